This design comes from an exercise in tuning for small area on the open sky130 flow, not from production work.
Function was checked by simulation only, so behaviour that the tests miss may differ from the original.
Runs are listed by start time; runs that overlapped did not see each other's results, and the first one shown may already differ from the original design.
Not every run is shown, and edits may drop behaviour that the tests do not exercise.
Power is estimated from default activity; no workload was simulated.

<file path="flow/run.sh">
#!/bin/bash
# synth_recipe.tcl (not shown) runs the flow's synth.tcl, then flattens the netlist and writes it again
# the make line also repeats each setting of config.mk as NAME=value (left out here)
make -C /OpenROAD-flow-scripts/flow DESIGN_CONFIG=/design/flow/config.mk WORK_HOME=/design/flow/orfs CLKGATE_MAP_FILE= SYNTH_SCRIPT=/design/flow/synth_recipe.tcl finish
</file>
<file path="flow/config.mk">
export PLATFORM = sky130hd
export DESIGN_NAME = conv3x3_stream
export DESIGN_NICKNAME = conv3x3_stream
export VERILOG_FILES = /design/flow/design.v
export SDC_FILE = /design/flow/constraint.sdc
export NUM_CORES = 4
export LEC_CHECK = 0
export CAP_MARGIN = 20
export CORE_MARGIN = 2
export CORE_UTILIZATION = 40
export SLEW_MARGIN = 20
</file>
<file path="flow/constraint.sdc">
create_clock -name core_clock -period 7.0 [get_ports {iCLK}]
set_input_delay 1.4000 -clock core_clock [delete_from_list [all_inputs] [get_ports {iCLK}]]
set_output_delay 1.4000 -clock core_clock [all_outputs]
set_load 0.01 [all_outputs]
</file>
<file path="flow/design.v">
module conv3x3_stream #(
    parameter  int N  = 16,
    parameter  int W  = 28,
    parameter  int H  = 28,
    localparam int OW = 2*N + 4
) (
    input  logic          iCLK,
    input  logic          iRST,
    input  logic          iValid,
    input  logic [N-1:0]  iData,
    input  logic [N-1:0]  iLine1,
    input  logic [N-1:0]  iLine2,
    input  logic          iWeightWe,
    input  logic [3:0]    iWeightAddr,
    input  logic [N-1:0]  iWeightData,
    output logic          oValid,
    output logic [OW-1:0] oData,
    output logic          oFrameDone,
    output logic          oErr
);
    localparam int CW = (W > 1) ? $clog2(W) : 1;
    localparam int RW = (H > 1) ? $clog2(H) : 1;
    logic [CW-1:0]          col;
    logic [RW-1:0]          row;
    logic signed [N-1:0]    wgt  [9];
    logic signed [N-1:0]    win  [3][3];
    logic signed [2*N-1:0]  prod [9];
    logic signed [OW-1:0]   sum;
    logic                   v1, v2, last1, last2;
    logic                   active, flush, last_col, last_row, interior;
    assign active   = (row != '0) || (col != '0);
    assign flush    = !iValid && active;
    assign last_col = (col == CW'(W-1));
    assign last_row = (row == RW'(H-1));
    assign interior = (row >= RW'(2)) && (col >= CW'(2));
    always_comb begin
        sum = '0;
        for (int k = 0; k < 9; k++)
            sum = sum + $signed({{4{prod[k][2*N-1]}}, prod[k]});
    end
    always_ff @(posedge iCLK) begin
        if (iRST) begin
            col        <= '0;
            row        <= '0;
            v1         <= 1'b0;
            v2         <= 1'b0;
            last1      <= 1'b0;
            last2      <= 1'b0;
            oValid     <= 1'b0;
            oData      <= '0;
            oFrameDone <= 1'b0;
            oErr       <= 1'b0;
            for (int k = 0; k < 9; k++) begin
                wgt[k]  <= '0;
                prod[k] <= '0;
            end
            for (int i = 0; i < 3; i++)
                for (int j = 0; j < 3; j++)
                    win[i][j] <= '0;
        end else begin
            oErr <= flush;
            if (iValid) begin
                if (last_col) begin
                    col <= '0;
                    row <= last_row ? '0 : row + 1'b1;
                end else begin
                    col <= col + 1'b1;
                end
                for (int i = 0; i < 3; i++) begin
                    win[i][0] <= win[i][1];
                    win[i][1] <= win[i][2];
                end
                win[0][2] <= iLine2;
                win[1][2] <= iLine1;
                win[2][2] <= iData;
                v1    <= interior;
                last1 <= last_row && last_col;
            end else begin
                v1    <= 1'b0;
                last1 <= 1'b0;
                if (active) begin
                    col <= '0;
                    row <= '0;
                end
            end
            if (iWeightWe && !iValid && !active && (iWeightAddr < 4'd9))
                wgt[iWeightAddr] <= iWeightData;
            for (int i = 0; i < 3; i++)
                for (int j = 0; j < 3; j++)
                    prod[3*i+j] <= win[i][j] * wgt[3*i+j];
            v2         <= v1 && !flush;
            last2      <= last1 && !flush;
            oValid     <= v2 && !flush;
            oFrameDone <= last2 && !flush;
            if (v2 && !flush) begin
                oData <= sum;
            end
        end
    end
endmodule
</file>
==> results of run 1 <==
==> final cells by class <==
class,count,area share
multi-input combinational,8058,0.708
sequential,629,0.113
inverter,2836,0.0857
tap,3762,0.0379
timing repair buffer,475,0.0311
clock buffer,119,0.0197
clock inverter,39,0.00326
antenna,58,0.00117
==> power by group <==
group	switching [µW]	internal, µW
logic	12300	7570
clock network	1960	2620
registers	533	4120
total	14800	14300
==> through the flow <==
stage	std cells	area (µm²)	setup slack, ps	power, µW
after floorplan	11916	114000	668	17800
after global placement	15715	121000	250	24200
after detailed placement	15715	121000	176	24300
after CTS	15873	124000	144	29100
after global routing	15949	124000	-24.6	31400
final	15976	124000	256	29100
==> registers in the layout, summed over array words and instances (netlist names), 5 cells and up <==
register,cells
row,5
oData,36
prod,288
win,144
col,5
wgt,144
==> path summary, 6_finish.rpt <==
| path | from | end | slack (ps) | cells past startpoint |
|---|---|---|---|---|
| min | v1 | v2 | 420 | 1 |
| max | win[6][6] | prod[6][31] | 260 | 21 |
| max reg2reg | win[6][6] | prod[6][31] | 260 | 21 |
| min reg2reg | v1 | v2 | 420 | 1 |
==> timing repair <==
action / in CTS / in global routing
gates resized for setup: 0 / 15
setup endpoints to repair: 0 / 21
setup buffers: 0 / 45
==> metal layers <==
layer  up-vias  global-route usage  wire (µm)  part of all wire
met3       429              0.0214      17100             0.054
met2      2172               0.368     149000              0.47
li1      35564                   -          -                 -
met4         0              0.0996      15000             0.048
met5         -                   0          0                 0
met1     40661               0.312     135000              0.43
==> cells in the mapped netlist (107+ instances only) <==
cell type	n	share of area
a21o_1	119	0.0078
xnor2_1	212	0.016
nor2_1	581	0.019
dfxtp_1	485	0.085
xor2_1	107	0.0082
o21ai_0	126	0.0055
mux2i_1	148	0.013
fa_1	2585	0.45
nand2_1	1211	0.040
ha_1	780	0.086
and2_1	1265	0.069
a21oi_1	230	0.010
clkbuf_1	373	0.012
edfxtp_1	144	0.038
inv_1	2836	0.093
==> cell families (layout without fill, tap and decap cells) <==
family | Yosys count | after routing | synth area share
simple gates | 3461 | 3461 | 0.150
fa+ha+maj | 3365 | 3365 | 0.539
buf+inv | 3229 | 3469 | 0.106
compound gates | 762 | 762 | 0.0439
flops | 629 | 629 | 0.123
xor+xnor | 319 | 319 | 0.0245
mux | 151 | 151 | 0.0133
other cells | 0 | 58 | 0
==> worst max-delay path: cells and delay by family (launching register included) <==
family          cells  cell delay, ps
fa+ha+maj           7            3300
flops               1             640
buf+inv             4             400
compound gates      5            1260
simple gates        5            1070
==> run summary, run 1 <==
result of the run=finished clean; final core occ=0.437; DRC errors left=0; Worst Hold Slack=425 ps; type of origin of the critical path=flop; clock tree sinks=629; Unique masters post-synth=91; most common cell after layout, fill and taps aside=inv_1; fraction of the yosys area taken by sequential cells=0.123; number of buffers added to fix hold violations after cts=0; sum of overflow across all layers after global routing=0; post-layout minimum cycle time=6740 ps; final routed wire length divided by cell count=19.8 µm; Total Nets Final=15521; clock slew seen by the registers of the worst setup and hold paths=70 ps; port buffer count=110; most used cells in the layout excluding fill and tap cells=inv_1 (2835), fa_1 (2585), and2_1 (1265); TritonCTS clock tree=done; largest fanout of any net on the critical path=12; wire length of the first global-routing pass=503 mm; VDD IR max=0.919 mV; Total Wirelength=316 mm; arrival time of data at the critical path endpoint=7400 ps; Final Hold Violating Endpoints=0; Syn-to-layout area delta=8.91%; number of warning messages in the yosys log=3; number of failing setup endpoints in the final timing report=0; Crit path largest cell delay=640 ps; Critical Path Most Common Cell=fa_1; H-tree depth=3; aggregate negative setup slack=0 ps; worst slew margin relative to its limit=0.201; Setup Skew=32.8 ps; Vert. Die Dim=538 µm; largest buffer count on any clock path=3; DR vias=78826; starting utilization of the core area=0.401; vias per cell=4.93; maximum number of pins on one net before global-route repair=70; Antenna Violating Nets Remaining=0; Seq cells post-synth=629; post-synthesis cell count=11916; gpl congestion=0.947; # Max-Cap Violations=0; number of global-route vias before repair=84448; core box area=284000 µm²; number of enable-type register cells in the synthesized netlist=144; Tightest Hold Check Type=flop to flop; TritonRoute pass-1 iters=6; dominant synthesized flop cell=dfxtp_1; initial DRC count=5357; worst skew pair latency=730 ps; Total Die Area=290000 µm²; share of post-route cells with drive strength above 1=0.0479; CP Class=flop to flop; mean instance size in the synthesized netlist=9.57 µm²; area occupied by registers=14000 µm²; sequence of cells on the critical path=buf_4 -> nand2_1 -> fa_1 -> inv_1 -> fa_1 -> fa_1 -> fa_1 -> fa_1 -> inv_1 -> fa_1 -> inv_1 -> ha_1 -> nand3_2 -> or3_1 -> a211o_1 -> a31oi_4 -> a41oi_2 -> a31o_1 -> o21a_1 -> or4_1 -> nand3_1; root cell of the clock tree=clkbuf_16; required time reported for the critical path endpoint=7650 ps; row cnt=196; share of the clock period used by the worst path=0.963; post-detailed-placement half-perimeter wirelength=262 mm; Achievable Freq=148 MHz; I/O pin count=111; max-slew violations=0; worst-margin pin slew=1200 ps; pwr dens=234 nW/µm²; area occupied by multi-input gates=88000 µm²; endpoint class of the critical path=flop; number of antenna violations at the first check in global routing=16; Die X-Extent=538 µm; Async SR Flop Fraction=0; overall track demand over capacity in global routing=0.228; cell type of the slowest stage on the worst timing path=dfxtp_1; Mapped Area=114000 µm²; leakage power figure=0.0634 µW; fill cell instance count of the final layout=27649; total clock buffers created by CTS=84
## Run 2: large edit since run 1, in outline
flow/design.v: 100 -> 7546 lines; modules unchanged: 0
  conv3x3_stream: edited, 100 -> 7309 lines, shown in part
  conv3x3_fa: new, 10 lines
  conv3x3_xnor2: new, 7 lines
  conv3x3_or2: new, 7 lines
  conv3x3_aoi222: new, 11 lines
  conv3x3_dec: new, 11 lines
  conv3x3_dect: new, 14 lines
  conv3x3_mux2i: new, 8 lines
  conv3x3_a21boi: new, 8 lines
  conv3x3_add35n: new, 161 lines
==> module conv3x3_stream, changes in run 2, first 72 of 7317 lines <==
@@ -20,23 +20,7255 @@
 );
     localparam int CW = (W > 1) ? $clog2(W) : 1;
     localparam int RW = (H > 1) ? $clog2(H) : 1;
-    logic [CW-1:0]          col;
-    logic [RW-1:0]          row;
-    logic signed [N-1:0]    wgt  [9];
-    logic signed [N-1:0]    win  [3][3];
-    logic signed [2*N-1:0]  prod [9];
-    logic signed [OW-1:0]   sum;
-    logic                   v1, v2, last1, last2;
-    logic                   active, flush, last_col, last_row, interior;
+    logic [CW-1:0]  col;
+    logic [RW-1:0]  row;
+    logic [N-1:0]   wgt [9];
+    logic [16:0]  x0, x1, x2;    
+    logic [34:0]  pas, pac;      
+    logic [34:0]  pbs, pbc;      
+    logic [34:0]  ys, yc;        
+    logic [34:0]  yo;
+    logic           v1, v2, last1, last2;
+    logic           active, flush, last_col, last_row, interior;
+    wire [N-1:0] w0 = wgt[0], w1 = wgt[1], w2 = wgt[2], w3 = wgt[3], w4 = wgt[4],
+                 w5 = wgt[5], w6 = wgt[6], w7 = wgt[7], w8 = wgt[8];
+    wire rc1;
+    wire rc2;
+    wire rc3;
+    wire rc4;
+    wire rc5;
+    wire rc6;
+    wire rc7;
+    wire [16:0] rd8;
+    wire rc9;
+    wire rc10;
+    wire rc11;
+    wire rc12;
+    wire rc13;
+    wire rc14;
+    wire rc15;
+    wire [16:0] rd16;
+    wire rc17;
+    wire rc18;
+    wire rc19;
+    wire rc20;
+    wire rc21;
+    wire rc22;
+    wire rc23;
+    wire [16:0] rd24;
+    wire d1_25;
+    wire d2_26;
+    wire dn_27;
+    wire d1_28;
+    wire d2_29;
+    wire dn_30;
+    wire d1_31;
+    wire d2_32;
+    wire dn_33;
+    wire d1_34;
+    wire d2_35;
+    wire dn_36;
+    wire d1_37;
+    wire d2_38;
+    wire dn_39;
+    wire d1_40;
+    wire d2_41;
+    wire dn_42;
+    wire d1_43;
+    wire d2_44;
+    wire dn_45;
+    wire tp1_46;
+    wire tp2_47;
+    wire tn1_48;
==> module conv3x3_fa as of run 2 <==
module conv3x3_fa (
    input  logic a,
    input  logic b,
    input  logic c,
    output logic s,
    output logic co
);
    assign s  = a ^ b ^ c;
    assign co = (a & b) | (c & (a | b));
endmodule
==> module conv3x3_xnor2 as of run 2 <==
module conv3x3_xnor2 (
    input  logic a,
    input  logic b,
    output logic y
);
    assign y = ~(a ^ b);
endmodule
==> module conv3x3_or2 as of run 2 <==
module conv3x3_or2 (
    input  logic a,
    input  logic b,
    output logic y
);
    assign y = a | b;
endmodule
==> module conv3x3_aoi222 as of run 2 <==
module conv3x3_aoi222 (
    input  logic a,
    input  logic b,
    input  logic c,
    input  logic d,
    input  logic e,
    input  logic f,
    output logic y
);
    assign y = ~((a & b) | (c & d) | (e & f));
endmodule
==> module conv3x3_dec as of run 2 <==
module conv3x3_dec (
    input  logic e1,
    input  logic e0,
    output logic s1,
    output logic s2,
    output logic sn
);
    assign s1 = ~e1 & e0;
    assign s2 = e1 & ~e0;
    assign sn = e1 & e0;
endmodule
==> module conv3x3_dect as of run 2 <==
module conv3x3_dect (
    input  logic sg,
    input  logic m1,
    input  logic m2,
    output logic op,
    output logic tp,
    output logic on,
    output logic tn
);
    assign op = ~sg & m1;
    assign tp = ~sg & m2;
    assign on = sg & m1;
    assign tn = sg & m2;
endmodule
==> module conv3x3_mux2i as of run 2 <==
module conv3x3_mux2i (
    input  logic a,
    input  logic b,
    input  logic s,
    output logic y
);
    assign y = ~(s ? b : a);
endmodule
==> module conv3x3_a21boi as of run 2 <==
module conv3x3_a21boi (
    input  logic a,
    input  logic b,
    input  logic c,
    output logic y
);
    assign y = ~((a & ~b) | ~c);
endmodule
==> module conv3x3_add35n as of run 2 <==
module conv3x3_add35n (input logic [34:0] a, input logic [34:0] b, output logic [34:0] s);
    wire [34:0] p = a ^ b;
    wire [34:0] g = ~(a | b);
    wire G1 = g[1] | (p[1] & g[0]);
    wire P1 = p[1] & p[0];
    wire G2 = g[3] | (p[3] & g[2]);
    wire P2 = p[3] & p[2];
    wire G3 = g[5] | (p[5] & g[4]);
    wire P3 = p[5] & p[4];
    wire G4 = g[7] | (p[7] & g[6]);
    wire P4 = p[7] & p[6];
    wire G5 = g[9] | (p[9] & g[8]);
    wire P5 = p[9] & p[8];
    wire G6 = g[11] | (p[11] & g[10]);
    wire P6 = p[11] & p[10];
    wire G7 = g[13] | (p[13] & g[12]);
    wire P7 = p[13] & p[12];
    wire G8 = g[15] | (p[15] & g[14]);
    wire P8 = p[15] & p[14];
    wire G9 = g[17] | (p[17] & g[16]);
    wire P9 = p[17] & p[16];
    wire G10 = g[19] | (p[19] & g[18]);
    wire P10 = p[19] & p[18];
    wire G11 = g[21] | (p[21] & g[20]);
    wire P11 = p[21] & p[20];
    wire G12 = g[23] | (p[23] & g[22]);
    wire P12 = p[23] & p[22];
    wire G13 = g[25] | (p[25] & g[24]);
    wire P13 = p[25] & p[24];
    wire G14 = g[27] | (p[27] & g[26]);
    wire P14 = p[27] & p[26];
    wire G15 = g[29] | (p[29] & g[28]);
    wire P15 = p[29] & p[28];
    wire G16 = g[31] | (p[31] & g[30]);
    wire P16 = p[31] & p[30];
    wire G17 = g[33] | (p[33] & g[32]);
    wire P17 = p[33] & p[32];
    wire G18 = G2 | (P2 & G1);
    wire P18 = P2 & P1;
    wire G19 = G4 | (P4 & G3);
    wire P19 = P4 & P3;
    wire G20 = G6 | (P6 & G5);
    wire P20 = P6 & P5;
    wire G21 = G8 | (P8 & G7);
    wire P21 = P8 & P7;
    wire G22 = G10 | (P10 & G9);
    wire P22 = P10 & P9;
    wire G23 = G12 | (P12 & G11);
    wire P23 = P12 & P11;
    wire G24 = G14 | (P14 & G13);
    wire P24 = P14 & P13;
    wire G25 = G16 | (P16 & G15);
    wire P25 = P16 & P15;
    wire G26 = G19 | (P19 & G18);
    wire P26 = P19 & P18;
    wire G27 = G21 | (P21 & G20);
    wire P27 = P21 & P20;
    wire G28 = G23 | (P23 & G22);
    wire P28 = P23 & P22;
    wire G29 = G25 | (P25 & G24);
    wire P29 = P25 & P24;
    wire G30 = G27 | (P27 & G26);
    wire P30 = P27 & P26;
    wire G31 = G29 | (P29 & G28);
    wire P31 = P29 & P28;
    wire G32 = G31 | (P31 & G30);
    wire P32 = P31 & P30;
    wire G33 = G28 | (P28 & G30);
    wire P33 = P28 & P30;
    wire G34 = G20 | (P20 & G26);
    wire P34 = P20 & P26;
    wire G35 = G22 | (P22 & G30);
    wire P35 = P22 & P30;
    wire G36 = G24 | (P24 & G33);
    wire P36 = P24 & P33;
    wire G37 = G3 | (P3 & G18);
    wire P37 = P3 & P18;
    wire G38 = G5 | (P5 & G26);
    wire P38 = P5 & P26;
    wire G39 = G7 | (P7 & G34);
    wire P39 = P7 & P34;
    wire G40 = G9 | (P9 & G30);
    wire P40 = P9 & P30;
    wire G41 = G11 | (P11 & G35);
    wire P41 = P11 & P35;
    wire G42 = G13 | (P13 & G33);
    wire P42 = P13 & P33;
    wire G43 = G15 | (P15 & G36);
    wire P43 = P15 & P36;
    wire G44 = G17 | (P17 & G32);
    wire P44 = P17 & P32;
    wire G45 = g[2] | (p[2] & G1);
    wire P45 = p[2] & P1;
    wire G46 = g[4] | (p[4] & G18);
    wire P46 = p[4] & P18;
    wire G47 = g[6] | (p[6] & G37);
    wire P47 = p[6] & P37;
    wire G48 = g[8] | (p[8] & G26);
    wire P48 = p[8] & P26;
    wire G49 = g[10] | (p[10] & G38);
    wire P49 = p[10] & P38;
    wire G50 = g[12] | (p[12] & G34);
    wire P50 = p[12] & P34;
    wire G51 = g[14] | (p[14] & G39);
    wire P51 = p[14] & P39;
    wire G52 = g[16] | (p[16] & G30);
    wire P52 = p[16] & P30;
    wire G53 = g[18] | (p[18] & G40);
    wire P53 = p[18] & P40;
    wire G54 = g[20] | (p[20] & G35);
    wire P54 = p[20] & P35;
    wire G55 = g[22] | (p[22] & G41);
    wire P55 = p[22] & P41;
    wire G56 = g[24] | (p[24] & G33);
    wire P56 = p[24] & P33;
    wire G57 = g[26] | (p[26] & G42);
    wire P57 = p[26] & P42;
    wire G58 = g[28] | (p[28] & G36);
    wire P58 = p[28] & P36;
    wire G59 = g[30] | (p[30] & G43);
    wire P59 = p[30] & P43;
    wire G60 = g[32] | (p[32] & G32);
    wire P60 = p[32] & P32;
    wire G61 = g[34] | (p[34] & G44);
    wire P61 = p[34] & P44;
    assign s[0] = p[0];
    assign s[1] = p[1] ^ g[0];
    assign s[2] = p[2] ^ G1;
    assign s[3] = p[3] ^ G45;
    assign s[4] = p[4] ^ G18;
    assign s[5] = p[5] ^ G46;
    assign s[6] = p[6] ^ G37;
    assign s[7] = p[7] ^ G47;
    assign s[8] = p[8] ^ G26;
    assign s[9] = p[9] ^ G48;
    assign s[10] = p[10] ^ G38;
    assign s[11] = p[11] ^ G49;
    assign s[12] = p[12] ^ G34;
    assign s[13] = p[13] ^ G50;
    assign s[14] = p[14] ^ G39;
    assign s[15] = p[15] ^ G51;
    assign s[16] = p[16] ^ G30;
    assign s[17] = p[17] ^ G52;
    assign s[18] = p[18] ^ G40;
    assign s[19] = p[19] ^ G53;
    assign s[20] = p[20] ^ G35;
    assign s[21] = p[21] ^ G54;
    assign s[22] = p[22] ^ G41;
    assign s[23] = p[23] ^ G55;
    assign s[24] = p[24] ^ G33;
    assign s[25] = p[25] ^ G56;
    assign s[26] = p[26] ^ G42;
    assign s[27] = p[27] ^ G57;
    assign s[28] = p[28] ^ G36;
    assign s[29] = p[29] ^ G58;
    assign s[30] = p[30] ^ G43;
    assign s[31] = p[31] ^ G59;
    assign s[32] = p[32] ^ G32;
    assign s[33] = p[33] ^ G60;
    assign s[34] = p[34] ^ G44;
endmodule
--- a/flow/config.mk
+++ b/flow/config.mk
@@ -5,7 +5,11 @@
 export SDC_FILE = /design/flow/constraint.sdc
 export NUM_CORES = 4
 export LEC_CHECK = 0
-export CAP_MARGIN = 20
+export CAP_MARGIN = 10
+export CELL_PAD_IN_SITES_DETAIL_PLACEMENT = 1
+export CELL_PAD_IN_SITES_GLOBAL_PLACEMENT = 1
 export CORE_MARGIN = 2
 export CORE_UTILIZATION = 40
-export SLEW_MARGIN = 20
+export GPL_TIMING_DRIVEN = 0
+export SLEW_MARGIN = 10
+export SYNTH_HIERARCHICAL = 1
==> run summary, run 2 <==
Crit. Startpoint=x0[16]; wire length of the first global-routing pass=384 mm; Syn-to-layout area delta=11.7%; worst slew margin relative to its limit=0.122; dpl cell area=59700 µm²; worst-margin pin slew=1310 ps; Vert. Die Dim=376 µm; number of global-route vias before repair=49884; most used cells in the layout excluding fill and tap cells=fa_1 (1259), a222oi_1 (1152), inv_1 (497); maximum number of pins on one net before global-route repair=27; I/O pin count=111; Antenna Violating Nets Remaining=0; number of warning messages in the yosys log=8; Worst Hold Slack=428 ps; post-synthesis cell count=4180; family with the most delay on the worst path=adder cells; launch point of the worst reg-to-reg path=x0[16]; max-slew violations=0; # Max-Cap Violations=0; worst r2r dst=yc[19]; dominant synthesized flop cell=dfxtp_1; number of failing setup endpoints in the final timing report=1; Die X-Extent=376 µm; type of origin of the critical path=flop; leading post-synthesis cells by instance count=fa_1 (1259), a222oi_1 (1152), inv_1 (497); aggregate negative setup slack=-24.9 ps; core box area=137000 µm²; Mapped Area=55300 µm²; H-tree depth=2; cell type of the slowest stage on the worst timing path=dfxtp_1; share of post-route cells with drive strength above 1=0.0864; DR vias=47544; port buffer count=110; gpl congestion=0.978; Total Die Area=141000 µm²; Seq cells post-synth=428; Crit path largest cell delay=1180 ps; starting utilization of the core area=0.402; post-layout minimum cycle time=7020 ps; Tightest Hold Check Type=flop to flop; CP Class=flop to flop; capture point of the worst path=yc[19]; post-placement setup slack=312 ps; most frequent cell after synthesis=fa_1; number of cells on the worst reg-to-reg path=10; Final Hold Violating Endpoints=0; final routed wire length divided by cell count=43.3 µm; arrival time of data at the critical path endpoint=7570 ps; clock tree sinks=428; top post-synthesis cells by area=fa_1 (46%), a222oi_1 (21%), dfxtp_1 (10%), edfxtp_1 (7.8%), inv_1 (3.4%); initial DRC count=14290; most common cell after layout, fill and taps aside=fa_1; Total Wirelength=272 mm; mean instance size in the synthesized netlist=13.2 µm²; Total Nets Final=5832; number of flip-flops under the largest register name=144; Setup Skew=41.8 ps; largest buffer count on any clock path=3; TritonCTS clock tree=done; largest fanout of any net on the critical path=17; leading area contributor after synthesis=fa_1; TritonRoute pass-1 iters=20; worst skew pair latency=710 ps; checks failing in the layout checks=negative setup slack; root cell of the clock tree=clkbuf_16; number of buffers added to fix hold violations after cts=0; register with the most flip-flops=wgt; number of enable-type register cells in the synthesized netlist=144; Critical Path Most Common Cell=fa_1; row cnt=136; Achievable Freq=142 MHz; Unique masters post-synth=55; post-cts repair resize count=0; final setup slack of the worst path=-24.9 ps; post-detailed-placement half-perimeter wirelength=213 mm; number of antenna violations at the first check in global routing=12; clock slew seen by the registers of the worst setup and hold paths=70 ps; share of the synthesized area in the top cell type=0.456; RSZ-0062 raised after global routing=false; sum of overflow across all layers after global routing=0; flop2flop setup slack=-20 ps; sequence of cells on the critical path=and2_1 -> inv_1 -> fa_1 -> fa_1 -> fa_1 -> fa_1 -> fa_1 -> fa_1 -> fa_1 -> xnor2_1; overall track demand over capacity in global routing=0.381; endpoint class of the critical path=flop; Async SR Flop Fraction=0; final std cell area, no fill=61700 µm²; total clock buffers created by CTS=55; vias per cell=7.58; setup fix buffers added after clock tree synthesis=0; required time reported for the critical path endpoint=7540 ps; share of the clock period used by the worst path=1.00; DRC errors left=0; stages on the worst setup path=10; fraction of the yosys area taken by sequential cells=0.181; Worst Path Buf+Inv=1; result of the run=finished with violations
run 2: changes by cell type after synthesis, moves of 370 or more:
| cell | previous run | this run |
|---|---|---|
| a222oi_1 | 0 | 1152 |
| and2_1 | 1265 | 23 |
| clkbuf_1 | 373 | 3 |
| fa_1 | 2585 | 1259 |
| ha_1 | 780 | 79 |
| inv_1 | 2836 | 497 |
| nand2_1 | 1211 | 30 |
| nor2_1 | 581 | 14 |
run 2: logic make-up (layout without fill, tap and decap cells):
logic type | count (synthesis) | after routing | synth area share
xor gates and xnor gates | 88 | 88 | 0.0139
AOI/OAI and AO/OA | 1358 | 1358 | 0.236
muxes | 73 | 73 | 0.0132
and+or+nand+nor | 392 | 392 | 0.0473
adders and majority gates | 1338 | 1338 | 0.474
DFF | 428 | 428 | 0.181
buffers and inverters | 501 | 766 | 0.0341
other | 2 | 35 | 0.000136
run 2: per-stage QoR:
| step | instances | utilization |
|---|---|---|
| after floorplan | 4204 | - |
| after global placement | 6108 | 0.427 |
| after detailed placement | 6158 | 0.435 |
| after CTS | 6262 | 0.449 |
| after global routing | 6263 | 0.449 |
| final | 6272 | 0.450 |
run 2: worst min path at each step:
stage	to	start	cells past startpoint	slack, ps
2_1_floorplan	last2	last1	1	410
3_3_place_gp	v2	v1	1	410
3_5_place_dp	last2	last1	1	410
4_1_cts	last2	last1	1	430
5_1_grt	v2	v1	1	450
6_report	last2	last1	1	430
run 2: final cells by class:
class,instances,area (µm²)
Fill cell,14068,75600
Clock inverter,33,388
Buffer,4,18.8
Tap cell,1794,2240
Multi-Input combinational cell,3275,43800
Clock buffer,71,1560
Inverter,497,1870
Timing Repair Buffer,161,1860
Antenna cell,9,22.5
Sequential cell,428,10000
run 2: routing by layer:
layer | vias up | GRT usage | routed length (µm)
met5 | - | 0 | 64
met1 | 24855 | 0.463 | 93200
met4 | 10 | 0.252 | 22900
met3 | 838 | 0.104 | 33300
li1 | 17763 | - | -
met2 | 4078 | 0.595 | 122000
run 2: per-module statistics from Yosys (local to each module, per instance):
module | cells | flops+latches | times used
conv3x3_xnor2 | 1 | 0 | 44
conv3x3_add35n | 215 | 0 | 1
conv3x3_fa | 1 | 0 | 1242
conv3x3_or2 | 1 | 0 | 44
conv3x3_dec | 3 | 0 | 63
conv3x3_stream | 898 | 428 | 1
conv3x3_a21boi | 2 | 0 | 144
conv3x3_mux2i | 1 | 0 | 72
conv3x3_dect | 4 | 0 | 9
conv3x3_aoi222 | 1 | 0 | 1152
run 2: worst register-to-register path: cells and delay by family (launching register included):
kind                       cells  cell delay (ps)
xor gates and xnor gates       1              360
adders and majority gates      7             4240
buffers and inverters          1              300
DFF                            1             1180
and+or+nand+nor                1              780
Power of run 2 is left out: the tool's default activity adds up to more than one toggle a clock period on the data nets, which glitch-free logic cannot reach.
==> inputs of run 3 (changes only) <==
==> flow/config.mk (replaced) <==
export PLATFORM = sky130hd
export DESIGN_NAME = conv3x3_stream
export DESIGN_NICKNAME = conv3x3_stream
export VERILOG_FILES = /design/flow/design.v
export SDC_FILE = /design/flow/constraint.sdc
export NUM_CORES = 4
export LEC_CHECK = 0
export CAP_MARGIN = 10
export CELL_PAD_IN_SITES_DETAIL_PLACEMENT = 3
export CELL_PAD_IN_SITES_GLOBAL_PLACEMENT = 3
export CORE_MARGIN = 2
export CORE_UTILIZATION = 30
export GPL_TIMING_DRIVEN = 0
export PLACE_DENSITY = 0.35
export SLEW_MARGIN = 10
export SYNTH_HIERARCHICAL = 1
==> run summary, run 3 <==
final routed wire length divided by cell count=46.2 µm; Seq cells post-synth=428; Total Nets Final=5861; share of the synthesized area in the top cell type=0.456; DR vias=47663; fin cells=6974; initial DRC count=12371; max-slew violations=0; sum of overflow across all layers after global routing=0; number of global-route vias before repair=52656; overall track demand over capacity in global routing=0.341; required time reported for the critical path endpoint=7600 ps; clock slew seen by the registers of the worst setup and hold paths=60 ps; I/O pin count=111; post-placement setup slack=-93.4 ps; Tightest Hold Check Type=flop to flop; post-layout minimum cycle time=6810 ps; final std cell area, no fill=63300 µm²; hold wc startpoint=last1; leading post-synthesis cells by instance count=fa_1 (1259), a222oi_1 (1152), inv_1 (497); TritonCTS clock tree=done; Final Hold Violating Endpoints=0; largest buffer count on any clock path=3; share of post-route cells with drive strength above 1=0.0940; number of antenna violations at the first check in global routing=24; maximum number of pins on one net before global-route repair=27; dominant synthesized flop cell=dfxtp_1; H-tree depth=2; total clock buffers created by CTS=59; Vert. Die Dim=433 µm; Async SR Flop Fraction=0; TritonRoute pass-1 iters=15; most used cells in the layout excluding fill and tap cells=fa_1 (1259), a222oi_1 (1152), inv_1 (497); Syn-to-layout area delta=14.6%; result of the run=finished clean; Total Die Area=188000 µm²; Unique masters post-synth=55; wire length of the first global-routing pass=447 mm; share of the clock period used by the worst path=0.972; number of flip-flops under the largest register name=144; register with the most flip-flops=wgt; post-detailed-placement half-perimeter wirelength=257 mm; Setup Skew=52.4 ps; clock tree sinks=428; arrival time of data at the critical path endpoint=7410 ps; vias per cell=6.83; top post-synthesis cells by area=fa_1 (46%), a222oi_1 (21%), dfxtp_1 (10%), edfxtp_1 (7.8%), inv_1 (3.4%); gpl congestion=0.898; largest fanout of any net on the critical path=18; type of origin of the critical path=flop; placed insts=6854; worst skew pair latency=770 ps; most common cell after layout, fill and taps aside=fa_1; launch point of the worst reg-to-reg path=x0[14]; Mapped Area=55300 µm²; core box area=183000 µm²; DRC errors left=0; leading area contributor after synthesis=fa_1; most frequent cell after synthesis=fa_1; Die X-Extent=433 µm; starting utilization of the core area=0.302; number of enable-type register cells in the synthesized netlist=144; Worst Hold Slack=440 ps; worst-margin pin slew=1230 ps; Antenna Violating Nets Remaining=0; Crit. Startpoint=x0[14]; number of warning messages in the yosys log=8; number of buffers added to fix hold violations after cts=0; root cell of the clock tree=clkbuf_16; number of failing setup endpoints in the final timing report=0; CP Class=flop to flop; row cnt=157; Achievable Freq=147 MHz; setup fix buffers added after clock tree synthesis=0; final setup slack of the worst path=194 ps; port buffer count=110; worst slew margin relative to its limit=0.182; post-synthesis cell count=4180; Total Wirelength=322 mm; endpoint class of the critical path=flop; # Max-Cap Violations=0; fraction of the yosys area taken by sequential cells=0.181; mean instance size in the synthesized netlist=13.2 µm²; RSZ-0062 raised after global routing=false; dpl cell area=61100 µm²
-- run 3: cell types whose count changed in the layout (fill, tap and decap cells not counted), moves of 3 or more --
cell	delta
nor2b_4	+5
o21ai_4	+3
nor2b_1	-4
clkinv_4	-3
buf_4	-3
buf_12	+3
o21ai_2	-3
buf_6	+4
buf_8	+19
clkbuf_1	+3
bufinv_16	+8
inv_4	-3
-- run 3: layout make-up --
type                            instances  area [µm²]
Clock buffer                           77        1620
Buffer                                  4        18.8
Timing Repair Buffer                  186        2290
Sequential cell                       428       10000
Fill cell                           20075      120000
Inverter                              497        1870
Antenna cell                            8        20.0
Tap cell                             2464        3080
Multi-Input combinational cell       3275       43800
Clock inverter                         35         576
-- run 3: per-module statistics from Yosys, one instance, submodules excluded --
module	area, µm²	times used
conv3x3_a21boi	11.3	144
conv3x3_add35n	1640	1
conv3x3_aoi222	10.0	1152
conv3x3_dec	22.5	63
conv3x3_dect	25.0	9
conv3x3_fa	20.0	1242
conv3x3_mux2i	10.0	72
conv3x3_or2	6.26	44
conv3x3_stream	12600	1
conv3x3_xnor2	8.76	44
-- run 3: worst paths after layout --
check,slack (ps),cells after the start,endpoint
setup / recovery,190,10,yc[19]
hold reg to reg,440,1,last2
hold / removal,440,1,last2
setup reg to reg,190,10,yc[19]
-- run 3: logic make-up after synthesis --
family                     Yosys count  synth area share
muxes                               73            0.0132
other                                2          0.000136
buffers and inverters              501            0.0341
and+or+nand+nor                    392            0.0473
DFF                                428             0.181
adders and majority gates         1338             0.474
AOI/OAI and AO/OA                 1358             0.236
xor gates and xnor gates            88            0.0139
-- run 3: metal layers --
layer / track usage / part of all wire / vias to the layer above / routed length, µm
met5: 0 / 0.00018 / - / 58
met2: 0.566 / 0.48 / 2977 / 155000
li1: - / - / 17820 / -
met3: 0.0619 / 0.086 / 502 / 27600
met1: 0.435 / 0.38 / 26356 / 123000
met4: 0.145 / 0.050 / 8 / 16200
-- run 3: per-stage QoR --
stage / TNS [ps] / util
2_1_floorplan: 0 / -
4_1_cts: 0 / 0.346
3_5_place_dp: -93.4 / 0.334
3_3_place_gp: -6830 / 0.325
5_1_grt: 0 / 0.346
6_report: 0 / 0.346
-- run 3: repair_timing --
action | 4_1_cts | 5_1_grt
hold endpoints to repair | 0 | 0
resized for setup | 1 | 1
setup endpoints to repair | 2 | 1
-- run 3: critical path, stage by stage (launching register included) --
cell and delay (ps):
dfxtp_1 1030, and2_1 840, inv_1 290, fa_1 1090, fa_1 610, fa_1 470, fa_1 450, fa_1 500
fa_1 460, fa_1 440, xnor2_1 430
Power of run 3 is left out for the same reason.
==> inputs of run 4 (changes only) <==
--- a/flow/design.v
+++ b/flow/design.v
@@ -4515,37 +4515,37 @@
     assign p174 = ~m175;
     conv3x3_mux2i up176 (tn1_48, tp1_46, w0[0], p176);
     conv3x3_aoi222 um178 (tp1_46, w0[1], tp2_47, w0[0], tn1_48, ~w0[1], m178);
-    conv3x3_a21boi up177 (tn2_49, w0[0], m178, p177);
+    conv3x3_o21a up177 (tn2_49, w0[0], m178, p177);
     conv3x3_aoi222 um180 (tp1_46, w0[2], tp2_47, w0[1], tn1_48, ~w0[2], m180);
-    conv3x3_a21boi up179 (tn2_49, w0[1], m180, p179);
+    conv3x3_o21a up179 (tn2_49, w0[1], m180, p179);
     conv3x3_aoi222 um182 (tp1_46, w0[3], tp2_47, w0[2], tn1_48, ~w0[3], m182);
-    conv3x3_a21boi up181 (tn2_49, w0[2], m182, p181);
+    conv3x3_o21a up181 (tn2_49, w0[2], m182, p181);
     conv3x3_aoi222 um184 (tp1_46, w0[4], tp2_47, w0[3], tn1_48, ~w0[4], m184);
-    conv3x3_a21boi up183 (tn2_49, w0[3], m184, p183);
+    conv3x3_o21a up183 (tn2_49, w0[3], m184, p183);
     conv3x3_aoi222 um186 (tp1_46, w0[5], tp2_47, w0[4], tn1_48, ~w0[5], m186);
-    conv3x3_a21boi up185 (tn2_49, w0[4], m186, p185);
+    conv3x3_o21a up185 (tn2_49, w0[4], m186, p185);
     conv3x3_aoi222 um188 (tp1_46, w0[6], tp2_47, w0[5], tn1_48, ~w0[6], m188);
-    conv3x3_a21boi up187 (tn2_49, w0[5], m188, p187);
+    conv3x3_o21a up187 (tn2_49, w0[5], m188, p187);
     conv3x3_aoi222 um190 (tp1_46, w0[7], tp2_47, w0[6], tn1_48, ~w0[7], m190);
-    conv3x3_a21boi up189 (tn2_49, w0[6], m190, p189);
+    conv3x3_o21a up189 (tn2_49, w0[6], m190, p189);
     conv3x3_aoi222 um192 (tp1_46, w0[8], tp2_47, w0[7], tn1_48, ~w0[8], m192);
-    conv3x3_a21boi up191 (tn2_49, w0[7], m192, p191);
+    conv3x3_o21a up191 (tn2_49, w0[7], m192, p191);
     conv3x3_aoi222 um194 (tp1_46, w0[9], tp2_47, w0[8], tn1_48, ~w0[9], m194);
-    conv3x3_a21boi up193 (tn2_49, w0[8], m194, p193);
+    conv3x3_o21a up193 (tn2_49, w0[8], m194, p193);
     conv3x3_aoi222 um196 (tp1_46, w0[10], tp2_47, w0[9], tn1_48, ~w0[10], m196);
-    conv3x3_a21boi up195 (tn2_49, w0[9], m196, p195);
+    conv3x3_o21a up195 (tn2_49, w0[9], m196, p195);
     conv3x3_aoi222 um198 (tp1_46, w0[11], tp2_47, w0[10], tn1_48, ~w0[11], m198);
-    conv3x3_a21boi up197 (tn2_49, w0[10], m198, p197);
+    conv3x3_o21a up197 (tn2_49, w0[10], m198, p197);
     conv3x3_aoi222 um200 (tp1_46, w0[12], tp2_47, w0[11], tn1_48, ~w0[12], m200);
-    conv3x3_a21boi up199 (tn2_49, w0[11], m200, p199);
+    conv3x3_o21a up199 (tn2_49, w0[11], m200, p199);
     conv3x3_aoi222 um202 (tp1_46, w0[13], tp2_47, w0[12], tn1_48, ~w0[13], m202);
-    conv3x3_a21boi up201 (tn2_49, w0[12], m202, p201);
+    conv3x3_o21a up201 (tn2_49, w0[12], m202, p201);
     conv3x3_aoi222 um204 (tp1_46, w0[14], tp2_47, w0[13], tn1_48, ~w0[14], m204);
-    conv3x3_a21boi up203 (tn2_49, w0[13], m204, p203);
+    conv3x3_o21a up203 (tn2_49, w0[13], m204, p203);
     conv3x3_aoi222 um206 (tp1_46, w0[15], tp2_47, w0[14], tn1_48, ~w0[15], m206);
-    conv3x3_a21boi up205 (tn2_49, w0[14], m206, p205);
+    conv3x3_o21a up205 (tn2_49, w0[14], m206, p205);
     conv3x3_aoi222 um208 (tp1_46, w0[15], tp2_47, w0[15], tn1_48, ~w0[15], m208);
-    conv3x3_a21boi um209 (tn2_49, w0[15], m208, m209);
+    conv3x3_o21a um209 (tn2_49, w0[15], m208, m209);
     assign p207 = ~m209;
     conv3x3_dec ud1_210 (x1[1], x1[0], d1_210, d2_211, dn_212);
     conv3x3_dec ud1_213 (x1[3], x1[2], d1_213, d2_214, dn_215);
@@ -4683,37 +4683,37 @@
     assign p359 = ~m360;
     conv3x3_mux2i up361 (tn1_233, tp1_231, w3[0], p361);
     conv3x3_aoi222 um363 (tp1_231, w3[1], tp2_232, w3[0], tn1_233, ~w3[1], m363);
-    conv3x3_a21boi up362 (tn2_234, w3[0], m363, p362);
+    conv3x3_o21a up362 (tn2_234, w3[0], m363, p362);
     conv3x3_aoi222 um365 (tp1_231, w3[2], tp2_232, w3[1], tn1_233, ~w3[2], m365);
-    conv3x3_a21boi up364 (tn2_234, w3[1], m365, p364);
+    conv3x3_o21a up364 (tn2_234, w3[1], m365, p364);
     conv3x3_aoi222 um367 (tp1_231, w3[3], tp2_232, w3[2], tn1_233, ~w3[3], m367);
-    conv3x3_a21boi up366 (tn2_234, w3[2], m367, p366);
+    conv3x3_o21a up366 (tn2_234, w3[2], m367, p366);
     conv3x3_aoi222 um369 (tp1_231, w3[4], tp2_232, w3[3], tn1_233, ~w3[4], m369);
-    conv3x3_a21boi up368 (tn2_234, w3[3], m369, p368);
+    conv3x3_o21a up368 (tn2_234, w3[3], m369, p368);
     conv3x3_aoi222 um371 (tp1_231, w3[5], tp2_232, w3[4], tn1_233, ~w3[5], m371);
-    conv3x3_a21boi up370 (tn2_234, w3[4], m371, p370);
+    conv3x3_o21a up370 (tn2_234, w3[4], m371, p370);
     conv3x3_aoi222 um373 (tp1_231, w3[6], tp2_232, w3[5], tn1_233, ~w3[6], m373);
-    conv3x3_a21boi up372 (tn2_234, w3[5], m373, p372);
+    conv3x3_o21a up372 (tn2_234, w3[5], m373, p372);
     conv3x3_aoi222 um375 (tp1_231, w3[7], tp2_232, w3[6], tn1_233, ~w3[7], m375);
-    conv3x3_a21boi up374 (tn2_234, w3[6], m375, p374);
+    conv3x3_o21a up374 (tn2_234, w3[6], m375, p374);
     conv3x3_aoi222 um377 (tp1_231, w3[8], tp2_232, w3[7], tn1_233, ~w3[8], m377);
-    conv3x3_a21boi up376 (tn2_234, w3[7], m377, p376);
+    conv3x3_o21a up376 (tn2_234, w3[7], m377, p376);
     conv3x3_aoi222 um379 (tp1_231, w3[9], tp2_232, w3[8], tn1_233, ~w3[9], m379);
-    conv3x3_a21boi up378 (tn2_234, w3[8], m379, p378);
+    conv3x3_o21a up378 (tn2_234, w3[8], m379, p378);
     conv3x3_aoi222 um381 (tp1_231, w3[10], tp2_232, w3[9], tn1_233, ~w3[10], m381);
-    conv3x3_a21boi up380 (tn2_234, w3[9], m381, p380);
+    conv3x3_o21a up380 (tn2_234, w3[9], m381, p380);
     conv3x3_aoi222 um383 (tp1_231, w3[11], tp2_232, w3[10], tn1_233, ~w3[11], m383);
-    conv3x3_a21boi up382 (tn2_234, w3[10], m383, p382);
+    conv3x3_o21a up382 (tn2_234, w3[10], m383, p382);
     conv3x3_aoi222 um385 (tp1_231, w3[12], tp2_232, w3[11], tn1_233, ~w3[12], m385);
-    conv3x3_a21boi up384 (tn2_234, w3[11], m385, p384);
+    conv3x3_o21a up384 (tn2_234, w3[11], m385, p384);
     conv3x3_aoi222 um387 (tp1_231, w3[13], tp2_232, w3[12], tn1_233, ~w3[13], m387);
-    conv3x3_a21boi up386 (tn2_234, w3[12], m387, p386);
+    conv3x3_o21a up386 (tn2_234, w3[12], m387, p386);
     conv3x3_aoi222 um389 (tp1_231, w3[14], tp2_232, w3[13], tn1_233, ~w3[14], m389);
-    conv3x3_a21boi up388 (tn2_234, w3[13], m389, p388);
+    conv3x3_o21a up388 (tn2_234, w3[13], m389, p388);
     conv3x3_aoi222 um391 (tp1_231, w3[15], tp2_232, w3[14], tn1_233, ~w3[15], m391);
-    conv3x3_a21boi up390 (tn2_234, w3[14], m391, p390);
+    conv3x3_o21a up390 (tn2_234, w3[14], m391, p390);
     conv3x3_aoi222 um393 (tp1_231, w3[15], tp2_232, w3[15], tn1_233, ~w3[15], m393);
-    conv3x3_a21boi um394 (tn2_234, w3[15], m393, m394);
+    conv3x3_o21a um394 (tn2_234, w3[15], m393, m394);
     assign p392 = ~m394;
     conv3x3_dec ud1_395 (x2[1], x2[0], d1_395, d2_396, dn_397);
     conv3x3_dec ud1_398 (x2[3], x2[2], d1_398, d2_399, dn_400);
@@ -4851,37 +4851,37 @@
     assign p544 = ~m545;
     conv3x3_mux2i up546 (tn1_418, tp1_416, w6[0], p546);
     conv3x3_aoi222 um548 (tp1_416, w6[1], tp2_417, w6[0], tn1_418, ~w6[1], m548);
-    conv3x3_a21boi up547 (tn2_419, w6[0], m548, p547);
+    conv3x3_o21a up547 (tn2_419, w6[0], m548, p547);
     conv3x3_aoi222 um550 (tp1_416, w6[2], tp2_417, w6[1], tn1_418, ~w6[2], m550);
-    conv3x3_a21boi up549 (tn2_419, w6[1], m550, p549);
+    conv3x3_o21a up549 (tn2_419, w6[1], m550, p549);
     conv3x3_aoi222 um552 (tp1_416, w6[3], tp2_417, w6[2], tn1_418, ~w6[3], m552);
-    conv3x3_a21boi up551 (tn2_419, w6[2], m552, p551);
+    conv3x3_o21a up551 (tn2_419, w6[2], m552, p551);
     conv3x3_aoi222 um554 (tp1_416, w6[4], tp2_417, w6[3], tn1_418, ~w6[4], m554);
-    conv3x3_a21boi up553 (tn2_419, w6[3], m554, p553);
+    conv3x3_o21a up553 (tn2_419, w6[3], m554, p553);
     conv3x3_aoi222 um556 (tp1_416, w6[5], tp2_417, w6[4], tn1_418, ~w6[5], m556);
-    conv3x3_a21boi up555 (tn2_419, w6[4], m556, p555);
+    conv3x3_o21a up555 (tn2_419, w6[4], m556, p555);
     conv3x3_aoi222 um558 (tp1_416, w6[6], tp2_417, w6[5], tn1_418, ~w6[6], m558);
-    conv3x3_a21boi up557 (tn2_419, w6[5], m558, p557);
+    conv3x3_o21a up557 (tn2_419, w6[5], m558, p557);
     conv3x3_aoi222 um560 (tp1_416, w6[7], tp2_417, w6[6], tn1_418, ~w6[7], m560);
-    conv3x3_a21boi up559 (tn2_419, w6[6], m560, p559);
+    conv3x3_o21a up559 (tn2_419, w6[6], m560, p559);
     conv3x3_aoi222 um562 (tp1_416, w6[8], tp2_417, w6[7], tn1_418, ~w6[8], m562);
-    conv3x3_a21boi up561 (tn2_419, w6[7], m562, p561);
+    conv3x3_o21a up561 (tn2_419, w6[7], m562, p561);
     conv3x3_aoi222 um564 (tp1_416, w6[9], tp2_417, w6[8], tn1_418, ~w6[9], m564);
-    conv3x3_a21boi up563 (tn2_419, w6[8], m564, p563);
+    conv3x3_o21a up563 (tn2_419, w6[8], m564, p563);
     conv3x3_aoi222 um566 (tp1_416, w6[10], tp2_417, w6[9], tn1_418, ~w6[10], m566);
-    conv3x3_a21boi up565 (tn2_419, w6[9], m566, p565);
+    conv3x3_o21a up565 (tn2_419, w6[9], m566, p565);
     conv3x3_aoi222 um568 (tp1_416, w6[11], tp2_417, w6[10], tn1_418, ~w6[11], m568);
-    conv3x3_a21boi up567 (tn2_419, w6[10], m568, p567);
+    conv3x3_o21a up567 (tn2_419, w6[10], m568, p567);
     conv3x3_aoi222 um570 (tp1_416, w6[12], tp2_417, w6[11], tn1_418, ~w6[12], m570);
-    conv3x3_a21boi up569 (tn2_419, w6[11], m570, p569);
+    conv3x3_o21a up569 (tn2_419, w6[11], m570, p569);
     conv3x3_aoi222 um572 (tp1_416, w6[13], tp2_417, w6[12], tn1_418, ~w6[13], m572);
-    conv3x3_a21boi up571 (tn2_419, w6[12], m572, p571);
+    conv3x3_o21a up571 (tn2_419, w6[12], m572, p571);
     conv3x3_aoi222 um574 (tp1_416, w6[14], tp2_417, w6[13], tn1_418, ~w6[14], m574);
-    conv3x3_a21boi up573 (tn2_419, w6[13], m574, p573);
+    conv3x3_o21a up573 (tn2_419, w6[13], m574, p573);
     conv3x3_aoi222 um576 (tp1_416, w6[15], tp2_417, w6[14], tn1_418, ~w6[15], m576);
-    conv3x3_a21boi up575 (tn2_419, w6[14], m576, p575);
+    conv3x3_o21a up575 (tn2_419, w6[14], m576, p575);
     conv3x3_aoi222 um578 (tp1_416, w6[15], tp2_417, w6[15], tn1_418, ~w6[15], m578);
-    conv3x3_a21boi um579 (tn2_419, w6[15], m578, m579);
+    conv3x3_o21a um579 (tn2_419, w6[15], m578, m579);
     assign p577 = ~m579;
     conv3x3_fa ucs580 (~dn_27, ~dn_212, ~dn_397, cs580, cc581);
     conv3x3_fa ucs582 (~dn_30, ~dn_215, ~dn_400, cs582, cc583);
@@ -4891,7 +4891,7 @@
     conv3x3_fa ucs590 (~dn_42, ~dn_227, ~dn_412, cs590, cc591);
     conv3x3_fa ucs592 (~dn_45, ~dn_230, ~dn_415, cs592, cc593);
     conv3x3_fa ucs594 (~tn1_48, ~tn1_233, ~tn1_418, cs594, cc595);
-    conv3x3_fa ucs596 (~tn2_49, ~tn2_234, ~tn2_419, cs596, cc597);
+    conv3x3_fa ucs596 (tn2_49, tn2_234, tn2_419, cs596, cc597);
     conv3x3_dec ud1_598 (x0[1], x0[0], d1_598, d2_599, dn_600);
     conv3x3_dec ud1_601 (x0[3], x0[2], d1_601, d2_602, dn_603);
     conv3x3_dec ud1_604 (x0[5], x0[4], d1_604, d2_605, dn_606);
@@ -5028,37 +5028,37 @@
     assign p747 = ~m748;
     conv3x3_mux2i up749 (tn1_621, tp1_619, w1[0], p749);
     conv3x3_aoi222 um751 (tp1_619, w1[1], tp2_620, w1[0], tn1_621, ~w1[1], m751);
-    conv3x3_a21boi up750 (tn2_622, w1[0], m751, p750);
+    conv3x3_o21a up750 (tn2_622, w1[0], m751, p750);
     conv3x3_aoi222 um753 (tp1_619, w1[2], tp2_620, w1[1], tn1_621, ~w1[2], m753);
-    conv3x3_a21boi up752 (tn2_622, w1[1], m753, p752);
+    conv3x3_o21a up752 (tn2_622, w1[1], m753, p752);
     conv3x3_aoi222 um755 (tp1_619, w1[3], tp2_620, w1[2], tn1_621, ~w1[3], m755);
-    conv3x3_a21boi up754 (tn2_622, w1[2], m755, p754);
+    conv3x3_o21a up754 (tn2_622, w1[2], m755, p754);
     conv3x3_aoi222 um757 (tp1_619, w1[4], tp2_620, w1[3], tn1_621, ~w1[4], m757);
-    conv3x3_a21boi up756 (tn2_622, w1[3], m757, p756);
+    conv3x3_o21a up756 (tn2_622, w1[3], m757, p756);
     conv3x3_aoi222 um759 (tp1_619, w1[5], tp2_620, w1[4], tn1_621, ~w1[5], m759);
-    conv3x3_a21boi up758 (tn2_622, w1[4], m759, p758);
+    conv3x3_o21a up758 (tn2_622, w1[4], m759, p758);
     conv3x3_aoi222 um761 (tp1_619, w1[6], tp2_620, w1[5], tn1_621, ~w1[6], m761);
-    conv3x3_a21boi up760 (tn2_622, w1[5], m761, p760);
+    conv3x3_o21a up760 (tn2_622, w1[5], m761, p760);
     conv3x3_aoi222 um763 (tp1_619, w1[7], tp2_620, w1[6], tn1_621, ~w1[7], m763);
-    conv3x3_a21boi up762 (tn2_622, w1[6], m763, p762);
+    conv3x3_o21a up762 (tn2_622, w1[6], m763, p762);
     conv3x3_aoi222 um765 (tp1_619, w1[8], tp2_620, w1[7], tn1_621, ~w1[8], m765);
-    conv3x3_a21boi up764 (tn2_622, w1[7], m765, p764);
+    conv3x3_o21a up764 (tn2_622, w1[7], m765, p764);
     conv3x3_aoi222 um767 (tp1_619, w1[9], tp2_620, w1[8], tn1_621, ~w1[9], m767);
-    conv3x3_a21boi up766 (tn2_622, w1[8], m767, p766);
+    conv3x3_o21a up766 (tn2_622, w1[8], m767, p766);
     conv3x3_aoi222 um769 (tp1_619, w1[10], tp2_620, w1[9], tn1_621, ~w1[10], m769);
-    conv3x3_a21boi up768 (tn2_622, w1[9], m769, p768);
+    conv3x3_o21a up768 (tn2_622, w1[9], m769, p768);
     conv3x3_aoi222 um771 (tp1_619, w1[11], tp2_620, w1[10], tn1_621, ~w1[11], m771);
-    conv3x3_a21boi up770 (tn2_622, w1[10], m771, p770);
+    conv3x3_o21a up770 (tn2_622, w1[10], m771, p770);
     conv3x3_aoi222 um773 (tp1_619, w1[12], tp2_620, w1[11], tn1_621, ~w1[12], m773);
-    conv3x3_a21boi up772 (tn2_622, w1[11], m773, p772);
+    conv3x3_o21a up772 (tn2_622, w1[11], m773, p772);
     conv3x3_aoi222 um775 (tp1_619, w1[13], tp2_620, w1[12], tn1_621, ~w1[13], m775);
-    conv3x3_a21boi up774 (tn2_622, w1[12], m775, p774);
+    conv3x3_o21a up774 (tn2_622, w1[12], m775, p774);
     conv3x3_aoi222 um777 (tp1_619, w1[14], tp2_620, w1[13], tn1_621, ~w1[14], m777);
-    conv3x3_a21boi up776 (tn2_622, w1[13], m777, p776);
+    conv3x3_o21a up776 (tn2_622, w1[13], m777, p776);
     conv3x3_aoi222 um779 (tp1_619, w1[15], tp2_620, w1[14], tn1_621, ~w1[15], m779);
-    conv3x3_a21boi up778 (tn2_622, w1[14], m779, p778);
+    conv3x3_o21a up778 (tn2_622, w1[14], m779, p778);
     conv3x3_aoi222 um781 (tp1_619, w1[15], tp2_620, w1[15], tn1_621, ~w1[15], m781);
-    conv3x3_a21boi um782 (tn2_622, w1[15], m781, m782);
+    conv3x3_o21a um782 (tn2_622, w1[15], m781, m782);
     assign p780 = ~m782;
     conv3x3_dec ud1_783 (x1[1], x1[0], d1_783, d2_784, dn_785);
     conv3x3_dec ud1_786 (x1[3], x1[2], d1_786, d2_787, dn_788);
@@ -5196,37 +5196,37 @@
     assign p932 = ~m933;
     conv3x3_mux2i up934 (tn1_806, tp1_804, w4[0], p934);
     conv3x3_aoi222 um936 (tp1_804, w4[1], tp2_805, w4[0], tn1_806, ~w4[1], m936);
-    conv3x3_a21boi up935 (tn2_807, w4[0], m936, p935);
+    conv3x3_o21a up935 (tn2_807, w4[0], m936, p935);
     conv3x3_aoi222 um938 (tp1_804, w4[2], tp2_805, w4[1], tn1_806, ~w4[2], m938);
-    conv3x3_a21boi up937 (tn2_807, w4[1], m938, p937);
+    conv3x3_o21a up937 (tn2_807, w4[1], m938, p937);
     conv3x3_aoi222 um940 (tp1_804, w4[3], tp2_805, w4[2], tn1_806, ~w4[3], m940);
-    conv3x3_a21boi up939 (tn2_807, w4[2], m940, p939);
+    conv3x3_o21a up939 (tn2_807, w4[2], m940, p939);
     conv3x3_aoi222 um942 (tp1_804, w4[4], tp2_805, w4[3], tn1_806, ~w4[4], m942);
-    conv3x3_a21boi up941 (tn2_807, w4[3], m942, p941);
+    conv3x3_o21a up941 (tn2_807, w4[3], m942, p941);
     conv3x3_aoi222 um944 (tp1_804, w4[5], tp2_805, w4[4], tn1_806, ~w4[5], m944);
-    conv3x3_a21boi up943 (tn2_807, w4[4], m944, p943);
+    conv3x3_o21a up943 (tn2_807, w4[4], m944, p943);
     conv3x3_aoi222 um946 (tp1_804, w4[6], tp2_805, w4[5], tn1_806, ~w4[6], m946);
-    conv3x3_a21boi up945 (tn2_807, w4[5], m946, p945);
+    conv3x3_o21a up945 (tn2_807, w4[5], m946, p945);
     conv3x3_aoi222 um948 (tp1_804, w4[7], tp2_805, w4[6], tn1_806, ~w4[7], m948);
-    conv3x3_a21boi up947 (tn2_807, w4[6], m948, p947);
+    conv3x3_o21a up947 (tn2_807, w4[6], m948, p947);
     conv3x3_aoi222 um950 (tp1_804, w4[8], tp2_805, w4[7], tn1_806, ~w4[8], m950);
-    conv3x3_a21boi up949 (tn2_807, w4[7], m950, p949);
+    conv3x3_o21a up949 (tn2_807, w4[7], m950, p949);
     conv3x3_aoi222 um952 (tp1_804, w4[9], tp2_805, w4[8], tn1_806, ~w4[9], m952);
-    conv3x3_a21boi up951 (tn2_807, w4[8], m952, p951);
+    conv3x3_o21a up951 (tn2_807, w4[8], m952, p951);
     conv3x3_aoi222 um954 (tp1_804, w4[10], tp2_805, w4[9], tn1_806, ~w4[10], m954);
-    conv3x3_a21boi up953 (tn2_807, w4[9], m954, p953);
+    conv3x3_o21a up953 (tn2_807, w4[9], m954, p953);
     conv3x3_aoi222 um956 (tp1_804, w4[11], tp2_805, w4[10], tn1_806, ~w4[11], m956);
-    conv3x3_a21boi up955 (tn2_807, w4[10], m956, p955);
+    conv3x3_o21a up955 (tn2_807, w4[10], m956, p955);
     conv3x3_aoi222 um958 (tp1_804, w4[12], tp2_805, w4[11], tn1_806, ~w4[12], m958);
-    conv3x3_a21boi up957 (tn2_807, w4[11], m958, p957);
+    conv3x3_o21a up957 (tn2_807, w4[11], m958, p957);
     conv3x3_aoi222 um960 (tp1_804, w4[13], tp2_805, w4[12], tn1_806, ~w4[13], m960);
-    conv3x3_a21boi up959 (tn2_807, w4[12], m960, p959);
+    conv3x3_o21a up959 (tn2_807, w4[12], m960, p959);
     conv3x3_aoi222 um962 (tp1_804, w4[14], tp2_805, w4[13], tn1_806, ~w4[14], m962);
-    conv3x3_a21boi up961 (tn2_807, w4[13], m962, p961);
+    conv3x3_o21a up961 (tn2_807, w4[13], m962, p961);
     conv3x3_aoi222 um964 (tp1_804, w4[15], tp2_805, w4[14], tn1_806, ~w4[15], m964);
-    conv3x3_a21boi up963 (tn2_807, w4[14], m964, p963);
+    conv3x3_o21a up963 (tn2_807, w4[14], m964, p963);
     conv3x3_aoi222 um966 (tp1_804, w4[15], tp2_805, w4[15], tn1_806, ~w4[15], m966);
-    conv3x3_a21boi um967 (tn2_807, w4[15], m966, m967);
+    conv3x3_o21a um967 (tn2_807, w4[15], m966, m967);
     assign p965 = ~m967;
     conv3x3_dec ud1_968 (x2[1], x2[0], d1_968, d2_969, dn_970);
     conv3x3_dec ud1_971 (x2[3], x2[2], d1_971, d2_972, dn_973);
@@ -5364,37 +5364,37 @@
     assign p1117 = ~m1118;
     conv3x3_mux2i up1119 (tn1_991, tp1_989, w7[0], p1119);
     conv3x3_aoi222 um1121 (tp1_989, w7[1], tp2_990, w7[0], tn1_991, ~w7[1], m1121);
-    conv3x3_a21boi up1120 (tn2_992, w7[0], m1121, p1120);
+    conv3x3_o21a up1120 (tn2_992, w7[0], m1121, p1120);
     conv3x3_aoi222 um1123 (tp1_989, w7[2], tp2_990, w7[1], tn1_991, ~w7[2], m1123);
-    conv3x3_a21boi up1122 (tn2_992, w7[1], m1123, p1122);
+    conv3x3_o21a up1122 (tn2_992, w7[1], m1123, p1122);
     conv3x3_aoi222 um1125 (tp1_989, w7[3], tp2_990, w7[2], tn1_991, ~w7[3], m1125);
-    conv3x3_a21boi up1124 (tn2_992, w7[2], m1125, p1124);
+    conv3x3_o21a up1124 (tn2_992, w7[2], m1125, p1124);
     conv3x3_aoi222 um1127 (tp1_989, w7[4], tp2_990, w7[3], tn1_991, ~w7[4], m1127);
-    conv3x3_a21boi up1126 (tn2_992, w7[3], m1127, p1126);
+    conv3x3_o21a up1126 (tn2_992, w7[3], m1127, p1126);
     conv3x3_aoi222 um1129 (tp1_989, w7[5], tp2_990, w7[4], tn1_991, ~w7[5], m1129);
-    conv3x3_a21boi up1128 (tn2_992, w7[4], m1129, p1128);
+    conv3x3_o21a up1128 (tn2_992, w7[4], m1129, p1128);
     conv3x3_aoi222 um1131 (tp1_989, w7[6], tp2_990, w7[5], tn1_991, ~w7[6], m1131);
-    conv3x3_a21boi up1130 (tn2_992, w7[5], m1131, p1130);
+    conv3x3_o21a up1130 (tn2_992, w7[5], m1131, p1130);
     conv3x3_aoi222 um1133 (tp1_989, w7[7], tp2_990, w7[6], tn1_991, ~w7[7], m1133);
-    conv3x3_a21boi up1132 (tn2_992, w7[6], m1133, p1132);
+    conv3x3_o21a up1132 (tn2_992, w7[6], m1133, p1132);
     conv3x3_aoi222 um1135 (tp1_989, w7[8], tp2_990, w7[7], tn1_991, ~w7[8], m1135);
-    conv3x3_a21boi up1134 (tn2_992, w7[7], m1135, p1134);
+    conv3x3_o21a up1134 (tn2_992, w7[7], m1135, p1134);
     conv3x3_aoi222 um1137 (tp1_989, w7[9], tp2_990, w7[8], tn1_991, ~w7[9], m1137);
-    conv3x3_a21boi up1136 (tn2_992, w7[8], m1137, p1136);
+    conv3x3_o21a up1136 (tn2_992, w7[8], m1137, p1136);
     conv3x3_aoi222 um1139 (tp1_989, w7[10], tp2_990, w7[9], tn1_991, ~w7[10], m1139);
-    conv3x3_a21boi up1138 (tn2_992, w7[9], m1139, p1138);
+    conv3x3_o21a up1138 (tn2_992, w7[9], m1139, p1138);
     conv3x3_aoi222 um1141 (tp1_989, w7[11], tp2_990, w7[10], tn1_991, ~w7[11], m1141);
-    conv3x3_a21boi up1140 (tn2_992, w7[10], m1141, p1140);
+    conv3x3_o21a up1140 (tn2_992, w7[10], m1141, p1140);
     conv3x3_aoi222 um1143 (tp1_989, w7[12], tp2_990, w7[11], tn1_991, ~w7[12], m1143);
-    conv3x3_a21boi up1142 (tn2_992, w7[11], m1143, p1142);
+    conv3x3_o21a up1142 (tn2_992, w7[11], m1143, p1142);
     conv3x3_aoi222 um1145 (tp1_989, w7[13], tp2_990, w7[12], tn1_991, ~w7[13], m1145);
-    conv3x3_a21boi up1144 (tn2_992, w7[12], m1145, p1144);
+    conv3x3_o21a up1144 (tn2_992, w7[12], m1145, p1144);
     conv3x3_aoi222 um1147 (tp1_989, w7[14], tp2_990, w7[13], tn1_991, ~w7[14], m1147);
-    conv3x3_a21boi up1146 (tn2_992, w7[13], m1147, p1146);
+    conv3x3_o21a up1146 (tn2_992, w7[13], m1147, p1146);
     conv3x3_aoi222 um1149 (tp1_989, w7[15], tp2_990, w7[14], tn1_991, ~w7[15], m1149);
-    conv3x3_a21boi up1148 (tn2_992, w7[14], m1149, p1148);
+    conv3x3_o21a up1148 (tn2_992, w7[14], m1149, p1148);
     conv3x3_aoi222 um1151 (tp1_989, w7[15], tp2_990, w7[15], tn1_991, ~w7[15], m1151);
-    conv3x3_a21boi um1152 (tn2_992, w7[15], m1151, m1152);
+    conv3x3_o21a um1152 (tn2_992, w7[15], m1151, m1152);
     assign p1150 = ~m1152;
     conv3x3_dec ud1_1153 (x0[1], x0[0], d1_1153, d2_1154, dn_1155);
     conv3x3_dec ud1_1156 (x0[3], x0[2], d1_1156, d2_1157, dn_1158);
@@ -5532,37 +5532,37 @@
     assign p1302 = ~m1303;
     conv3x3_mux2i up1304 (tn1_1176, tp1_1174, w2[0], p1304);
     conv3x3_aoi222 um1306 (tp1_1174, w2[1], tp2_1175, w2[0], tn1_1176, ~w2[1], m1306);
-    conv3x3_a21boi up1305 (tn2_1177, w2[0], m1306, p1305);
+    conv3x3_o21a up1305 (tn2_1177, w2[0], m1306, p1305);
     conv3x3_aoi222 um1308 (tp1_1174, w2[2], tp2_1175, w2[1], tn1_1176, ~w2[2], m1308);
-    conv3x3_a21boi up1307 (tn2_1177, w2[1], m1308, p1307);
+    conv3x3_o21a up1307 (tn2_1177, w2[1], m1308, p1307);
     conv3x3_aoi222 um1310 (tp1_1174, w2[3], tp2_1175, w2[2], tn1_1176, ~w2[3], m1310);
-    conv3x3_a21boi up1309 (tn2_1177, w2[2], m1310, p1309);
+    conv3x3_o21a up1309 (tn2_1177, w2[2], m1310, p1309);
     conv3x3_aoi222 um1312 (tp1_1174, w2[4], tp2_1175, w2[3], tn1_1176, ~w2[4], m1312);
-    conv3x3_a21boi up1311 (tn2_1177, w2[3], m1312, p1311);
+    conv3x3_o21a up1311 (tn2_1177, w2[3], m1312, p1311);
     conv3x3_aoi222 um1314 (tp1_1174, w2[5], tp2_1175, w2[4], tn1_1176, ~w2[5], m1314);
-    conv3x3_a21boi up1313 (tn2_1177, w2[4], m1314, p1313);
+    conv3x3_o21a up1313 (tn2_1177, w2[4], m1314, p1313);
     conv3x3_aoi222 um1316 (tp1_1174, w2[6], tp2_1175, w2[5], tn1_1176, ~w2[6], m1316);
-    conv3x3_a21boi up1315 (tn2_1177, w2[5], m1316, p1315);
+    conv3x3_o21a up1315 (tn2_1177, w2[5], m1316, p1315);
     conv3x3_aoi222 um1318 (tp1_1174, w2[7], tp2_1175, w2[6], tn1_1176, ~w2[7], m1318);
-    conv3x3_a21boi up1317 (tn2_1177, w2[6], m1318, p1317);
+    conv3x3_o21a up1317 (tn2_1177, w2[6], m1318, p1317);
     conv3x3_aoi222 um1320 (tp1_1174, w2[8], tp2_1175, w2[7], tn1_1176, ~w2[8], m1320);
-    conv3x3_a21boi up1319 (tn2_1177, w2[7], m1320, p1319);
+    conv3x3_o21a up1319 (tn2_1177, w2[7], m1320, p1319);
     conv3x3_aoi222 um1322 (tp1_1174, w2[9], tp2_1175, w2[8], tn1_1176, ~w2[9], m1322);
-    conv3x3_a21boi up1321 (tn2_1177, w2[8], m1322, p1321);
+    conv3x3_o21a up1321 (tn2_1177, w2[8], m1322, p1321);
     conv3x3_aoi222 um1324 (tp1_1174, w2[10], tp2_1175, w2[9], tn1_1176, ~w2[10], m1324);
-    conv3x3_a21boi up1323 (tn2_1177, w2[9], m1324, p1323);
+    conv3x3_o21a up1323 (tn2_1177, w2[9], m1324, p1323);
     conv3x3_aoi222 um1326 (tp1_1174, w2[11], tp2_1175, w2[10], tn1_1176, ~w2[11], m1326);
-    conv3x3_a21boi up1325 (tn2_1177, w2[10], m1326, p1325);
+    conv3x3_o21a up1325 (tn2_1177, w2[10], m1326, p1325);
     conv3x3_aoi222 um1328 (tp1_1174, w2[12], tp2_1175, w2[11], tn1_1176, ~w2[12], m1328);
-    conv3x3_a21boi up1327 (tn2_1177, w2[11], m1328, p1327);
+    conv3x3_o21a up1327 (tn2_1177, w2[11], m1328, p1327);
     conv3x3_aoi222 um1330 (tp1_1174, w2[13], tp2_1175, w2[12], tn1_1176, ~w2[13], m1330);
-    conv3x3_a21boi up1329 (tn2_1177, w2[12], m1330, p1329);
+    conv3x3_o21a up1329 (tn2_1177, w2[12], m1330, p1329);
     conv3x3_aoi222 um1332 (tp1_1174, w2[14], tp2_1175, w2[13], tn1_1176, ~w2[14], m1332);
-    conv3x3_a21boi up1331 (tn2_1177, w2[13], m1332, p1331);
+    conv3x3_o21a up1331 (tn2_1177, w2[13], m1332, p1331);
     conv3x3_aoi222 um1334 (tp1_1174, w2[15], tp2_1175, w2[14], tn1_1176, ~w2[15], m1334);
-    conv3x3_a21boi up1333 (tn2_1177, w2[14], m1334, p1333);
+    conv3x3_o21a up1333 (tn2_1177, w2[14], m1334, p1333);
     conv3x3_aoi222 um1336 (tp1_1174, w2[15], tp2_1175, w2[15], tn1_1176, ~w2[15], m1336);
-    conv3x3_a21boi um1337 (tn2_1177, w2[15], m1336, m1337);
+    conv3x3_o21a um1337 (tn2_1177, w2[15], m1336, m1337);
     assign p1335 = ~m1337;
     conv3x3_dec ud1_1338 (x1[1], x1[0], d1_1338, d2_1339, dn_1340);
     conv3x3_dec ud1_1341 (x1[3], x1[2], d1_1341, d2_1342, dn_1343);
@@ -5700,37 +5700,37 @@
     assign p1487 = ~m1488;
     conv3x3_mux2i up1489 (tn1_1361, tp1_1359, w5[0], p1489);
     conv3x3_aoi222 um1491 (tp1_1359, w5[1], tp2_1360, w5[0], tn1_1361, ~w5[1], m1491);
-    conv3x3_a21boi up1490 (tn2_1362, w5[0], m1491, p1490);
+    conv3x3_o21a up1490 (tn2_1362, w5[0], m1491, p1490);
     conv3x3_aoi222 um1493 (tp1_1359, w5[2], tp2_1360, w5[1], tn1_1361, ~w5[2], m1493);
-    conv3x3_a21boi up1492 (tn2_1362, w5[1], m1493, p1492);
+    conv3x3_o21a up1492 (tn2_1362, w5[1], m1493, p1492);
     conv3x3_aoi222 um1495 (tp1_1359, w5[3], tp2_1360, w5[2], tn1_1361, ~w5[3], m1495);
-    conv3x3_a21boi up1494 (tn2_1362, w5[2], m1495, p1494);
+    conv3x3_o21a up1494 (tn2_1362, w5[2], m1495, p1494);
     conv3x3_aoi222 um1497 (tp1_1359, w5[4], tp2_1360, w5[3], tn1_1361, ~w5[4], m1497);
-    conv3x3_a21boi up1496 (tn2_1362, w5[3], m1497, p1496);
+    conv3x3_o21a up1496 (tn2_1362, w5[3], m1497, p1496);
     conv3x3_aoi222 um1499 (tp1_1359, w5[5], tp2_1360, w5[4], tn1_1361, ~w5[5], m1499);
-    conv3x3_a21boi up1498 (tn2_1362, w5[4], m1499, p1498);
+    conv3x3_o21a up1498 (tn2_1362, w5[4], m1499, p1498);
     conv3x3_aoi222 um1501 (tp1_1359, w5[6], tp2_1360, w5[5], tn1_1361, ~w5[6], m1501);
-    conv3x3_a21boi up1500 (tn2_1362, w5[5], m1501, p1500);
+    conv3x3_o21a up1500 (tn2_1362, w5[5], m1501, p1500);
     conv3x3_aoi222 um1503 (tp1_1359, w5[7], tp2_1360, w5[6], tn1_1361, ~w5[7], m1503);
-    conv3x3_a21boi up1502 (tn2_1362, w5[6], m1503, p1502);
+    conv3x3_o21a up1502 (tn2_1362, w5[6], m1503, p1502);
     conv3x3_aoi222 um1505 (tp1_1359, w5[8], tp2_1360, w5[7], tn1_1361, ~w5[8], m1505);
-    conv3x3_a21boi up1504 (tn2_1362, w5[7], m1505, p1504);
+    conv3x3_o21a up1504 (tn2_1362, w5[7], m1505, p1504);
     conv3x3_aoi222 um1507 (tp1_1359, w5[9], tp2_1360, w5[8], tn1_1361, ~w5[9], m1507);
-    conv3x3_a21boi up1506 (tn2_1362, w5[8], m1507, p1506);
+    conv3x3_o21a up1506 (tn2_1362, w5[8], m1507, p1506);
     conv3x3_aoi222 um1509 (tp1_1359, w5[10], tp2_1360, w5[9], tn1_1361, ~w5[10], m1509);
-    conv3x3_a21boi up1508 (tn2_1362, w5[9], m1509, p1508);
+    conv3x3_o21a up1508 (tn2_1362, w5[9], m1509, p1508);
     conv3x3_aoi222 um1511 (tp1_1359, w5[11], tp2_1360, w5[10], tn1_1361, ~w5[11], m1511);
-    conv3x3_a21boi up1510 (tn2_1362, w5[10], m1511, p1510);
+    conv3x3_o21a up1510 (tn2_1362, w5[10], m1511, p1510);
     conv3x3_aoi222 um1513 (tp1_1359, w5[12], tp2_1360, w5[11], tn1_1361, ~w5[12], m1513);
-    conv3x3_a21boi up1512 (tn2_1362, w5[11], m1513, p1512);
+    conv3x3_o21a up1512 (tn2_1362, w5[11], m1513, p1512);
     conv3x3_aoi222 um1515 (tp1_1359, w5[13], tp2_1360, w5[12], tn1_1361, ~w5[13], m1515);
-    conv3x3_a21boi up1514 (tn2_1362, w5[12], m1515, p1514);
+    conv3x3_o21a up1514 (tn2_1362, w5[12], m1515, p1514);
     conv3x3_aoi222 um1517 (tp1_1359, w5[14], tp2_1360, w5[13], tn1_1361, ~w5[14], m1517);
-    conv3x3_a21boi up1516 (tn2_1362, w5[13], m1517, p1516);
+    conv3x3_o21a up1516 (tn2_1362, w5[13], m1517, p1516);
     conv3x3_aoi222 um1519 (tp1_1359, w5[15], tp2_1360, w5[14], tn1_1361, ~w5[15], m1519);
-    conv3x3_a21boi up1518 (tn2_1362, w5[14], m1519, p1518);
+    conv3x3_o21a up1518 (tn2_1362, w5[14], m1519, p1518);
     conv3x3_aoi222 um1521 (tp1_1359, w5[15], tp2_1360, w5[15], tn1_1361, ~w5[15], m1521);
-    conv3x3_a21boi um1522 (tn2_1362, w5[15], m1521, m1522);
+    conv3x3_o21a um1522 (tn2_1362, w5[15], m1521, m1522);
     assign p1520 = ~m1522;
     conv3x3_dec ud1_1523 (x2[1], x2[0], d1_1523, d2_1524, dn_1525);
     conv3x3_dec ud1_1526 (x2[3], x2[2], d1_1526, d2_1527, dn_1528);
@@ -5868,37 +5868,37 @@
     assign p1672 = ~m1673;
     conv3x3_mux2i up1674 (tn1_1546, tp1_1544, w8[0], p1674);
     conv3x3_aoi222 um1676 (tp1_1544, w8[1], tp2_1545, w8[0], tn1_1546, ~w8[1], m1676);
-    conv3x3_a21boi up1675 (tn2_1547, w8[0], m1676, p1675);
+    conv3x3_o21a up1675 (tn2_1547, w8[0], m1676, p1675);
     conv3x3_aoi222 um1678 (tp1_1544, w8[2], tp2_1545, w8[1], tn1_1546, ~w8[2], m1678);
-    conv3x3_a21boi up1677 (tn2_1547, w8[1], m1678, p1677);
+    conv3x3_o21a up1677 (tn2_1547, w8[1], m1678, p1677);
     conv3x3_aoi222 um1680 (tp1_1544, w8[3], tp2_1545, w8[2], tn1_1546, ~w8[3], m1680);
-    conv3x3_a21boi up1679 (tn2_1547, w8[2], m1680, p1679);
+    conv3x3_o21a up1679 (tn2_1547, w8[2], m1680, p1679);
     conv3x3_aoi222 um1682 (tp1_1544, w8[4], tp2_1545, w8[3], tn1_1546, ~w8[4], m1682);
-    conv3x3_a21boi up1681 (tn2_1547, w8[3], m1682, p1681);
+    conv3x3_o21a up1681 (tn2_1547, w8[3], m1682, p1681);
     conv3x3_aoi222 um1684 (tp1_1544, w8[5], tp2_1545, w8[4], tn1_1546, ~w8[5], m1684);
-    conv3x3_a21boi up1683 (tn2_1547, w8[4], m1684, p1683);
+    conv3x3_o21a up1683 (tn2_1547, w8[4], m1684, p1683);
     conv3x3_aoi222 um1686 (tp1_1544, w8[6], tp2_1545, w8[5], tn1_1546, ~w8[6], m1686);
-    conv3x3_a21boi up1685 (tn2_1547, w8[5], m1686, p1685);
+    conv3x3_o21a up1685 (tn2_1547, w8[5], m1686, p1685);
     conv3x3_aoi222 um1688 (tp1_1544, w8[7], tp2_1545, w8[6], tn1_1546, ~w8[7], m1688);
-    conv3x3_a21boi up1687 (tn2_1547, w8[6], m1688, p1687);
+    conv3x3_o21a up1687 (tn2_1547, w8[6], m1688, p1687);
     conv3x3_aoi222 um1690 (tp1_1544, w8[8], tp2_1545, w8[7], tn1_1546, ~w8[8], m1690);
-    conv3x3_a21boi up1689 (tn2_1547, w8[7], m1690, p1689);
+    conv3x3_o21a up1689 (tn2_1547, w8[7], m1690, p1689);
     conv3x3_aoi222 um1692 (tp1_1544, w8[9], tp2_1545, w8[8], tn1_1546, ~w8[9], m1692);
-    conv3x3_a21boi up1691 (tn2_1547, w8[8], m1692, p1691);
+    conv3x3_o21a up1691 (tn2_1547, w8[8], m1692, p1691);
     conv3x3_aoi222 um1694 (tp1_1544, w8[10], tp2_1545, w8[9], tn1_1546, ~w8[10], m1694);
-    conv3x3_a21boi up1693 (tn2_1547, w8[9], m1694, p1693);
+    conv3x3_o21a up1693 (tn2_1547, w8[9], m1694, p1693);
     conv3x3_aoi222 um1696 (tp1_1544, w8[11], tp2_1545, w8[10], tn1_1546, ~w8[11], m1696);
-    conv3x3_a21boi up1695 (tn2_1547, w8[10], m1696, p1695);
+    conv3x3_o21a up1695 (tn2_1547, w8[10], m1696, p1695);
     conv3x3_aoi222 um1698 (tp1_1544, w8[12], tp2_1545, w8[11], tn1_1546, ~w8[12], m1698);
-    conv3x3_a21boi up1697 (tn2_1547, w8[11], m1698, p1697);
+    conv3x3_o21a up1697 (tn2_1547, w8[11], m1698, p1697);
     conv3x3_aoi222 um1700 (tp1_1544, w8[13], tp2_1545, w8[12], tn1_1546, ~w8[13], m1700);
-    conv3x3_a21boi up1699 (tn2_1547, w8[12], m1700, p1699);
+    conv3x3_o21a up1699 (tn2_1547, w8[12], m1700, p1699);
     conv3x3_aoi222 um1702 (tp1_1544, w8[14], tp2_1545, w8[13], tn1_1546, ~w8[14], m1702);
-    conv3x3_a21boi up1701 (tn2_1547, w8[13], m1702, p1701);
+    conv3x3_o21a up1701 (tn2_1547, w8[13], m1702, p1701);
     conv3x3_aoi222 um1704 (tp1_1544, w8[15], tp2_1545, w8[14], tn1_1546, ~w8[15], m1704);
-    conv3x3_a21boi up1703 (tn2_1547, w8[14], m1704, p1703);
+    conv3x3_o21a up1703 (tn2_1547, w8[14], m1704, p1703);
     conv3x3_aoi222 um1706 (tp1_1544, w8[15], tp2_1545, w8[15], tn1_1546, ~w8[15], m1706);
-    conv3x3_a21boi um1707 (tn2_1547, w8[15], m1706, m1707);
+    conv3x3_o21a um1707 (tn2_1547, w8[15], m1706, m1707);
     assign p1705 = ~m1707;
     conv3x3_fa us1708 (p50, p235, p420, s1708, c1709);
     conv3x3_fa us1710 (p51, p236, p421, s1710, c1711);
@@ -7365,7 +7365,7 @@
     assign op = ~sg & m1;
     assign tp = ~sg & m2;
     assign on = sg & m1;
-    assign tn = sg & m2;
+    assign tn = ~(sg & m2);
 endmodule
 module conv3x3_mux2i (
     input  logic a,
@@ -7375,13 +7375,13 @@
 );
     assign y = ~(s ? b : a);
 endmodule
-module conv3x3_a21boi (
+module conv3x3_o21a (
     input  logic a,
     input  logic b,
     input  logic c,
     output logic y
 );
-    assign y = ~((a & ~b) | ~c);
+    assign y = (a | b) & c;
 endmodule
 module conv3x3_add35n (input logic [34:0] a, input logic [34:0] b, output logic [34:0] s);
     wire [34:0] p = a ^ b;
==> run summary, run 4 <==
result of the run=finished clean; gpl congestion=0.930; # Max-Cap Violations=0; core box area=181000 µm²; Total Nets Final=5712; top post-synthesis cells by area=fa_1 (46%), a222oi_1 (21%), dfxtp_1 (10%), edfxtp_1 (7.9%), inv_1 (2.4%); Setup Skew=73.6 ps; Final Hold Violating Endpoints=0; row cnt=156; clock tree sinks=428; Crit path largest cell delay=1240 ps; root cell of the clock tree=clkbuf_16; Worst Hold Slack=428 ps; number of flip-flops under the largest register name=144; worst skew pair latency=760 ps; number of global-route vias before repair=51976; launch point of the worst reg-to-reg path=x0[16]; sequence of cells on the critical path=nand2_1 -> fa_1 -> fa_1 -> fa_1 -> fa_1 -> fa_1 -> fa_1 -> fa_1 -> or2_1; Seq cells post-synth=428; largest fanout of any net on the critical path=17; leading area contributor after synthesis=fa_1; Critical Path Most Common Cell=fa_1; worst slew margin relative to its limit=0.0616; TritonCTS clock tree=done; final routed wire length divided by cell count=47.2 µm; register with the most flip-flops=wgt; CP Class=flop to flop; share of the synthesized area in the top cell type=0.461; dominant synthesized flop cell=dfxtp_1; vias per cell=7.02; hold wc startpoint=v2; H-tree depth=2; Mapped Area=54700 µm²; Total Wirelength=318 mm; Total Die Area=186000 µm²; Async SR Flop Fraction=0; total clock buffers created by CTS=58; clock slew seen by the registers of the worst setup and hold paths=60 ps; overall track demand over capacity in global routing=0.339; Crit. Startpoint=x0[16]; number of buffers added to fix hold violations after cts=0; wire length of the first global-routing pass=441 mm; mean instance size in the synthesized netlist=13.6 µm²; setup fix buffers added after clock tree synthesis=0; Unique masters post-synth=54; Achievable Freq=146 MHz; Antenna Violating Nets Remaining=0; share of post-route cells with drive strength above 1=0.0965; most common cell after layout, fill and taps aside=fa_1; number of antenna violations at the first check in global routing=18; number of enable-type register cells in the synthesized netlist=144; sum of overflow across all layers after global routing=0; DR vias=47284; I/O pin count=111; number of warning messages in the yosys log=8; TritonRoute pass-1 iters=13; endpoint class of the critical path=flop; post-cts repair resize count=0; Tightest Hold Check Type=flop to flop; arrival time of data at the critical path endpoint=7450 ps; DRC errors left=0; number of failing setup endpoints in the final timing report=0; port buffer count=110; Vert. Die Dim=431 µm; most used cells in the layout excluding fill and tap cells=fa_1 (1259), a222oi_1 (1152), inv_1 (350); type of origin of the critical path=flop; RSZ-0062 raised after global routing=false; Syn-to-layout area delta=14.2%; post-synthesis cell count=4033; cell type of the slowest stage on the worst timing path=fa_1; starting utilization of the core area=0.302; initial DRC count=11501; fraction of the yosys area taken by sequential cells=0.183; maximum number of pins on one net before global-route repair=27; required time reported for the critical path endpoint=7580 ps; Die X-Extent=431 µm; max-slew violations=0; most frequent cell after synthesis=fa_1; worst-margin pin slew=1410 ps; largest buffer count on any clock path=3; leading post-synthesis cells by instance count=fa_1 (1259), a222oi_1 (1152), inv_1 (350); post-layout minimum cycle time=6870 ps; aggregate negative setup slack=0 ps; post-detailed-placement half-perimeter wirelength=253 mm; share of the clock period used by the worst path=0.981
## run 4: cell count changes after synthesis, sizes merged
cell    change
a21boi    -144
and2        -9
nand2       +9
inv       -147
o21a      +144
## run 4: path summary, 6_finish.rpt
| kind | to | slack [ps] | cells after the start |
|---|---|---|---|
| hold reg to reg | oValid | 430 | 1 |
| setup reg to reg | pbs[19] | 130 | 9 |
| setup / recovery | pbs[19] | 130 | 9 |
| hold / removal | oValid | 430 | 1 |
## run 4: metal layers
metal | GRT usage | vias to the layer above | part of all wire
met1 | 0.422 | 26179 | 0.37
met2 | 0.562 | 3057 | 0.48
met3 | 0.0658 | 519 | 0.092
met5 | 0 | - | 0.00016
li1 | - | 17523 | -
met4 | 0.171 | 6 | 0.056
## run 4: cell families after synthesis
kind of cell	Yosys count	share of synthesized area
flops	428	0.183
compound gates	1358	0.239
mux	73	0.0134
xor+xnor	88	0.0141
fa+ha+maj	1338	0.479
buf+inv	354	0.0244
other cells	2	0.000137
simple gates	392	0.0474
## run 4: worst max-delay path: cells and delay by family (launching register included)
kind | cells | cell delay (ps)
simple gates | 2 | 1210
flops | 1 | 1140
fa+ha+maj | 7 | 4340
## run 4: area by class of cell
class                      count  area (µm²)
sequential                   428       10000
inverter                     350        1310
buffer                         4        18.8
tap                         2370        2970
timing repair buffer         185        2320
clock buffer                  71        1590
antenna                       12        30.0
multi-input combinational   3275       43800
fill                       19644      118000
clock inverter                39         415
## run 4: per-stage QoR
step           cells  worst slack [ps]   util  area, µm²
2_1_floorplan   4057              2060      -      54800
3_3_place_gp    6537              -354  0.325      58800
3_5_place_dp    6612               226  0.334      60400
4_1_cts         6722               204  0.345      62400
5_1_grt         6723              79.6  0.345      62400
6_report        6734               135  0.345      62500
## run 4: modules after synthesis (local to each module, per instance), a selection
| module | cell area (µm²) | flip-flops and latches |
|---|---|---|
| conv3x3_fa | 20.0 | 0 |
| conv3x3_add35n | 1640 | 0 |
| conv3x3_xnor2 | 8.76 | 0 |
| conv3x3_aoi222 | 10.0 | 0 |
| conv3x3_or2 | 6.26 | 0 |
| conv3x3_mux2i | 10.0 | 0 |
| conv3x3_o21a | 7.51 | 0 |
| conv3x3_dect | 22.5 | 0 |
| conv3x3_stream | 12600 | 428 |
Power of run 4 is left out for the same reason.

## port drivers added, routing unchanged
How much do the figures lean on ideal ports? The routed layouts below were timed once more, with nothing changed but the port constraints.
Step 1 (the two cells are an assumption about what drives the block):
set clk [get_ports {iCLK}]
set_driving_cell -lib_cell sky130_fd_sc_hd__clkbuf_16 $clk
set_driving_cell -lib_cell sky130_fd_sc_hd__buf_2 [delete_from_list [all_inputs] $clk]
Step 2 adds t to the input delays and takes it off the output delays; t is the mean of the earliest and latest rising clock arrival at the registers after step 1. Input paths then give back, and output paths get back, about the clock's delay inside the block.
a / b / c = ideal / step 1 / step 2; a / b = the first two.
run	t (ns)	setup slack, ns	slew at the worst register clock pin (ns)	worst data-port slew with drivers (ns)	pins driven straight from the clock port
run 1	0.808	0.256 / 0.256 / 0.256	0.07 / 0.07	0.06	1
run 2	0.768	-0.025 / -0.025 / -0.025	0.08 / 0.08	0.07	1
run 3	0.832	0.194 / 0.194 / 0.194	0.07 / 0.07	0.12	1
run 4	0.821	0.135 / 0.135 / 0.135	0.07 / 0.07	0.08	1
